This design comes from an exercise in tuning for small area, a short achievable clock period and few clock cycles on the open sky130 flow, not from production work.
Function was checked by simulation only, so behaviour that the tests miss may differ from the original.
Runs are listed by start time; runs that overlapped did not see each other's results, and the first one shown may already differ from the original design.
Some runs may be left out. An edit can pass the tests and still lose a function that they never use.
Power figures rest on the tool's default switching activity, not on a simulated workload.

$ cat flow/run.sh
#!/bin/bash
# synth_recipe.tcl (not shown) runs the flow's synth.tcl, then flattens the netlist and writes it again
# the make line also repeats each setting of config.mk as NAME=value (left out here)
make -C /OpenROAD-flow-scripts/flow DESIGN_CONFIG=/design/flow/config.mk WORK_HOME=/design/flow/orfs CLKGATE_MAP_FILE= SYNTH_SCRIPT=/design/flow/synth_recipe.tcl finish
$ cat flow/config.mk
export PLATFORM = sky130hd
export DESIGN_NAME = sortable_stack
export DESIGN_NICKNAME = sortable_stack
export VERILOG_FILES = /design/flow/design.v
export SDC_FILE = /design/flow/constraint.sdc
export NUM_CORES = 4
export LEC_CHECK = 0
export CAP_MARGIN = 20
export CORE_MARGIN = 2
export CORE_UTILIZATION = 40
export SLEW_MARGIN = 20
$ cat flow/constraint.sdc
create_clock -name core_clock -period 7.0 [get_ports {clk_i}]
set_input_delay 1.4000 -clock core_clock [delete_from_list [all_inputs] [get_ports {clk_i}]]
set_output_delay 1.4000 -clock core_clock [all_outputs]
set_load 0.01 [all_outputs]
$ cat flow/design.v
package sst_pkg;
  localparam int unsigned StackDepth = 64;
  localparam int unsigned AddrW      = (StackDepth > 1) ? $clog2(StackDepth) : 1;
  localparam int unsigned FillW      = $clog2(StackDepth + 1);
  localparam int unsigned WordW      = 32;
  localparam int unsigned CountW     = 7;
  localparam int unsigned OpW        = 2;
  typedef logic signed [WordW-1:0] word_t;
  typedef logic [AddrW-1:0]        addr_t;
  typedef logic [FillW-1:0]        fill_t;
  typedef logic [CountW-1:0]       count_t;
  typedef enum logic [OpW-1:0] {
    OP_PUSH = 2'd0,
    OP_POP  = 2'd1,
    OP_SORT = 2'd2
  } op_e;
  typedef enum logic [2:0] {
    ST_IDLE,
    ST_POP_WAIT,
    ST_KEY_RD,
    ST_KEY_WAIT,
    ST_CMP,
    ST_INS,
    ST_FIN_RD,
    ST_FIN_WAIT
  } state_e;
  typedef struct packed {
    logic  we;
    addr_t waddr;
    word_t wdata;
    addr_t raddr;
  } mem_req_t;
  typedef struct packed {
    logic   valid;
    word_t  value;
    count_t count;
    logic   fault;
  } res_t;
endpackage
module sst_store (
  input  logic              clk_i,
  input  sst_pkg::mem_req_t req_i,
  output sst_pkg::word_t    rd_data_o
);
  sst_pkg::word_t mem_q [sst_pkg::StackDepth];
  sst_pkg::word_t rd_q;
  always_ff @(posedge clk_i) begin
    if (req_i.we) begin
      mem_q[req_i.waddr] <= req_i.wdata;
    end
    rd_q <= mem_q[req_i.raddr];
  end
  assign rd_data_o = rd_q;
endmodule
module sst_ctrl (
  input  logic              clk_i,
  input  logic              rst_ni,
  input  logic              in_valid_i,
  input  logic [sst_pkg::OpW-1:0] in_op_i,
  input  sst_pkg::word_t    in_value_i,
  output logic              in_ready_o,
  input  logic              out_free_i,
  input  sst_pkg::word_t    rd_data_i,
  output sst_pkg::mem_req_t mem_req_o,
  output sst_pkg::res_t     res_o
);
  sst_pkg::state_e state_q, state_d;
  sst_pkg::fill_t  fill_q, fill_d;
  sst_pkg::fill_t  i_q, i_d;
  sst_pkg::addr_t  j_q, j_d;
  sst_pkg::word_t  key_q, key_d;
  logic   accept;
  logic   less;
  sst_pkg::fill_t  i_next;
  sst_pkg::fill_t  fill_dec;
  assign in_ready_o = (state_q == sst_pkg::ST_IDLE) && out_free_i;
  assign accept     = in_valid_i && in_ready_o;
  assign less       = rd_data_i < key_q;
  assign i_next     = i_q + sst_pkg::fill_t'(1);
  assign fill_dec   = fill_q - sst_pkg::fill_t'(1);
  always_ff @(posedge clk_i or negedge rst_ni) begin
    if (!rst_ni) begin
      state_q <= sst_pkg::ST_IDLE;
      fill_q  <= '0;
    end else begin
      state_q <= state_d;
      fill_q  <= fill_d;
    end
  end
  always_ff @(posedge clk_i) begin
    i_q   <= i_d;
    j_q   <= j_d;
    key_q <= key_d;
  end
  always_comb begin
    state_d         = state_q;
    fill_d          = fill_q;
    i_d             = i_q;
    j_d             = j_q;
    key_d           = key_q;
    mem_req_o.we    = 1'b0;
    mem_req_o.waddr = fill_q[sst_pkg::AddrW-1:0];
    mem_req_o.wdata = in_value_i;
    mem_req_o.raddr = fill_dec[sst_pkg::AddrW-1:0];
    res_o.valid     = 1'b0;
    res_o.value     = '0;
    res_o.count     = sst_pkg::count_t'(fill_q);
    res_o.fault     = 1'b0;
    unique case (state_q)
      sst_pkg::ST_IDLE: begin
        if (accept) begin
          unique case (in_op_i)
            sst_pkg::OP_PUSH: begin
              res_o.valid = 1'b1;
              res_o.value = in_value_i;
              if (fill_q == sst_pkg::fill_t'(sst_pkg::StackDepth)) begin
                res_o.fault = 1'b1;
              end else begin
                mem_req_o.we = 1'b1;
                fill_d       = fill_q + sst_pkg::fill_t'(1);
                res_o.count  = sst_pkg::count_t'(fill_d);
              end
            end
            sst_pkg::OP_POP: begin
              if (fill_q == '0) begin
                res_o.valid = 1'b1;
                res_o.fault = 1'b1;
              end else begin
                fill_d  = fill_dec;
                state_d = sst_pkg::ST_POP_WAIT;
              end
            end
            sst_pkg::OP_SORT: begin
              if (fill_q == '0) begin
                res_o.valid = 1'b1;
              end else begin
                i_d     = sst_pkg::fill_t'(1);
                state_d = (sst_pkg::fill_t'(1) < fill_q) ? sst_pkg::ST_KEY_RD : sst_pkg::ST_FIN_RD;
              end
            end
            default: begin
              res_o.valid = 1'b1;
            end
          endcase
        end
      end
      sst_pkg::ST_POP_WAIT: begin
        mem_req_o.raddr = fill_q[sst_pkg::AddrW-1:0];
        if (out_free_i) begin
          res_o.valid = 1'b1;
          res_o.value = rd_data_i;
          state_d     = sst_pkg::ST_IDLE;
        end
      end
      sst_pkg::ST_KEY_RD: begin
        mem_req_o.raddr = i_q[sst_pkg::AddrW-1:0];
        state_d         = sst_pkg::ST_KEY_WAIT;
      end
      sst_pkg::ST_KEY_WAIT: begin
        key_d           = rd_data_i;
        j_d             = i_q[sst_pkg::AddrW-1:0];
        mem_req_o.raddr = i_q[sst_pkg::AddrW-1:0] - sst_pkg::addr_t'(1);
        state_d         = sst_pkg::ST_CMP;
      end
      sst_pkg::ST_CMP: begin
        mem_req_o.we    = 1'b1;
        mem_req_o.waddr = j_q;
        if (less) begin
          mem_req_o.wdata = rd_data_i;
          j_d             = j_q - sst_pkg::addr_t'(1);
          mem_req_o.raddr = j_q - sst_pkg::addr_t'(2);
          if (j_q == sst_pkg::addr_t'(1)) begin
            state_d = sst_pkg::ST_INS;
          end
        end else begin
          mem_req_o.wdata = key_q;
          i_d             = i_next;
          state_d         = (i_next < fill_q) ? sst_pkg::ST_KEY_RD : sst_pkg::ST_FIN_RD;
        end
      end
      sst_pkg::ST_INS: begin
        mem_req_o.we    = 1'b1;
        mem_req_o.waddr = j_q;
        mem_req_o.wdata = key_q;
        i_d             = i_next;
        state_d         = (i_next < fill_q) ? sst_pkg::ST_KEY_RD : sst_pkg::ST_FIN_RD;
      end
      sst_pkg::ST_FIN_RD: begin
        state_d = sst_pkg::ST_FIN_WAIT;
      end
      sst_pkg::ST_FIN_WAIT: begin
        if (out_free_i) begin
          res_o.valid = 1'b1;
          res_o.value = rd_data_i;
          state_d     = sst_pkg::ST_IDLE;
        end
      end
      default: begin
        state_d = sst_pkg::ST_IDLE;
      end
    endcase
  end
endmodule
module sortable_stack (
  input  logic                             clk_i,
  input  logic                             rst_ni,
  input  logic                             in_valid_i,
  output logic                             in_ready_o,
  input  logic [sst_pkg::OpW-1:0]          in_opcode_i,
  input  logic signed [sst_pkg::WordW-1:0] in_value_i,
  output logic                             out_valid_o,
  input  logic                             out_ready_i,
  output logic signed [sst_pkg::WordW-1:0] out_value_o,
  output logic [sst_pkg::CountW-1:0]       out_count_o,
  output logic                             out_fault_o
);
  sst_pkg::mem_req_t mem_req;
  sst_pkg::word_t    rd_data;
  sst_pkg::res_t     res;
  logic     out_free;
  logic     out_valid_q;
  sst_pkg::word_t    out_value_q;
  sst_pkg::count_t   out_count_q;
  logic     out_fault_q;
  assign out_free = !out_valid_q || out_ready_i;
  sst_ctrl u_ctrl (
    .clk_i      (clk_i),
    .rst_ni     (rst_ni),
    .in_valid_i (in_valid_i),
    .in_op_i    (in_opcode_i),
    .in_value_i (in_value_i),
    .in_ready_o (in_ready_o),
    .out_free_i (out_free),
    .rd_data_i  (rd_data),
    .mem_req_o  (mem_req),
    .res_o      (res)
  );
  sst_store u_store (
    .clk_i     (clk_i),
    .req_i     (mem_req),
    .rd_data_o (rd_data)
  );
  always_ff @(posedge clk_i or negedge rst_ni) begin
    if (!rst_ni) begin
      out_valid_q <= 1'b0;
    end else if (out_free) begin
      out_valid_q <= res.valid;
    end
  end
  always_ff @(posedge clk_i) begin
    if (out_free && res.valid) begin
      out_value_q <= res.value;
      out_count_q <= res.count;
      out_fault_q <= res.fault;
    end
  end
  assign out_valid_o = out_valid_q;
  assign out_value_o = out_value_q;
  assign out_count_o = out_count_q;
  assign out_fault_o = out_fault_q;
endmodule
==> results of run 1 <==
-- routing by layer --
| layer | vias up | track usage |
|---|---|---|
| li1 | 23292 | - |
| met1 | 28092 | 0.342 |
| met2 | 3089 | 0.364 |
| met3 | 476 | 0.0439 |
| met4 | 6 | 0.0763 |
| met5 | - | 0 |
-- worst max-delay path: cells and delay by family (launching register included) --
family                   cells  cell delay, ns
flip-flops                   1            0.74
AND/OR/NAND/NOR              6            2.84
buffers and inverters        1            0.38
AO/OA/AOI/OAI                4            1.23
adder cells (fa/ha/maj)      1            0.36
-- state kept, by name, indices dropped and copies added (netlist names) --
signal	cells
u_store.mem_q	2048
out_value_q	32
u_ctrl.key_q	32
u_store.rd_q	32
out_count_q	7
u_ctrl.fill_q	7
u_ctrl.i_q	7
u_ctrl.j_q	6
u_ctrl.state_q	3
out_fault_q	1
out_valid_q	1
-- placed cells by master, fill, tap and decap left out, types with 27 or more instances in the layout --
master	instances
a21oi_1	88
a222oi_1	31
a22o_1	42
a311oi_1	46
a31oi_1	27
a32oi_1	30
and3_1	93
buf_12	66
buf_4	201
clkbuf_1	53
clkbuf_16	215
clkdlybuf4s50_1	79
clkinv_1	28
clkinv_2	55
dfxtp_1	32
edfxtp_1	2133
ha_1	49
inv_1	81
mux2_2	93
mux2i_1	589
nand2_1	1189
nand3_1	495
nand4_1	46
nor2_1	48
nor2_4	64
o2111ai_1	50
o211ai_1	66
o21ai_0	55
-- path summary, 6_finish.rpt --
| check | start | endpoint | cells after the start |
|---|---|---|---|
| max in group asynchronous | rst_ni | out_valid_q | 1 |
| hold / removal | u_store.rd_q[23] | u_ctrl.key_q[23] | 0 |
| setup / recovery | u_store.rd_q[25] | u_store.rd_q[29] | 12 |
| setup reg to reg | u_store.rd_q[25] | u_store.rd_q[29] | 12 |
| hold reg to reg | u_store.rd_q[23] | u_ctrl.key_q[23] | 0 |
| min in group asynchronous | rst_ni | u_ctrl.state_q[1] | 1 |
-- cell families (layout without fill, tap and decap cells) --
group,Yosys count,count (layout),synth area share
other cells,0,2,0
mux,686,686,0.0795
buf+inv,480,858,0.0252
simple gates,2052,2052,0.102
fa+ha+maj,49,49,0.00693
xor+xnor,26,26,0.00257
compound gates,576,576,0.0496
flops,2176,2176,0.734
-- final cells by class --
type / instances / area (um^2) / share of cell area
Timing Repair Buffer: 350 / 3650 / 0.0359
Clock inverter: 113 / 1150 / 0.0113
Multi-Input combinational cell: 3389 / 21900 / 0.216
Inverter: 112 / 435 / 0.00428
Clock buffer: 283 / 5790 / 0.0569
Antenna cell: 2 / 5.00 / 0.0000493
Tap cell: 2958 / 3700 / 0.0364
Sequential cell: 2176 / 65000 / 0.639
-- per-stage QoR --
stage	cell area [um^2]	hold slack (ns)	utilization	std cells	setup slack, ns
6_report	102000	0.513	0.462	9383	1.21
5_1_grt	102000	0.532	0.462	9381	1.13
4_1_cts	102000	0.506	0.462	9379	1.37
3_5_place_dp	94700	0.491	0.431	8983	1.37
3_3_place_gp	94600	0.480	0.431	8981	0.688
2_1_floorplan	88500	0.454	-	6045	2.46
==> metrics.cfg, run 1 <==
[grt]
grt_pass1_vias=51340
overflow=0
grtUsageTotal=0.238
grt_max_degree=126
antenna_found_initial=10
grt_first_pass_wirelength_mm=385

[yosys]
synth_top_area_cell=edfxtp_1
syn_nets=6132
synthFlopType=edfxtp_1
async_flop_share=0.00506
synthCells=6045
netlist_area_um2=88500
synth.most_common_cell=edfxtp_1
yosys.cell_types.count=84
ys_seq_elements=2176
ys_warn_count=3
synth_top_cell_area_share=0.724
syn_area_per_cell_um2=14.6
ys_seq_area_frac=0.734
synth-edff-count=2133
synth_common_cells=2,133 x edfxtp_1, 1,189 x nand2_1, 589 x mux2i_1
synthTopCellsByArea=edfxtp_1 72%, mux2i_1 6.7%, nand2_1 5.0%, nand3_1 2.8%, mux2_2 1.2%

[detailed_routing]
wl_per_cell_um=29.0
drc_errors=0
met3_length_mm=27.2
routed_wl_mm=272
vias_per_cell=5.86
first_pass_iters=6
top_layer=met5
wl_met2_mm=123
drtIter0Drc=7917
num_vias=54955
ant_nets=0
wl_met1_mm=113

[clocking]
clk_latency_ns=0.87
cts_setup_buffers=0
ctsHtreeMaxLevel=4
cts-root-buf=clkbuf_16
cts_resized=0
cts_tree=done
cts_inserted_buffers=211
clock-sinks=2176
hold_buffers=0
clkTransAtPathRegs_ns=0.06
cts.path.max_buffers=3

[run]
maxCapViolations=0

[timing]
period_share=0.828
drv_slew=0
setup_viol=0
final_hold_viol_count=0
worst_slew_pin_slew_ns=1.20
rsz0062_at_grt=no
clock_skew_ns=0.0416
totalNegativeSetupSlack_ns=0
period_needed_ns=5.79
relSlewSlack=0.192
max_freq_mhz=173

[cells_and_area]
area_growth_pct=14.8
fillers=18965
finalNetCount=6327
final_layout_size_suffix_gt1_frac=0.127

[status]
run_status=complete, no violations

[setup_path]
endpoint_kind=register
r2r_slack_ns=1.21
critical_path_required_ns=7.68
critPathMaxFanout=16
worst-setup-path-type=register to register
slowest_delay_ns=0.87
cpMaxStageDelayCell=nand3_1
cp_cell_sequence=ha_1 > nand4_1 > nor2_1 > a221oi_2 > a21boi_1 > nor4_1 > a311o_1 > nand3_1 > nor2_2 > buf_4 > a31oi_1 > nand4b_1
startpoint_type=register
cp.arrival_ns=6.48

[floorplan]
core_area_um2=220000
die-area_um2=225000
initial_core_util=0.403
die_h_um=474
rows=172
ioPinCount=80
die_x_um=474

[place]
io_buffers=79
gp_congestion=0.891
detailed_place_hpwl_mm=164

[worst_hold_path]
min-delay-path-class=register to register

Testbench counts, summed over its fixed seeds: cycles 32,420.
Power of run 1 is not shown: the default activity estimate is doubtful for this run.
==> run 2: changes to the inputs <==
==> flow/design.v (replaced) <==
package sst_pkg;
  localparam int unsigned StackDepth = 64;
  localparam int unsigned FillW      = $clog2(StackDepth + 1);
  localparam int unsigned WordW      = 32;
  localparam int unsigned CountW     = 7;
  localparam int unsigned OpW        = 2;
  typedef logic signed [WordW-1:0] word_t;
  typedef logic [FillW-1:0]        fill_t;
  typedef logic [CountW-1:0]       count_t;
  typedef enum logic [OpW-1:0] {
    OP_PUSH = 2'd0,
    OP_POP  = 2'd1,
    OP_SORT = 2'd2
  } op_e;
endpackage
module sst_store (
  input  logic             clk_i,
  input  logic             push_i,
  input  logic             pop_i,
  input  logic             sort_i,
  input  logic             phase_i,
  input  sst_pkg::fill_t   fill_i,
  input  sst_pkg::word_t   push_value_i,
  output sst_pkg::word_t   top_o,
  output logic             sorted_o
);
  localparam int N = sst_pkg::StackDepth;
  sst_pkg::word_t cell_q [N];
  logic [N-2:0]   out_of_order;
  logic [N-2:0]   swap;
  for (genvar i = 0; i < N - 1; i++) begin : g_pair
    logic pair_in;
    assign pair_in         = sst_pkg::fill_t'(i + 1) < fill_i;
    assign out_of_order[i] = pair_in && (cell_q[i] > cell_q[i+1]);
    assign swap[i]         = sort_i && (phase_i == 1'(i % 2)) && out_of_order[i];
  end
  for (genvar i = 0; i < N; i++) begin : g_cell
    logic           from_prev, from_next;
    sst_pkg::word_t prev_value, next_value;
    if (i == 0) begin : g_first
      assign from_prev  = push_i;
      assign prev_value = push_value_i;
    end else begin : g_mid
      assign from_prev  = push_i || swap[i-1];
      assign prev_value = cell_q[i-1];
    end
    if (i == N - 1) begin : g_last
      assign from_next  = 1'b0;
      assign next_value = cell_q[i];
    end else begin : g_notlast
      assign from_next  = pop_i || swap[i];
      assign next_value = cell_q[i+1];
    end
    always_ff @(posedge clk_i) begin
      if (from_next) begin
        cell_q[i] <= next_value;
      end else if (from_prev) begin
        cell_q[i] <= prev_value;
      end
    end
  end
  assign top_o    = cell_q[0];
  assign sorted_o = ~|out_of_order;
endmodule
module sst_ctrl (
  input  logic                    clk_i,
  input  logic                    rst_ni,
  input  logic                    in_valid_i,
  input  logic [sst_pkg::OpW-1:0] in_op_i,
  input  sst_pkg::word_t          in_value_i,
  output logic                    in_ready_o,
  input  logic                    res_room_i,    
  input  logic                    res_room_d_i,  
  input  sst_pkg::word_t          top_i,
  input  logic                    sorted_i,
  output logic                    push_o,
  output logic                    pop_o,
  output logic                    sort_o,
  output logic                    phase_o,
  output sst_pkg::fill_t          fill_o,
  output sst_pkg::word_t          push_value_o,
  output logic                    res_valid_o,
  output sst_pkg::word_t          res_value_o,
  output sst_pkg::count_t         res_count_o,
  output logic                    res_fault_o
);
  localparam sst_pkg::fill_t Full = sst_pkg::fill_t'(sst_pkg::StackDepth);
  logic           ready_q;
  logic           push_q, pop_q, sort_q, nop_q;    
  logic           push_go_q, pop_go_q;             
  logic           sorted_q;
  logic           phase_q;
  sst_pkg::fill_t fill_q, fill_d;
  sst_pkg::word_t value_q;
  logic accept, run, done;
  logic busy_d, sort_d, sorted_d;
  assign accept = in_valid_i && ready_q;
  assign run    = res_room_i;
  assign done   = run && (push_q || pop_q || nop_q || (sort_q && sorted_q));
  assign push_o = push_go_q && run;
  assign pop_o  = pop_go_q && run;
  assign sort_o = sort_q;
  always_comb begin
    fill_d = fill_q;
    if (push_o) fill_d = fill_q + sst_pkg::fill_t'(1);
    if (pop_o)  fill_d = fill_q - sst_pkg::fill_t'(1);
  end
  assign sort_d   = accept ? (in_op_i == sst_pkg::OP_SORT) : (sort_q && !done);
  assign busy_d   = accept || ((push_q || pop_q || sort_q || nop_q) && !done);
  assign sorted_d = sorted_i && !push_o && !pop_o;
  always_ff @(posedge clk_i or negedge rst_ni) begin
    if (!rst_ni) begin
      ready_q   <= 1'b0;
      push_q    <= 1'b0;
      pop_q     <= 1'b0;
      sort_q    <= 1'b0;
      nop_q     <= 1'b0;
      push_go_q <= 1'b0;
      pop_go_q  <= 1'b0;
      sorted_q  <= 1'b0;
      phase_q   <= 1'b0;
      fill_q    <= '0;
    end else begin
      ready_q  <= !busy_d || (res_room_d_i && (!sort_d || sorted_d));
      sorted_q <= sorted_d;
      phase_q  <= sort_q && !phase_q;
      fill_q   <= fill_d;
      if (accept) begin
        push_q    <= in_op_i == sst_pkg::OP_PUSH;
        pop_q     <= in_op_i == sst_pkg::OP_POP;
        sort_q    <= in_op_i == sst_pkg::OP_SORT;
        nop_q     <= in_op_i == 2'd3;
        push_go_q <= (in_op_i == sst_pkg::OP_PUSH) && (fill_d != Full);
        pop_go_q  <= (in_op_i == sst_pkg::OP_POP) && (fill_d != '0);
      end else if (done) begin
        push_q    <= 1'b0;
        pop_q     <= 1'b0;
        sort_q    <= 1'b0;
        nop_q     <= 1'b0;
        push_go_q <= 1'b0;
        pop_go_q  <= 1'b0;
      end
    end
  end
  always_ff @(posedge clk_i) begin
    if (accept) begin
      value_q <= in_value_i;
    end
  end
  assign in_ready_o   = ready_q;
  assign phase_o      = phase_q;
  assign fill_o       = fill_q;
  assign push_value_o = value_q;
  assign res_valid_o = done;
  assign res_count_o = sst_pkg::count_t'(fill_d);
  assign res_fault_o = (push_q && !push_go_q) || (pop_q && !pop_go_q);
  assign res_value_o = push_q ? value_q :
                       (pop_go_q || (sort_q && fill_q != '0)) ? top_i : '0;
endmodule
module sortable_stack (
  input  logic                             clk_i,
  input  logic                             rst_ni,
  input  logic                             in_valid_i,
  output logic                             in_ready_o,
  input  logic [sst_pkg::OpW-1:0]          in_opcode_i,
  input  logic signed [sst_pkg::WordW-1:0] in_value_i,
  output logic                             out_valid_o,
  input  logic                             out_ready_i,
  output logic signed [sst_pkg::WordW-1:0] out_value_o,
  output logic [sst_pkg::CountW-1:0]       out_count_o,
  output logic                             out_fault_o
);
  logic            push, pop, sort, phase, sorted;
  sst_pkg::fill_t  fill;
  sst_pkg::word_t  push_value, top;
  logic            res_valid, res_fault;
  sst_pkg::word_t  res_value;
  sst_pkg::count_t res_count;
  logic            out_valid_q, skid_valid_q, skid_valid_d;
  sst_pkg::word_t  out_value_q, skid_value_q;
  sst_pkg::count_t out_count_q, skid_count_q;
  logic            out_fault_q, skid_fault_q;
  logic            out_free;
  sst_ctrl u_ctrl (
    .clk_i        (clk_i),
    .rst_ni       (rst_ni),
    .in_valid_i   (in_valid_i),
    .in_op_i      (in_opcode_i),
    .in_value_i   (in_value_i),
    .in_ready_o   (in_ready_o),
    .res_room_i   (!skid_valid_q),
    .res_room_d_i (!skid_valid_d),
    .top_i        (top),
    .sorted_i     (sorted),
    .push_o       (push),
    .pop_o        (pop),
    .sort_o       (sort),
    .phase_o      (phase),
    .fill_o       (fill),
    .push_value_o (push_value),
    .res_valid_o  (res_valid),
    .res_value_o  (res_value),
    .res_count_o  (res_count),
    .res_fault_o  (res_fault)
  );
  sst_store u_store (
    .clk_i        (clk_i),
    .push_i       (push),
    .pop_i        (pop),
    .sort_i       (sort),
    .phase_i      (phase),
    .fill_i       (fill),
    .push_value_i (push_value),
    .top_o        (top),
    .sorted_o     (sorted)
  );
  assign out_free     = !out_valid_q || out_ready_i;
  assign skid_valid_d = out_free ? (skid_valid_q && res_valid) : (skid_valid_q || res_valid);
  always_ff @(posedge clk_i or negedge rst_ni) begin
    if (!rst_ni) begin
      out_valid_q  <= 1'b0;
      skid_valid_q <= 1'b0;
    end else begin
      skid_valid_q <= skid_valid_d;
      if (out_free) begin
        out_valid_q <= skid_valid_q || res_valid;
      end
    end
  end
  always_ff @(posedge clk_i) begin
    if (out_free) begin
      if (skid_valid_q) begin
        out_value_q <= skid_value_q;
        out_count_q <= skid_count_q;
        out_fault_q <= skid_fault_q;
      end else if (res_valid) begin
        out_value_q <= res_value;
        out_count_q <= res_count;
        out_fault_q <= res_fault;
      end
    end
    if (res_valid && (skid_valid_q || !out_free)) begin
      skid_value_q <= res_value;
      skid_count_q <= res_count;
      skid_fault_q <= res_fault;
    end
  end
  assign out_valid_o = out_valid_q;
  assign out_value_o = out_value_q;
  assign out_count_o = out_count_q;
  assign out_fault_o = out_fault_q;
endmodule
==> run 2 against run 1 <==
First-iteration DRC count up 2.4%. Worst hold slack worse by 0.019 ns. Die area up 57%. Flip-flop and latch count up 2. Routed wire length up 39%. Clock-buffer cell count up 45. Critical path depth down 2. Setup slack better by 0.64 ns. Via count up 86%. Core utilization down 1.8 points. Critical endpoint is now u_ctrl.ready_q. Register-to-register slack better by 0.64 ns.
==> metrics.cfg, run 2 <==
[status]
run_status=complete, no violations

[grt]
grt_max_degree=67
overflow=0
grt_first_pass_wirelength_mm=590
grtUsageTotal=0.211
grt_pass1_vias=100716
antenna_found_initial=8

[floorplan]
initial_core_util=0.402
die-area_um2=353000
die_x_um=594
core_area_um2=346000
die_h_um=594
rows=216
ioPinCount=80

[setup_path]
regToRegEndpoint=u_ctrl.ready_q
path_delay_family=simple AND/OR/NAND/NOR gates
critPathCapture=u_ctrl.ready_q
r2r_slack_ns=1.84
path_depth=10
slowest_delay_ns=1.10
cp.arrival_ns=5.98
startpoint_type=register
worst-setup-path-type=register to register
critPathLaunch=u_ctrl.fill_q[4]
cp_cell_sequence=nand2_1 > or3_1 > o21ai_0 > a31oi_1 > nand2b_1 > mux2i_1 > nor4_1 > and4_2 > nand4b_1 > o31ai_2
reg2reg_from=u_ctrl.fill_q[4]
critPathBufInv=0
cpMaxStageDelayCell=nor4_1
endpoint_kind=register
critical_path_required_ns=7.82
reg2regPathDepth=10
critPathMaxFanout=20

[yosys]
ys_warn_count=4
synthFlopType=edfxtp_1
synth_comb_area_leader=adder cells
synthTopCellsByArea=edfxtp_1 47%, ha_1 18%, o21ai_0 7.3%, nand2_1 6.1%, inv_1 5.6%
synth_top_cell_area_share=0.466
synth.most_common_cell=nand2_1
synth-edff-count=2160
synth_common_cells=2,264 x nand2_1, 2,160 x edfxtp_1, 2,081 x inv_1
synth_compound_area_frac=0.149
syn_nets=16128
muxShareOfSynthArea=0.0196
synth_top_area_cell=edfxtp_1
async_flop_share=0.00826
ys_seq_elements=2178
syn_area_per_cell_um2=9.89
synth_fa_ha_area_frac=0.182
netlist_area_um2=139000
yosys.area_share.simple=0.111
yosys.cell_types.count=95
synthCells=14070
synthXorXnorAreaFrac=0.00101
ys_seq_area_frac=0.469

[clocking]
cts_tree=done
clkTransAtPathRegs_ns=0.06
hold_buffers=0
cts_inserted_buffers=263
cts_resized=0
clk_latency_ns=0.91
ctsHtreeMaxLevel=5
cts.path.max_buffers=4
clock-sinks=2178
cts-root-buf=clkbuf_16
cts_setup_buffers=0

[cells_and_area]
largest_reg_flops=2048
layout_common_cells=2,249 x nand2_1, 2,160 x edfxtp_1, 2,080 x inv_1, 2,025 x o21ai_0, 2,020 x ha_1
final_layout_size_suffix_gt1_frac=0.0490
finalNetCount=16170
final_common_cell=nand2_1
area_growth_pct=10.5
top_register=u_store.cell_q

[place]
gp_congestion=0.895
io_buffers=79
detailed_place_hpwl_mm=297

[timing]
worst_slew_pin_slew_ns=1.23
setup_viol=0
clock_skew_ns=0.0805
max_freq_mhz=194
rsz0062_at_grt=no
period_share=0.737
period_needed_ns=5.16
totalNegativeSetupSlack_ns=0
final_hold_viol_count=0
relSlewSlack=0.175
drv_slew=0

[detailed_routing]
vias_per_cell=5.43
routed_wl_mm=380
wl_per_cell_um=20.1
ant_nets=0
first_pass_iters=8
drtIter0Drc=8106
drc_errors=0
num_vias=102424

[run]
maxCapViolations=0

[worst_hold_path]
min-delay-path-class=register to register

[run 2: cell types whose count changed in the layout (fill, tap and decap cells not counted), moves of 411 or more]
| cell | previous run | this run |
|---|---|---|
| o21ai_0 | 55 | 2025 |
| inv_1 | 81 | 2080 |
| mux2i_1 | 589 | 178 |
| a21oi_1 | 88 | 722 |
| nand2_1 | 1189 | 2249 |
| ha_1 | 49 | 2020 |
[run 2: layout make-up]
cell class	instances	area, um^2
fillers	33073	192000
multi-input cells	9369	65000
well taps	4578	5730
flip-flops and latches	2178	65300
repair buffers	219	1940
clock inverters	121	915
clock buffers	328	6990
diodes	5	12.5
inverters	2081	7810
[run 2: kinds of logic after synthesis]
group                    count (synthesis)
AO/OA/AOI/OAI                         3636
buffers and inverters                 2523
multiplexers                           262
AND/OR/NAND/NOR                       3435
flip-flops                            2178
XOR/XNOR                                16
adder cells (fa/ha/maj)               2020
[run 2: how the worst min path moves through the flow]
stage / startpoint / cells past startpoint / slack, ns / endpoint
2_1_floorplan: u_store.cell_q[62][10] / 0 / 0.45 / u_store.cell_q[63][10]
3_3_place_gp: u_store.cell_q[62][19] / 0 / 0.47 / u_store.cell_q[63][19]
3_5_place_dp: u_store.cell_q[62][19] / 0 / 0.47 / u_store.cell_q[63][19]
4_1_cts: u_store.cell_q[62][31] / 0 / 0.50 / u_store.cell_q[63][31]
5_1_grt: u_store.cell_q[62][31] / 0 / 0.51 / u_store.cell_q[63][31]
6_report: u_store.cell_q[62][15] / 0 / 0.49 / u_store.cell_q[63][15]
[run 2: stage by stage]
step	instances	setup WS, ns	instance area, um^2	utilization	hold slack, ns
after CTS	18872	1.99	154000	0.444	0.498
after floorplan	14070	2.06	139000	-	0.454
after detailed placement	18423	2.05	146000	0.421	0.474
after global routing	18877	1.90	154000	0.444	0.509
final	18879	1.84	154000	0.444	0.493
after global placement	18419	1.57	146000	0.421	0.465
[run 2: metal layers]
metal | share of wire | vias to the layer above | global-route usage
met5 | 0 | - | 0
met4 | 0.032 | 0 | 0.0632
met3 | 0.046 | 547 | 0.0213
met2 | 0.46 | 2247 | 0.346
li1 | - | 50456 | -
met1 | 0.46 | 49174 | 0.293
Testbench counts for the RTL of run 2, summed over its fixed seeds: cycles 5,021.
Power of run 2 is not shown: the default activity estimate is doubtful for this run.
==> run 3: changes to the inputs <==
--- a/flow/design.v
+++ b/flow/design.v
@@ -4,6 +4,7 @@
   localparam int unsigned WordW      = 32;
   localparam int unsigned CountW     = 7;
   localparam int unsigned OpW        = 2;
+  localparam int unsigned Groups     = 8;    
   typedef logic signed [WordW-1:0] word_t;
   typedef logic [FillW-1:0]        fill_t;
   typedef logic [CountW-1:0]       count_t;
@@ -22,16 +23,28 @@
   input  sst_pkg::fill_t   fill_i,
   input  sst_pkg::word_t   push_value_i,
   output sst_pkg::word_t   top_o,
-  output logic             sorted_o
+  output logic [sst_pkg::Groups-1:0] in_order_o
 );
   localparam int N = sst_pkg::StackDepth;
   sst_pkg::word_t cell_q [N];
+  function automatic logic greater(input logic [sst_pkg::WordW-1:0] a, input logic [sst_pkg::WordW-1:0] b);
+    logic c;
+    c = 1'b0;
+    for (int k = 0; k < sst_pkg::WordW; k++) begin
+      if (k == sst_pkg::WordW - 1) begin
+        c = (b[k] & ~a[k]) | (b[k] & c) | (~a[k] & c);
+      end else begin
+        c = (~b[k] & a[k]) | (~b[k] & c) | (a[k] & c);
+      end
+    end
+    greater = c;
+  endfunction
   logic [N-2:0]   out_of_order;
   logic [N-2:0]   swap;
   for (genvar i = 0; i < N - 1; i++) begin : g_pair
     logic pair_in;
     assign pair_in         = sst_pkg::fill_t'(i + 1) < fill_i;
-    assign out_of_order[i] = pair_in && (cell_q[i] > cell_q[i+1]);
+    assign out_of_order[i] = pair_in && greater(cell_q[i], cell_q[i+1]);
     assign swap[i]         = sort_i && (phase_i == 1'(i % 2)) && out_of_order[i];
   end
   for (genvar i = 0; i < N; i++) begin : g_cell
@@ -51,16 +64,20 @@
       assign from_next  = pop_i || swap[i];
       assign next_value = cell_q[i+1];
     end
+    logic hold;
+    assign hold = !from_next && !from_prev;
     always_ff @(posedge clk_i) begin
-      if (from_next) begin
-        cell_q[i] <= next_value;
-      end else if (from_prev) begin
-        cell_q[i] <= prev_value;
-      end
+      cell_q[i] <= ({sst_pkg::WordW{from_next}} & next_value)
+                 | ({sst_pkg::WordW{from_prev && !from_next}} & prev_value)
+                 | ({sst_pkg::WordW{hold}} & cell_q[i]);
     end
   end
   assign top_o    = cell_q[0];
-  assign sorted_o = ~|out_of_order;
+  for (genvar g = 0; g < sst_pkg::Groups; g++) begin : g_group
+    localparam int Lo = g * (N - 1) / sst_pkg::Groups;
+    localparam int Hi = (g + 1) * (N - 1) / sst_pkg::Groups - 1;
+    assign in_order_o[g] = ~|out_of_order[Hi:Lo];
+  end
 endmodule
 module sst_ctrl (
   input  logic                    clk_i,
@@ -72,7 +89,7 @@
   input  logic                    res_room_i,    
   input  logic                    res_room_d_i,  
   input  sst_pkg::word_t          top_i,
-  input  logic                    sorted_i,
+  input  logic [sst_pkg::Groups-1:0] in_order_i,
   output logic                    push_o,
   output logic                    pop_o,
   output logic                    sort_o,
@@ -86,63 +103,66 @@
 );
   localparam sst_pkg::fill_t Full = sst_pkg::fill_t'(sst_pkg::StackDepth);
   logic           ready_q;
-  logic           push_q, pop_q, sort_q, nop_q;    
-  logic           push_go_q, pop_go_q;             
-  logic           sorted_q;
+  logic           slot_q;                           
+  logic           push_q, pop_q, sort_q;            
+  logic           push_go_q, pop_go_q;              
+  sst_pkg::word_t value_q;
+  logic           sorting_q;                        
+  logic           sort_full_q;                      
+  logic [sst_pkg::Groups-1:0] in_order_q;
   logic           phase_q;
   sst_pkg::fill_t fill_q, fill_d;
-  sst_pkg::word_t value_q;
-  logic accept, run, done;
-  logic busy_d, sort_d, sorted_d;
-  assign accept = in_valid_i && ready_q;
-  assign run    = res_room_i;
-  assign done   = run && (push_q || pop_q || nop_q || (sort_q && sorted_q));
-  assign push_o = push_go_q && run;
-  assign pop_o  = pop_go_q && run;
-  assign sort_o = sort_q;
+  logic accept, slot_run, slot_res, sort_start, sort_done;
+  logic slot_d, sort_slot_d, sorting_d;
+  assign accept     = in_valid_i && ready_q;
+  assign slot_run   = slot_q && !sorting_q && (sort_q || res_room_i);
+  assign slot_res   = slot_run && !sort_q;
+  assign sort_start = slot_run && sort_q;
+  assign sort_done  = sorting_q && (&in_order_q) && res_room_i;
+  assign push_o = slot_res && push_go_q;
+  assign pop_o  = slot_res && pop_go_q;
+  assign sort_o = sorting_q || sort_start;
   always_comb begin
     fill_d = fill_q;
     if (push_o) fill_d = fill_q + sst_pkg::fill_t'(1);
     if (pop_o)  fill_d = fill_q - sst_pkg::fill_t'(1);
   end
-  assign sort_d   = accept ? (in_op_i == sst_pkg::OP_SORT) : (sort_q && !done);
-  assign busy_d   = accept || ((push_q || pop_q || sort_q || nop_q) && !done);
-  assign sorted_d = sorted_i && !push_o && !pop_o;
+  assign slot_d      = accept || (slot_q && !slot_run);
+  assign sort_slot_d = accept ? (in_op_i == sst_pkg::OP_SORT) : sort_q;
+  assign sorting_d   = sort_start || (sorting_q && !sort_done);
   always_ff @(posedge clk_i or negedge rst_ni) begin
     if (!rst_ni) begin
-      ready_q   <= 1'b0;
-      push_q    <= 1'b0;
-      pop_q     <= 1'b0;
-      sort_q    <= 1'b0;
-      nop_q     <= 1'b0;
-      push_go_q <= 1'b0;
-      pop_go_q  <= 1'b0;
-      sorted_q  <= 1'b0;
-      phase_q   <= 1'b0;
-      fill_q    <= '0;
+      ready_q     <= 1'b0;
+      slot_q      <= 1'b0;
+      push_q      <= 1'b0;
+      pop_q       <= 1'b0;
+      sort_q      <= 1'b0;
+      push_go_q   <= 1'b0;
+      pop_go_q    <= 1'b0;
+      sorting_q   <= 1'b0;
+      sort_full_q <= 1'b0;
+      phase_q     <= 1'b0;
+      fill_q      <= '0;
     end else begin
-      ready_q  <= !busy_d || (res_room_d_i && (!sort_d || sorted_d));
-      sorted_q <= sorted_d;
-      phase_q  <= sort_q && !phase_q;
-      fill_q   <= fill_d;
+      ready_q   <= !slot_d || (!sorting_d && (sort_slot_d || res_room_d_i));
+      slot_q    <= slot_d;
+      sorting_q <= sorting_d;
+      phase_q   <= sort_o && !phase_q;
+      fill_q    <= fill_d;
+      if (sort_start) begin
+        sort_full_q <= fill_q != '0;
+      end
       if (accept) begin
         push_q    <= in_op_i == sst_pkg::OP_PUSH;
         pop_q     <= in_op_i == sst_pkg::OP_POP;
         sort_q    <= in_op_i == sst_pkg::OP_SORT;
-        nop_q     <= in_op_i == 2'd3;
         push_go_q <= (in_op_i == sst_pkg::OP_PUSH) && (fill_d != Full);
         pop_go_q  <= (in_op_i == sst_pkg::OP_POP) && (fill_d != '0);
-      end else if (done) begin
-        push_q    <= 1'b0;
-        pop_q     <= 1'b0;
-        sort_q    <= 1'b0;
-        nop_q     <= 1'b0;
-        push_go_q <= 1'b0;
-        pop_go_q  <= 1'b0;
       end
     end
   end
   always_ff @(posedge clk_i) begin
+    in_order_q <= in_order_i;
     if (accept) begin
       value_q <= in_value_i;
     end
@@ -151,11 +171,12 @@
   assign phase_o      = phase_q;
   assign fill_o       = fill_q;
   assign push_value_o = value_q;
-  assign res_valid_o = done;
+  assign res_valid_o = slot_res || sort_done;
   assign res_count_o = sst_pkg::count_t'(fill_d);
-  assign res_fault_o = (push_q && !push_go_q) || (pop_q && !pop_go_q);
-  assign res_value_o = push_q ? value_q :
-                       (pop_go_q || (sort_q && fill_q != '0)) ? top_i : '0;
+  assign res_fault_o = slot_res && ((push_q && !push_go_q) || (pop_q && !pop_go_q));
+  assign res_value_o = sort_done ? (sort_full_q ? top_i : '0) :
+                       push_q    ? value_q :
+                       pop_go_q  ? top_i : '0;
 endmodule
 module sortable_stack (
   input  logic                             clk_i,
@@ -170,7 +191,8 @@
   output logic [sst_pkg::CountW-1:0]       out_count_o,
   output logic                             out_fault_o
 );
-  logic            push, pop, sort, phase, sorted;
+  logic            push, pop, sort, phase;
+  logic [sst_pkg::Groups-1:0] in_order;
   sst_pkg::fill_t  fill;
   sst_pkg::word_t  push_value, top;
   logic            res_valid, res_fault;
@@ -191,7 +213,7 @@
     .res_room_i   (!skid_valid_q),
     .res_room_d_i (!skid_valid_d),
     .top_i        (top),
-    .sorted_i     (sorted),
+    .in_order_i   (in_order),
     .push_o       (push),
     .pop_o        (pop),
     .sort_o       (sort),
@@ -212,7 +234,7 @@
     .fill_i       (fill),
     .push_value_i (push_value),
     .top_o        (top),
-    .sorted_o     (sorted)
+    .in_order_o   (in_order)
   );
   assign out_free     = !out_valid_q || out_ready_i;
   assign skid_valid_d = out_free ? (skid_valid_q && res_valid) : (skid_valid_q || res_valid);
--- a/flow/config.mk
+++ b/flow/config.mk
@@ -8,4 +8,6 @@
 export CAP_MARGIN = 20
 export CORE_MARGIN = 2
 export CORE_UTILIZATION = 40
+export SETUP_SLACK_MARGIN = 4.0
 export SLEW_MARGIN = 20
+export TNS_END_PERCENT = 0
==> run 3 against run 2 <==
Sequential share of layout area fell by 8.9 points. Core utilization rose by 1.6 points. Synthesized cell count fell by 4.3%. Routed wire length rose by 1.1%. Die area fell by 15%. Global-route usage rose by 2.9 points. Register-to-register slack improved by 1.9 ns. Clock-buffer cell count rose by 61. Critical path depth did not move. Non-clock buffer count rose by 203. Flip-flop and latch count rose by 9. Via count rose by 4.9%.
==> metrics.cfg, run 3 <==
[status]
run_status=complete, no violations

[yosys]
synthTopCellsByArea=dfxtp_1 34%, a221o_1 13%, inv_1 4.3%, nor2b_1 4.3%, maj3_1 3.8%
synth-edff-count=144
ys_seq_area_frac=0.382
synthCells=13463
syn_nets=13505
synthFlopType=dfxtp_1
syn_area_per_cell_um2=8.81
synth_top_cell_area_share=0.342
yosys.cell_types.count=111
async_flop_share=0.00869
synth_common_cells=2,024 x dfxtp_1, 1,569 x a221o_1, 1,355 x inv_1
synth_top_area_cell=dfxtp_1
ys_seq_elements=2187
ys_warn_count=4
netlist_area_um2=119000
synth.most_common_cell=dfxtp_1

[setup_path]
critPathMaxFanout=16
endpoint_kind=register
reg2reg_from=u_store.cell_q[32][0]
cpMaxStageDelayCell=dfxtp_1
cp_cell_sequence=nand2b_1 > maj3_1 > a221oi_2 > o211ai_1 > a211oi_2 > o21ai_2 > o21a_2 > nor2b_4 > buf_12 > a221o_1
regToRegEndpoint=u_store.cell_q[31][5]
cp.arrival_ns=4.08
critical_path_required_ns=7.80
startpoint_type=register
reg2regPathDepth=10
r2r_slack_ns=3.72
slowest_delay_ns=0.43
worst-setup-path-type=register to register

[timing]
setup_viol=0
final_hold_viol_count=0
period_needed_ns=3.28
rsz0062_at_grt=yes
max_freq_mhz=305
relSlewSlack=0.227
clock_skew_ns=0.0811
worst_slew_pin_slew_ns=1.16
totalNegativeSetupSlack_ns=0
drv_slew=0
period_share=0.468

[clocking]
clock-sinks=2187
cts-root-buf=clkbuf_16
clkTransAtPathRegs_ns=0.06
hold_buffers=0
clk_latency_ns=0.94
cts.path.max_buffers=4
ctsHtreeMaxLevel=4
cts_tree=done
cts_inserted_buffers=247

[detailed_routing]
first_pass_iters=7
drc_errors=0
drtIter0Drc=10030
num_vias=107443
routed_wl_mm=384
ant_nets=0
vias_per_cell=6.17
wl_per_cell_um=22.0

[cells_and_area]
fillers=28510
multi_input_area_um2=67600
final_layout_size_suffix_gt1_frac=0.0996
fin_util=0.460
layout.area.seq_um2=45400
final_common_cell=dfxtp_1
layout_common_cells=1,946 x dfxtp_1, 1,569 x a221o_1, 1,353 x inv_1, 794 x nor2b_1, 702 x nand2_1
area_growth_pct=14.2
finalNetCount=13348
instances_no_fill=17425
top_register=u_store.cell_q
largest_reg_flops=2016

[floorplan]
die_x_um=549
ioPinCount=80
rows=199
die_h_um=549
core_area_um2=295000
die-area_um2=301000
initial_core_util=0.403

[grt]
grtUsageTotal=0.239
overflow=0
antenna_found_initial=4
grt_pass1_vias=100328
grt_max_degree=72
grt_first_pass_wirelength_mm=597

[place]
detailed_place_hpwl_mm=271
dp_cells=16794
gp_congestion=0.867
io_buffers=79

[pwr]
ir_drop_mv=0.409
p_leak_nw=50.8
power_density_nw_per_um2=508

[run]
maxCapViolations=0

[worst_hold_path]
min-delay-path-class=primary input to asynchronous set/reset pin

[run 3: per-stage QoR]
step | setup WS (ns) | cell area [um^2] | hold slack, ns | total power [mW]
6_report | 3.72 | 135000 | 0.444 | 68.8
5_1_grt | 3.62 | 135000 | 0.463 | 73.0
3_5_place_dp | 2.52 | 123000 | 0.467 | 51.8
4_1_cts | 3.68 | 133000 | 0.490 | 66.8
2_1_floorplan | 3.84 | 119000 | 0.450 | 42.4
3_3_place_gp | 2.45 | 123000 | 0.469 | 51.6
[run 3: timing repair]
| action | in CTS | in global routing |
|---|---|---|
| setup endpoints to repair | 2217 | 2190 |
| gates cloned | 22 | 25 |
| gates resized for setup | 460 | 375 |
| setup buffers | 62 | 71 |
| pin swaps | 55 | 75 |
[run 3: cell type report]
class / count / share of cell area
inverter: 1357 / 0.0377
antenna: 7 / 0.000129
tap: 3919 / 0.0362
clock buffer: 389 / 0.0546
multi-input combinational: 9091 / 0.499
timing repair buffer: 422 / 0.0330
sequential: 2187 / 0.336
clock inverter: 53 / 0.00411
[run 3: worst max-delay path by stage]
| stage | slack (ns) | cells past startpoint | end | start |
|---|---|---|---|---|
| floorplan | 3.84 | 9 | register | register |
| global placement | 2.45 | 9 | u_store.cell_q[41][16] | u_ctrl.fill_q[0] |
| detailed placement | 2.52 | 10 | u_store.cell_q[25][13] | u_ctrl.fill_q[6] |
| CTS | 3.68 | 1 | out_count_o[2] | out_count_q[2] |
| global route | 3.62 | 11 | u_store.cell_q[40][22] | u_store.cell_q[41][29] |
| finish | 3.72 | 10 | u_store.cell_q[31][5] | u_store.cell_q[32][0] |
[run 3: power by group]
group | internal (mW) | total [mW] | switching, mW
sequential | 16.5 | 22.2 | 5.71
combinational | 14.2 | 33.7 | 19.4
clock | 7.54 | 13.0 | 5.42
total | 38.2 | 68.8 | 30.6
[run 3: routing by layer]
metal	global-route usage	wire (um)
met3	0.0288	20600
met5	0	0
met2	0.390	177000
met1	0.330	175000
met4	0.0689	10900
[run 3: logic make-up (layout without fill, tap and decap cells)]
group           after synthesis  after routing  synth area share
buf+inv                    2213           2221            0.0730
mux                          70             70           0.00643
other cells                   0              7                 0
flops                      2187           2187             0.382
simple gates               4262           4283             0.194
compound gates             4268           4275             0.305
fa+ha+maj                   457            457            0.0387
xor+xnor                      6              6          0.000443
[run 3: worst max-delay path: cells and delay by family, from the launching register on]
family	cells	cell delay, ns
buffers and inverters	1	0.16
AOI/OAI and AO/OA	6	1.77
DFF	1	0.43
and+or+nand+nor	2	0.36
adders and majority gates	1	0.41
Testbench counts for the RTL of run 3, summed over its fixed seeds: cycles 5,033.
==> run 4: changes to the inputs <==
--- a/flow/design.v
+++ b/flow/design.v
@@ -68,7 +68,7 @@
     assign hold = !from_next && !from_prev;
     always_ff @(posedge clk_i) begin
       cell_q[i] <= ({sst_pkg::WordW{from_next}} & next_value)
-                 | ({sst_pkg::WordW{from_prev && !from_next}} & prev_value)
+                 | ({sst_pkg::WordW{from_prev}} & prev_value)
                  | ({sst_pkg::WordW{hold}} & cell_q[i]);
     end
   end
@@ -249,18 +249,19 @@
       end
     end
   end
+  logic out_from_skid, out_from_res, out_hold;
+  assign out_from_skid = out_free && skid_valid_q;
+  assign out_from_res  = out_free && !skid_valid_q && res_valid;
+  assign out_hold      = !out_from_skid && !out_from_res;
   always_ff @(posedge clk_i) begin
-    if (out_free) begin
-      if (skid_valid_q) begin
-        out_value_q <= skid_value_q;
-        out_count_q <= skid_count_q;
-        out_fault_q <= skid_fault_q;
-      end else if (res_valid) begin
-        out_value_q <= res_value;
-        out_count_q <= res_count;
-        out_fault_q <= res_fault;
-      end
-    end
+    out_value_q <= ({sst_pkg::WordW{out_from_skid}} & skid_value_q)
+                 | ({sst_pkg::WordW{out_from_res}} & res_value)
+                 | ({sst_pkg::WordW{out_hold}} & out_value_q);
+    out_count_q <= ({sst_pkg::CountW{out_from_skid}} & skid_count_q)
+                 | ({sst_pkg::CountW{out_from_res}} & res_count)
+                 | ({sst_pkg::CountW{out_hold}} & out_count_q);
+    out_fault_q <= (out_from_skid & skid_fault_q) | (out_from_res & res_fault)
+                 | (out_hold & out_fault_q);
     if (res_valid && (skid_valid_q || !out_free)) begin
       skid_value_q <= res_value;
       skid_count_q <= res_count;
--- a/flow/config.mk
+++ b/flow/config.mk
@@ -8,6 +8,8 @@
 export CAP_MARGIN = 20
 export CORE_MARGIN = 2
 export CORE_UTILIZATION = 40
+export CTS_CLUSTER_DIAMETER = 100
+export CTS_CLUSTER_SIZE = 30
 export SETUP_SLACK_MARGIN = 4.0
 export SLEW_MARGIN = 20
 export TNS_END_PERCENT = 0
==> run 4 against run 3 <==
Routed wire length fell by 9.7%. Non-clock buffer count down 19. Die area down 2.5%. Still clean.
==> metrics.cfg, run 4 <==
[status]
run_status=complete, no violations

[run]
maxCapViolations=0

[setup_path]
critical_path_required_ns=7.73
endpoint_kind=register
cp.arrival_ns=4.02
startpoint_type=register
critPathMaxFanout=8
reg2regPathDepth=11
slowest_delay_ns=0.53
worst-setup-path-type=register to register
cp_cell_sequence=inv_1 > and3_1 > a22oi_2 > o211ai_1 > a2111oi_4 > or2_4 > a21oi_4 > buf_12 > nor2b_4 > buf_16 > a221o_1
cpMaxStageDelayCell=dfrtp_4

[detailed_routing]
num_vias=101306
routed_wl_mm=347
vias_per_cell=6.06
first_pass_iters=9
drc_errors=0
wl_per_cell_um=20.7
drtIter0Drc=9082
ant_nets=0

[clocking]
cts_inserted_buffers=100
clkTransAtPathRegs_ns=0.12
cts.path.max_buffers=3
cts_tree=done
clk_latency_ns=0.83
ctsHtreeMaxLevel=3
clock-sinks=2187
hold_buffers=0
cts-root-buf=clkbuf_16

[yosys]
netlist_area_um2=116000
synthFlopType=dfxtp_1
ys_warn_count=4
muxShareOfSynthArea=0
async_flop_share=0.00869
yosys.area_share.simple=0.147
synth-edff-count=104
synth_fa_ha_area_frac=0.0478
synth_top_area_cell=dfxtp_1
synth_comb_area_leader=compound AO/OA/AOI/OAI gates
synthXorXnorAreaFrac=0.000455
synthCells=13077
synthTopCellsByArea=dfxtp_1 36%, a221o_1 11%, inv_1 4.9%, maj3_1 4.7%, nor2b_1 3.8%
synth_common_cells=2,064 x dfxtp_1, 1,505 x inv_1, 1,295 x a221o_1
synth_top_cell_area_share=0.358
yosys.cell_types.count=103
syn_nets=13119
synth.most_common_cell=dfxtp_1
syn_area_per_cell_um2=8.84
ys_seq_elements=2187
ys_seq_area_frac=0.389
synth_compound_area_frac=0.340

[place]
gp_congestion=0.840
io_buffers=79
detailed_place_hpwl_mm=248

[grt]
grtUsageTotal=0.226
grt_max_degree=62
grt_first_pass_wirelength_mm=554
overflow=0
antenna_found_initial=6
grt_pass1_vias=95666

[floorplan]
die-area_um2=293000
die_h_um=542
ioPinCount=80
core_area_um2=288000
die_x_um=542
rows=197
initial_core_util=0.402

[timing]
clock_skew_ns=0.0456
relSlewSlack=0.396
max_freq_mhz=304
rsz0062_at_grt=yes
period_share=0.471
setup_viol=0
period_needed_ns=3.29
totalNegativeSetupSlack_ns=0
final_hold_viol_count=0
drv_slew=0
worst_slew_pin_slew_ns=0.906

[cells_and_area]
layout_common_cells=2,012 x dfxtp_1, 1,503 x inv_1, 1,294 x a221o_1, 728 x nor2_1, 695 x nor2b_1
top_register=u_store.cell_q
final_layout_size_suffix_gt1_frac=0.0803
area_growth_pct=10.6
largest_reg_flops=2016
finalNetCount=12906
final_common_cell=dfxtp_1

[worst_hold_path]
hold_depth=2
min-delay-path-class=register to register

[run 4: critical path: cells and delay by family, from the launching register on]
kind	cells	cell delay, ns
AND/OR/NAND/NOR	3	0.72
buffers and inverters	3	0.57
flip-flops	1	0.53
AO/OA/AOI/OAI	5	1.37
[run 4: cell families after synthesis]
family | after synthesis
compound gates | 4797
simple gates | 3286
buf+inv | 2251
flops | 2187
fa+ha+maj | 550
xor+xnor | 6
[run 4: cell type report]
type                       count  area (um^2)
fill                       28204       160000
multi-input combinational   8666        64800
sequential                  2187        45000
inverter                    1506         5660
tap                         3781         4730
timing repair buffer         403         4240
clock buffer                 112         2560
clock inverter                65          830
antenna                        2         5.00
[run 4: what timing repair did]
item,in CTS,in global routing
setup buffers,98,37
endpoints found under the setup margin,2188,2168
resized for setup,484,226
pin swaps,84,69
cloned,32,6
[run 4: metrics by stage]
stage	setup WS [ns]	instances	util	cell area, um^2	hold WS, ns
6_report	3.71	16722	0.444	128000	0.470
5_1_grt	3.66	16721	0.444	128000	0.496
4_1_cts	3.73	16677	0.440	127000	0.469
3_5_place_dp	2.23	16370	0.417	120000	0.451
3_3_place_gp	2.35	16367	0.417	120000	0.445
2_1_floorplan	3.88	13077	-	116000	0.436
[run 4: metal layers]
metal  routed length (um)  GRT usage
met1               155000      0.296
met2               168000      0.390
met3                15400     0.0295
met5                  159    0.00411
met4                 8830     0.0567
[run 4: final timing paths]
check | from | endpoint | slack [ns]
min | u_store.cell_q[0][4] | u_store.cell_q[0][4] | 0.47
min in group asynchronous | rst_ni | u_ctrl.push_go_q | 0.93
max reg2reg | u_ctrl.fill_q[4] | u_store.cell_q[45][16] | 3.71
max in group asynchronous | rst_ni | u_ctrl.fill_q[4] | 5.75
min reg2reg | u_store.cell_q[0][4] | u_store.cell_q[0][4] | 0.47
max | u_ctrl.fill_q[4] | u_store.cell_q[45][16] | 3.71
Testbench counts for the RTL of run 4, summed over its fixed seeds: cycles 5,033.
Power of run 4 is not shown: the default activity estimate is doubtful for this run.
==> run 5: changes to the inputs <==
--- a/flow/design.v
+++ b/flow/design.v
@@ -16,6 +16,7 @@
 endpackage
 module sst_store (
   input  logic             clk_i,
+  input  logic             rst_ni,
   input  logic             push_i,
   input  logic             pop_i,
   input  logic             sort_i,
@@ -23,13 +24,23 @@
   input  sst_pkg::fill_t   fill_i,
   input  sst_pkg::word_t   push_value_i,
   output sst_pkg::word_t   top_o,
-  output logic [sst_pkg::Groups-1:0] in_order_o
+  output logic [sst_pkg::Groups-1:0] in_order_o,
+  output logic             pol_o
 );
   localparam int N = sst_pkg::StackDepth;
   sst_pkg::word_t cell_q [N];
-  function automatic logic greater(input logic [sst_pkg::WordW-1:0] a, input logic [sst_pkg::WordW-1:0] b);
+  logic           pol_q;
+  always_ff @(posedge clk_i or negedge rst_ni) begin
+    if (!rst_ni) begin
+      pol_q <= 1'b0;
+    end else begin
+      pol_q <= !pol_q;
+    end
+  end
+  function automatic logic greater(input logic [sst_pkg::WordW-1:0] a,
+                                   input logic [sst_pkg::WordW-1:0] b, input logic cin);
     logic c;
-    c = 1'b0;
+    c = cin;
     for (int k = 0; k < sst_pkg::WordW; k++) begin
       if (k == sst_pkg::WordW - 1) begin
         c = (b[k] & ~a[k]) | (b[k] & c) | (~a[k] & c);
@@ -44,15 +55,17 @@
   for (genvar i = 0; i < N - 1; i++) begin : g_pair
     logic pair_in;
     assign pair_in         = sst_pkg::fill_t'(i + 1) < fill_i;
-    assign out_of_order[i] = pair_in && greater(cell_q[i], cell_q[i+1]);
-    assign swap[i]         = sort_i && (phase_i == 1'(i % 2)) && out_of_order[i];
+    logic gt;
+    assign gt              = greater(cell_q[i], cell_q[i+1], 1'b0);
+    assign out_of_order[i] = pair_in && gt;
+    assign swap[i]         = sort_i && (phase_i == 1'(i % 2)) && pair_in && (gt ^ pol_q);
   end
   for (genvar i = 0; i < N; i++) begin : g_cell
     logic           from_prev, from_next;
     sst_pkg::word_t prev_value, next_value;
     if (i == 0) begin : g_first
       assign from_prev  = push_i;
-      assign prev_value = push_value_i;
+      assign prev_value = push_value_i ^ {sst_pkg::WordW{pol_q}};
     end else begin : g_mid
       assign from_prev  = push_i || swap[i-1];
       assign prev_value = cell_q[i-1];
@@ -67,12 +80,13 @@
     logic hold;
     assign hold = !from_next && !from_prev;
     always_ff @(posedge clk_i) begin
-      cell_q[i] <= ({sst_pkg::WordW{from_next}} & next_value)
-                 | ({sst_pkg::WordW{from_prev}} & prev_value)
-                 | ({sst_pkg::WordW{hold}} & cell_q[i]);
-    end
-  end
-  assign top_o    = cell_q[0];
+      cell_q[i] <= ~(({sst_pkg::WordW{from_next}} & next_value)
+                   | ({sst_pkg::WordW{from_prev}} & prev_value)
+                   | ({sst_pkg::WordW{hold}} & cell_q[i]));
+    end
+  end
+  assign top_o    = cell_q[0] ^ {sst_pkg::WordW{pol_q}};
+  assign pol_o    = pol_q;
   for (genvar g = 0; g < sst_pkg::Groups; g++) begin : g_group
     localparam int Lo = g * (N - 1) / sst_pkg::Groups;
     localparam int Hi = (g + 1) * (N - 1) / sst_pkg::Groups - 1;
@@ -90,6 +104,7 @@
   input  logic                    res_room_d_i,  
   input  sst_pkg::word_t          top_i,
   input  logic [sst_pkg::Groups-1:0] in_order_i,
+  input  logic                    pol_i,
   output logic                    push_o,
   output logic                    pop_o,
   output logic                    sort_o,
@@ -110,6 +125,7 @@
   logic           sorting_q;                        
   logic           sort_full_q;                      
   logic [sst_pkg::Groups-1:0] in_order_q;
+  logic           flags_ok_q;                       
   logic           phase_q;
   sst_pkg::fill_t fill_q, fill_d;
   logic accept, slot_run, slot_res, sort_start, sort_done;
@@ -118,7 +134,7 @@
   assign slot_run   = slot_q && !sorting_q && (sort_q || res_room_i);
   assign slot_res   = slot_run && !sort_q;
   assign sort_start = slot_run && sort_q;
-  assign sort_done  = sorting_q && (&in_order_q) && res_room_i;
+  assign sort_done  = sorting_q && (&in_order_q) && flags_ok_q && res_room_i;
   assign push_o = slot_res && push_go_q;
   assign pop_o  = slot_res && pop_go_q;
   assign sort_o = sorting_q || sort_start;
@@ -163,6 +179,7 @@
   end
   always_ff @(posedge clk_i) begin
     in_order_q <= in_order_i;
+    flags_ok_q <= !pol_i;
     if (accept) begin
       value_q <= in_value_i;
     end
@@ -193,6 +210,7 @@
 );
   logic            push, pop, sort, phase;
   logic [sst_pkg::Groups-1:0] in_order;
+  logic            pol;
   sst_pkg::fill_t  fill;
   sst_pkg::word_t  push_value, top;
   logic            res_valid, res_fault;
@@ -214,6 +232,7 @@
     .res_room_d_i (!skid_valid_d),
     .top_i        (top),
     .in_order_i   (in_order),
+    .pol_i        (pol),
     .push_o       (push),
     .pop_o        (pop),
     .sort_o       (sort),
@@ -227,6 +246,7 @@
   );
   sst_store u_store (
     .clk_i        (clk_i),
+    .rst_ni       (rst_ni),
     .push_i       (push),
     .pop_i        (pop),
     .sort_i       (sort),
@@ -234,7 +254,8 @@
     .fill_i       (fill),
     .push_value_i (push_value),
     .top_o        (top),
-    .in_order_o   (in_order)
+    .in_order_o   (in_order),
+    .pol_o        (pol)
   );
   assign out_free     = !out_valid_q || out_ready_i;
   assign skid_valid_d = out_free ? (skid_valid_q && res_valid) : (skid_valid_q || res_valid);
--- a/flow/config.mk
+++ b/flow/config.mk
@@ -7,9 +7,10 @@
 export LEC_CHECK = 0
 export CAP_MARGIN = 20
 export CORE_MARGIN = 2
-export CORE_UTILIZATION = 40
-export CTS_CLUSTER_DIAMETER = 100
-export CTS_CLUSTER_SIZE = 30
+export CORE_UTILIZATION = 30
+export CTS_CLUSTER_DIAMETER = 60
+export CTS_CLUSTER_SIZE = 20
+export PLACE_DENSITY = 0.45
 export SETUP_SLACK_MARGIN = 4.0
 export SLEW_MARGIN = 20
 export TNS_END_PERCENT = 0
==> run 5 against run 4 <==
Core utilization shrank 8.5 points. Sequential share of layout area grew 0.56 points. Via count grew 0.19%. Highest routed layer unchanged. Setup slack lost 0.098 ns. Critical path depth is the same. Global-route usage shrank 2.0 points. First-iteration DRC count grew 110%. Still clean on timing, DRC and antenna. Critical path type unchanged.
==> metrics.cfg, run 5 <==
[setup_path]
worst-setup-path-type=register to register
crit_top_cell=maj3_1
cp.arrival_ns=4.20
startpoint_type=register
r2r_slack_ns=3.61
slowest_delay_ns=0.41
cp_cell_sequence=buf_4 > nand2b_1 > maj3_1 > maj3_1 > a21oi_2 > o31a_1 > a21oi_4 > xnor2_4 > nand2_4 > and3_4 > a222oi_1
endpoint_kind=register
path_delay_family=compound AO/OA/AOI/OAI gates
critPathBufInv=1
cpMaxStageDelayCell=o31a_1
critical_path_required_ns=7.81
critPathMaxFanout=8

[detailed_routing]
vias_per_cell=6.43
first_pass_iters=17
drc_errors=0
num_vias=101494
drtIter0Drc=19408
ant_nets=0
routed_wl_mm=396
wl_per_cell_um=25.1

[grt]
grtUsageTotal=0.206
overflow=0
antenna_found_initial=4
grt_max_degree=59
grt_pass1_vias=95636
grt_first_pass_wirelength_mm=602

[cells_and_area]
layout.area.seq_um2=44900
multi_input_area_um2=58700
final_common_cell=a222oi_1
fin_util=0.359
final_layout_size_suffix_gt1_frac=0.142
layout_common_cells=2,013 x a222oi_1, 1,896 x dfxtp_1, 1,227 x inv_1, 536 x nor2b_1, 467 x maj3_1
design_area_um2=126000
finalNetCount=11027
fillers=35047
area_growth_pct=18.9
largest_reg_flops=2048
top_register=u_store.cell_q

[timing]
setup_viol=0
layout_setup_ws_ns=3.61
rsz0062_at_grt=yes
drv_slew=0
relSlewSlack=0.178
clock_skew_ns=0.0545
period_share=0.484
final_hold_viol_count=0
worst_slew_pin_slew_ns=1.23
totalNegativeSetupSlack_ns=0
period_needed_ns=3.39
max_freq_mhz=295

[yosys]
synthTopCellsByArea=dfxtp_1 40%, a222oi_1 19%, maj3_1 4.5%, inv_1 4.4%, nor2b_1 3.2%
netlist_area_um2=106000
synthCells=11082
synth.most_common_cell=dfxtp_1
async_flop_share=0.00914
synth-edff-count=72
syn_nets=11124
synth_common_cells=2,097 x dfxtp_1, 2,013 x a222oi_1, 1,229 x inv_1
yosys.cell_types.count=90
ys_seq_area_frac=0.422
syn_area_per_cell_um2=9.53
ys_warn_count=4
synth_top_cell_area_share=0.397
ys_seq_elements=2189
synth_top_area_cell=dfxtp_1
synthFlopType=dfxtp_1

[floorplan]
die_x_um=597
core_area_um2=350000
ioPinCount=80
die_h_um=597
initial_core_util=0.302
rows=217
die-area_um2=357000

[clocking]
clk_latency_ns=0.95
ctsHtreeMaxLevel=4
cts_inserted_buffers=227
clkTransAtPathRegs_ns=0.07
cts-root-buf=clkbuf_16
cts.path.max_buffers=4
clock-sinks=2189
cts_tree=done

[place]
detailed_place_hpwl_mm=270
place_area_um2=111000
io_buffers=79
dp_slack_ns=2.38
gp_congestion=0.831

[worst_hold_path]
min-delay-path-class=register to register

[run]
maxCapViolations=0

[status]
run_status=complete, no violations

==> run 5: changes by cell type in the layout (fill, tap and decap cells not counted), moves of 143 or more <==
cell	delta
nor3_1	-317
nor2_1	-400
inv_1	-276
a221o_1	-1268
nor2b_1	-159
a22oi_1	-257
nand2b_1	-143
a22o_1	-268
a222oi_1	+1807
a21o_1	-291
nand2_1	-183
==> run 5: layer usage <==
layer,part of all wire,wire length (um),global-route usage,vias to the layer above
li1,-,-,-,45628
met1,0.47,185000,0.301,51589
met2,0.44,176000,0.323,3925
met3,0.071,27900,0.0236,350
met4,0.018,6930,0.0411,2
met5,0.000033,13,0,-
==> run 5: timing repair <==
item                                     CTS  global route
setup buffers                            100            43
pin swaps                                120           207
cloned                                    39            30
resized for setup                        880           449
endpoints found under the setup margin  2191          2188
hold buffers                               0             0
==> run 5: worst paths after layout <==
path                                        start                endpoint  cells after the start
min reg2reg                u_store.cell_q[63][21]  u_store.cell_q[63][21]                      1
min in group asynchronous                  rst_ni             out_valid_q                      2
min                        u_store.cell_q[63][21]  u_store.cell_q[63][21]                      1
max                         u_store.cell_q[44][0]   u_store.cell_q[44][0]                     11
max in group asynchronous                  rst_ni           u_store.pol_q                      2
max reg2reg                 u_store.cell_q[44][0]   u_store.cell_q[44][0]                     11
==> run 5: cell families (layout without fill, tap and decap cells) <==
family | after synthesis | in the layout | share of synthesized area
adder cells (fa/ha/maj) | 483 | 483 | 0.0459
flip-flops | 2189 | 2189 | 0.422
AO/OA/AOI/OAI | 4275 | 4288 | 0.347
AND/OR/NAND/NOR | 2031 | 2075 | 0.101
other | 0 | 2 | 0
multiplexers | 15 | 15 | 0.00142
buffers and inverters | 1965 | 2006 | 0.0716
XOR/XNOR | 124 | 124 | 0.0103
==> run 5: layout make-up <==
cell class,instances,area share
timing repair buffer,349,0.0293
antenna,2,0.0000398
tap,4599,0.0458
sequential,2189,0.358
inverter,1233,0.0369
clock buffer,256,0.0473
clock inverter,168,0.0156
multi-input combinational,6985,0.467
==> run 5: per-stage QoR <==
step	hold WS [ns]	std cells
after floorplan	0.429	11082
after global placement	0.442	15129
after detailed placement	0.454	15141
after CTS	0.464	15704
after global routing	0.482	15780
final	0.464	15781
Testbench counts for the RTL of run 5, summed over its fixed seeds: cycles 5,071.
Power of run 5 is not shown: the default activity estimate is doubtful for this run.
==> run 6: changes to the inputs <==
--- a/flow/config.mk
+++ b/flow/config.mk
@@ -6,11 +6,12 @@
 export NUM_CORES = 4
 export LEC_CHECK = 0
 export CAP_MARGIN = 20
+export CELL_PAD_IN_SITES_DETAIL_PLACEMENT = 1
+export CELL_PAD_IN_SITES_GLOBAL_PLACEMENT = 1
 export CORE_MARGIN = 2
-export CORE_UTILIZATION = 30
+export CORE_UTILIZATION = 40
 export CTS_CLUSTER_DIAMETER = 60
 export CTS_CLUSTER_SIZE = 20
-export PLACE_DENSITY = 0.45
 export SETUP_SLACK_MARGIN = 4.0
 export SLEW_MARGIN = 20
 export TNS_END_PERCENT = 0
==> run 6 against run 5 <==
Via count fell by 1.1%. Cell count is 7.8% lower. Register-to-register slack got worse by 0.17 ns. First-iteration DRC count is 7.3% lower. Largest cell class unchanged. Highest routed layer is now met4.
==> metrics.cfg, run 6 <==
[status]
run_status=complete, no violations

[yosys]
synth_top_cell_area_share=0.397
ys_seq_area_frac=0.422
synthFlopType=dfxtp_1
synth-edff-count=72
synth_top_area_cell=dfxtp_1
synthCells=11082
syn_area_per_cell_um2=9.53
synth.most_common_cell=dfxtp_1
netlist_area_um2=106000
yosys.cell_types.count=90
async_flop_share=0.00914
syn_nets=11124
ys_seq_elements=2189
ys_warn_count=4
synthTopCellsByArea=dfxtp_1 40%, a222oi_1 19%, maj3_1 4.5%, inv_1 4.4%, nor2b_1 3.2%
synth_common_cells=2,097 x dfxtp_1, 2,013 x a222oi_1, 1,229 x inv_1

[clocking]
hold_buffers=0
cts_tree=done
cts_inserted_buffers=207
clock-sinks=2189
cts-root-buf=clkbuf_16
clk_latency_ns=0.93
clkTransAtPathRegs_ns=0.08
ctsHtreeMaxLevel=4
cts.path.max_buffers=4

[cells_and_area]
area_growth_pct=14.3
final_common_cell=dfxtp_1
finalNetCount=10901
layout_common_cells=2,051 x dfxtp_1, 2,013 x a222oi_1, 1,229 x inv_1, 540 x nor2b_1, 473 x maj3_1
top_register=u_store.cell_q
largest_reg_flops=2048
final_layout_size_suffix_gt1_frac=0.105

[detailed_routing]
drtIter0Drc=17996
first_pass_iters=14
routed_wl_mm=378
ant_nets=0
num_vias=100417
drc_errors=0
vias_per_cell=6.90
wl_per_cell_um=26.0

[grt]
grt_first_pass_wirelength_mm=590
grt_max_degree=59
antenna_found_initial=4
overflow=0
grtUsageTotal=0.262
grt_pass1_vias=97876

[timing]
period_share=0.509
relSlewSlack=0.315
rsz0062_at_grt=yes
max_freq_mhz=281
clock_skew_ns=0.0437
worst_slew_pin_slew_ns=1.02
period_needed_ns=3.56
layout_setup_ws_ns=3.44
totalNegativeSetupSlack_ns=0
setup_viol=0
final_hold_viol_count=0
drv_slew=0

[setup_path]
worst-setup-path-type=register to register
startpoint_type=register
cp.arrival_ns=4.37
critPathMaxFanout=32
critical_path_required_ns=7.81
endpoint_kind=register

[run]
maxCapViolations=0

[floorplan]
die-area_um2=268000
rows=188
core_area_um2=263000
die_h_um=518
ioPinCount=80
die_x_um=518
initial_core_util=0.403

[place]
dp_slack_ns=2.31
detailed_place_hpwl_mm=268
io_buffers=79
gp_congestion=0.852

[worst_hold_path]
min-delay-path-class=primary input to asynchronous set/reset pin

==> run 6: cell count changes in the layout (fill, tap and decap cells not counted), sizes merged, moves of 3 or more <==
cell,delta
clkbuf,-39
clkinvlp,-3
inv,+4
buf,-61
clkinv,-15
bufbuf,-5
and3,-27
o211a,-6
clkdlybuf4s50,+41
dlygate4sd2,-42
==> run 6: worst max-delay path: stages, from the launching register on <==
cell and delay, ns:
dfrtp_2 0.58, inv_1 0.51, nor2_4 0.22, nor2_2 0.58, nand2_1 0.43, nand3_1 0.27, nand2_2 0.39, a222oi_1 0.44
==> run 6: metal layers <==
metal | vias up | part of all wire | global-route usage
met5 | - | 0 | 0
li1 | 45182 | - | -
met1 | 51687 | 0.47 | 0.385
met4 | 0 | 0.022 | 0.0649
met3 | 416 | 0.059 | 0.0243
met2 | 3132 | 0.45 | 0.410
==> run 6: worst paths after layout <==
check,start,end,slack (ns),cells after the start
worst max-delay path,u_ctrl.fill_q[1],u_store.cell_q[33][3],3.44,7
worst min-delay path,rst_ni,out_valid_q,0.47,1
worst max register to register,u_ctrl.fill_q[1],u_store.cell_q[33][3],3.44,7
worst min register to register,skid_value_q[1],out_value_q[1],0.47,2
max in group asynchronous,rst_ni,u_store.pol_q,6.11,1
min in group core_clock,skid_value_q[1],out_value_q[1],0.47,2
==> run 6: layout make-up <==
| type | instances | area (um^2) |
|---|---|---|
| Clock buffer | 221 | 5390 |
| Inverter | 1233 | 4650 |
| Sequential cell | 2189 | 44700 |
| Tap cell | 3515 | 4400 |
| Multi-Input combinational cell | 6950 | 57000 |
| Antenna cell | 4 | 10.0 |
| Clock inverter | 155 | 1950 |
| Fill cell | 29051 | 142000 |
| Timing Repair Buffer | 278 | 2730 |
==> run 6: kinds of logic after synthesis <==
group | count (synthesis) | synth area share
AO/OA/AOI/OAI | 4275 | 0.347
flip-flops | 2189 | 0.422
AND/OR/NAND/NOR | 2031 | 0.101
buffers and inverters | 1965 | 0.0716
adder cells (fa/ha/maj) | 483 | 0.0459
XOR/XNOR | 124 | 0.0103
multiplexers | 15 | 0.00142
==> run 6: per-stage QoR <==
stage / std cells / hold slack [ns] / utilization / cell area [um^2]
2_1_floorplan: 11082 / 0.429 / - / 106000
3_5_place_dp: 14058 / 0.455 / 0.416 / 109000
6_report: 14545 / 0.465 / 0.460 / 121000
5_1_grt: 14542 / 0.473 / 0.460 / 121000
3_3_place_gp: 14057 / 0.448 / 0.415 / 109000
4_1_cts: 14473 / 0.472 / 0.452 / 119000
==> run 6: repair_timing <==
action / CTS / global route
pin swaps: 69 / 85
cloned: 13 / 13
gates resized for setup: 476 / 325
setup endpoints to repair: 2190 / 2213
setup buffers: 26 / 55
Power of run 6 is not shown: the default activity estimate is doubtful for this run.
==> run 7: changes to the inputs <==
==> flow/design.v: back to that of run 4 <==
==> flow/config.mk (replaced) <==
export PLATFORM = sky130hd
export DESIGN_NAME = sortable_stack
export DESIGN_NICKNAME = sortable_stack
export VERILOG_FILES = /design/flow/design.v
export SDC_FILE = /design/flow/constraint.sdc
export NUM_CORES = 4
export LEC_CHECK = 0
export CAP_MARGIN = 20
export CORE_MARGIN = 2
export CORE_UTILIZATION = 40
export CTS_CLUSTER_DIAMETER = 80
export CTS_CLUSTER_SIZE = 24
export SETUP_SLACK_MARGIN = 4.0
export SLEW_MARGIN = 20
export TNS_END_PERCENT = 0
==> run 7 against run 6 <==
Critical path depth is 3 higher. Still clean on timing, DRC and antenna. Fmax is 9.8% higher. Synthesized cell count is 18% higher.
==> metrics.cfg, run 7 <==
[cells_and_area]
area_growth_pct=12.2
fillers=28045
largest_reg_flops=2016
layout_common_cells=2,007 x dfxtp_1, 1,503 x inv_1, 1,294 x a221o_1, 725 x nor2_1, 694 x nor2b_1
final_common_cell=dfxtp_1
design_area_um2=130000
top_register=u_store.cell_q
instances_no_fill=16809
finalNetCount=12972
final_layout_size_suffix_gt1_frac=0.0878

[timing]
clock_skew_ns=0.0571
drv_slew=0
totalNegativeSetupSlack_ns=0
period_needed_ns=3.25
worst_slew_pin_slew_ns=0.871
rsz0062_at_grt=yes
max_freq_mhz=308
setup_viol=0
relSlewSlack=0.404
period_share=0.464
final_hold_viol_count=0

[yosys]
synthTopCellsByArea=dfxtp_1 36%, a221o_1 11%, inv_1 4.9%, maj3_1 4.7%, nor2b_1 3.8%
synth_common_cells=2,064 x dfxtp_1, 1,505 x inv_1, 1,295 x a221o_1
netlist_area_um2=116000
synthCells=13077
syn_area_per_cell_um2=8.84
ys_warn_count=4
async_flop_share=0.00869
synth_top_cell_area_share=0.358
ys_seq_area_frac=0.389
synthFlopType=dfxtp_1
synth.most_common_cell=dfxtp_1
synth_top_area_cell=dfxtp_1
yosys.cell_types.count=103
syn_nets=13119
ys_seq_elements=2187
synth-edff-count=104

[clocking]
cts_tree=done
cts.path.max_buffers=4
cts_inserted_buffers=141
cts-root-buf=clkbuf_16
clkTransAtPathRegs_ns=0.10
clock-sinks=2187
clk_latency_ns=0.86
ctsHtreeMaxLevel=4
hold_buffers=0

[detailed_routing]
drc_errors=0
routed_wl_mm=349
first_pass_iters=10
wl_per_cell_um=20.7
num_vias=101799
vias_per_cell=6.06
drtIter0Drc=9296
ant_nets=0

[floorplan]
die-area_um2=293000
ioPinCount=80
rows=197
die_x_um=542
initial_core_util=0.402
die_h_um=542
core_area_um2=288000

[place]
io_buffers=79
place_area_um2=120000
detailed_place_hpwl_mm=248
gp_congestion=0.840
dp_cells=16370

[status]
run_status=complete, no violations

[setup_path]
worst-setup-path-type=register to register
startpoint_type=register
endpoint_kind=register
critPathMaxFanout=31
cp.arrival_ns=3.97
critical_path_required_ns=7.72

[run]
maxCapViolations=0

[grt]
grt_max_degree=62
antenna_found_initial=5
grt_first_pass_wirelength_mm=554
overflow=0
grt_pass1_vias=95986
grtUsageTotal=0.226

[worst_hold_path]
min-delay-path-class=register to register

-- run 7: cell count changes after synthesis, moves of 124 or more --
cell      before   now
a221o_1       26  1295
and2_1        18   142
nor3_1        69   377
nor2b_1      545   707
a22o_1        87   355
a222oi_1    2013   206
a21o_1        32   313
nand2b_1     425   569
a22oi_1      276   535
inv_1       1229  1505
nor2_1       363   763
-- run 7: repair_timing --
item                       4_1_cts  5_1_grt
cloned                          29       12
gates resized for setup        478      291
setup endpoints to repair     2188     2158
pin swaps                       85       81
setup buffers                  105       52
-- run 7: layout make-up --
cell class | count | area (um^2) | area share
inverter | 1506 | 5660 | 0.0437
timing repair buffer | 426 | 4540 | 0.0350
clock inverter | 83 | 1020 | 0.00786
multi-input combinational | 8668 | 65000 | 0.501
clock buffer | 157 | 3660 | 0.0282
antenna | 1 | 2.50 | 0.0000193
tap | 3781 | 4730 | 0.0365
sequential | 2187 | 45000 | 0.347
-- run 7: worst max-delay path: stages (launching register included) --
cell and delay (ns):
dfrtp_2 0.52, and2_4 0.38, nor2_1 0.22, o21ai_2 0.32, o21ai_0 0.17, nor2_1 0.35
o21ai_4 0.19, nand2_1 0.24, nor2_2 0.06, buf_4 0.25, a221o_1 0.38
-- run 7: worst paths after layout --
kind,start,endpoint,slack (ns),depth (start not counted)
setup / recovery,u_ctrl.fill_q[1],u_store.cell_q[21][6],3.75,10
hold / removal,skid_value_q[15],out_value_q[15],0.45,2
setup reg to reg,u_ctrl.fill_q[1],u_store.cell_q[21][6],3.75,10
hold reg to reg,skid_value_q[15],out_value_q[15],0.45,2
max in group asynchronous,rst_ni,u_ctrl.fill_q[3],5.82,2
min in group asynchronous,rst_ni,out_valid_q,0.89,2
-- run 7: routing by layer --
metal | GRT usage | share of wire | routed length, um
met5 | 0 | 0.00032 | 110
met2 | 0.390 | 0.48 | 168000
met1 | 0.295 | 0.44 | 154000
met3 | 0.0318 | 0.049 | 17100
met4 | 0.0569 | 0.026 | 9090
-- run 7: metrics by stage --
step	setup slack (ns)	utilization	hold WS [ns]
2_1_floorplan	3.88	-	0.436
4_1_cts	3.73	0.444	0.459
5_1_grt	3.67	0.451	0.493
3_5_place_dp	2.23	0.417	0.451
3_3_place_gp	2.35	0.417	0.445
6_report	3.75	0.451	0.454
-- run 7: logic make-up (layout without fill, tap and decap cells) --
group	after synthesis	in the layout	synth area share
other	0	1	0
and+or+nand+nor	3286	3297	0.147
buffers and inverters	2251	2172	0.0769
adders and majority gates	550	550	0.0478
AOI/OAI and AO/OA	4797	4815	0.340
xor gates and xnor gates	6	6	0.000455
DFF	2187	2187	0.389
Testbench counts for the RTL of run 7, summed over its fixed seeds: cycles 5,033.
Power of run 7 is not shown: the default activity estimate is doubtful for this run.

## static timing again, ports no longer ideal
The flow's constraints put no driver on any port. The routed layouts listed below were extracted and timed again, unchanged, in two steps.
Step 1 assumes that a clkbuf_16 drives the clock port and a buf_2 every other input.
Step 2 moves the port delays by t, midway between the first and last clock arrival at a register: inputs arrive t later, outputs are due t later. That takes back most of the time a late clock gives input paths.
a / b / c = ideal / step 1 / step 2; a / b = the first two.
run | t, ns | setup slack, ns | worst setup path at the end | worst register clock-pin slew, ns | worst data-port slew with drivers (ns)
run 1 | 0.949 | 1.205 / 1.205 / 1.205 | register to register | 0.07 / 0.07 | 0.06
run 2 | 0.971 | 1.841 / 1.841 / 1.841 | register to register | 0.06 / 0.06 | 0.11
run 3 | 1.004 | 3.724 / 3.628 / 3.378 | input to register | 0.07 / 0.07 | 0.23
run 4 | 0.907 | 3.706 / 3.706 / 3.436 | input to register | 0.12 / 0.12 | 0.08
run 5 | 1.029 | 3.609 / 3.609 / 3.251 | input to register | 0.08 / 0.08 | 0.08
run 6 | 0.986 | 3.436 / 3.436 / 3.191 | input to register | 0.09 / 0.09 | 0.09
run 7 | 0.930 | 3.754 / 3.687 / 3.454 | input to register | 0.10 / 0.10 | 0.07
After both steps every run listed still meets setup and hold. The setup slack of run 5, which loses most, moves by 0.000 ns with the drivers and by -0.358 ns with both steps.
